This design comes from an exercise in tuning for small area on the open sky130 flow, not from production work. Function was checked by simulation only, so behaviour that the tests miss may differ from the original. Runs are listed by start time; runs that overlapped did not see each other's results, and the first one shown may already differ from the original design. Not every run is shown, and edits may drop behaviour that the tests do not exercise. Power and IR drop assume default switching activity.

$ cat design/flow/config.mk
export PLATFORM = sky130hd
export DESIGN_NAME = tetris_display
export DESIGN_NICKNAME = tetris_display
export VERILOG_FILES = /design/flow/design.v
export SDC_FILE = /design/flow/constraint.sdc
export NUM_CORES = 4
export LEC_CHECK = 0
export CAP_MARGIN = 20
export CORE_MARGIN = 2
export CORE_UTILIZATION = 40
export SLEW_MARGIN = 20
$ cat design/flow/constraint.sdc
create_clock -name core_clock -period 8.0 [get_ports {iVGA_CLK}]
set_input_delay 1.6000 -clock core_clock [delete_from_list [all_inputs] [get_ports {iVGA_CLK}]]
set_output_delay 1.6000 -clock core_clock [all_outputs]
set_load 0.01 [all_outputs]
$ cat design/flow/design.v
`timescale 1ns/1ps
`default_nettype none
package tetris_pkg;
  typedef logic [9:0] coord_t;
  localparam coord_t CELL_PX    = 10'd20;
  localparam coord_t DIVIDER_X  = 10'd320;
  localparam int     BOARD_COLS = 16;
  localparam int     BOARD_ROWS = 24;
  localparam coord_t DIGIT_COL0_0   = 10'd19;
  localparam coord_t DIGIT_COL0_1   = 10'd23;
  localparam coord_t DIGIT_COL0_2   = 10'd27;
  localparam coord_t DIGIT_ROW0     = 10'd1;
  localparam coord_t DIGIT_W        = 10'd3;
  localparam coord_t DIGIT_H        = 10'd5;
  typedef logic [23:0] bgr_t;
  localparam bgr_t FILL_COLOR = 24'h00ff00;
  typedef logic [BOARD_COLS-1:0] board_row_t;
  typedef logic [BOARD_ROWS*BOARD_COLS-1:0] board_t;
  typedef logic [3:0] digit_t;
  typedef logic [11:0] digits_t;
  localparam logic [7:0] ADDR_SCORE = 8'h60;
  typedef enum logic [2:0] {
    REG_NONE,
    REG_BOARD,
    REG_DIVIDER,
    REG_DIGIT0,
    REG_DIGIT1,
    REG_DIGIT2
  } region_e;
  typedef logic [14:0] font_t;
  function automatic font_t font_glyph(logic [3:0] d);
    case (d)
      4'd0:    font_glyph = 15'b111_101_101_101_111;
      4'd1:    font_glyph = 15'b010_010_010_010_010;
      4'd2:    font_glyph = 15'b111_001_111_100_111;
      4'd3:    font_glyph = 15'b111_100_111_100_111;
      4'd4:    font_glyph = 15'b100_100_111_101_101;
      4'd5:    font_glyph = 15'b111_100_111_001_111;
      4'd6:    font_glyph = 15'b111_101_111_001_111;
      4'd7:    font_glyph = 15'b100_100_100_100_111;
      4'd8:    font_glyph = 15'b111_101_111_101_111;
      4'd9:    font_glyph = 15'b111_100_111_101_111;
      default: font_glyph = '0;
    endcase
  endfunction
endpackage
`default_nettype wire
`timescale 1ns/1ps
`default_nettype none
module video_timing
#(
  parameter int H_ACTIVE = 640,
  parameter int H_FRONT  = 16,
  parameter int H_SYNC   = 96,
  parameter int H_BACK   = 48,
  parameter int V_ACTIVE = 480,
  parameter int V_FRONT  = 10,
  parameter int V_SYNC   = 2,
  parameter int V_BACK   = 33
) (
  input  wire    iVGA_CLK,
  input  wire    iRST_n,
  output tetris_pkg::coord_t ras_x,
  output tetris_pkg::coord_t ras_y,
  output logic   ras_hs,
  output logic   ras_vs,
  output logic   ras_blank_n
);
  localparam tetris_pkg::coord_t H_ACT      = tetris_pkg::coord_t'(H_ACTIVE);
  localparam tetris_pkg::coord_t H_SYNC_ON  = tetris_pkg::coord_t'(H_ACTIVE + H_FRONT);
  localparam tetris_pkg::coord_t H_SYNC_OFF = tetris_pkg::coord_t'(H_ACTIVE + H_FRONT + H_SYNC);
  localparam tetris_pkg::coord_t H_LAST     = tetris_pkg::coord_t'(H_ACTIVE + H_FRONT + H_SYNC + H_BACK - 1);
  localparam tetris_pkg::coord_t V_ACT      = tetris_pkg::coord_t'(V_ACTIVE);
  localparam tetris_pkg::coord_t V_SYNC_ON  = tetris_pkg::coord_t'(V_ACTIVE + V_FRONT);
  localparam tetris_pkg::coord_t V_SYNC_OFF = tetris_pkg::coord_t'(V_ACTIVE + V_FRONT + V_SYNC);
  localparam tetris_pkg::coord_t V_LAST     = tetris_pkg::coord_t'(V_ACTIVE + V_FRONT + V_SYNC + V_BACK - 1);
  tetris_pkg::coord_t h_cnt;
  tetris_pkg::coord_t v_cnt;
  logic   line_end;
  logic   frame_end;
  assign line_end  = (h_cnt == H_LAST);
  assign frame_end = line_end && (v_cnt == V_LAST);
  always_ff @(posedge iVGA_CLK or negedge iRST_n) begin
    if (!iRST_n) begin
      h_cnt <= '0;
    end else if (line_end) begin
      h_cnt <= '0;
    end else begin
      h_cnt <= h_cnt + 10'd1;
    end
  end
  always_ff @(posedge iVGA_CLK or negedge iRST_n) begin
    if (!iRST_n) begin
      v_cnt <= '0;
    end else if (frame_end) begin
      v_cnt <= '0;
    end else if (line_end) begin
      v_cnt <= v_cnt + 10'd1;
    end
  end
  assign ras_x       = h_cnt;
  assign ras_y       = v_cnt;
  assign ras_hs      = !((h_cnt >= H_SYNC_ON) && (h_cnt < H_SYNC_OFF));
  assign ras_vs      = !((v_cnt >= V_SYNC_ON) && (v_cnt < V_SYNC_OFF));
  assign ras_blank_n = (h_cnt < H_ACT) && (v_cnt < V_ACT);
endmodule
`default_nettype wire
`timescale 1ns/1ps
`default_nettype none
module playfield_regs
(
  input  wire          iVGA_CLK,
  input  wire          iRST_n,
  input  wire  [7:0]   paddr,
  input  wire          psel,
  input  wire          penable,
  input  wire          pwrite,
  input  wire  [31:0]  pwdata,
  output logic [31:0]  prdata,
  output logic         pready,
  output logic         pslverr,
  output tetris_pkg::board_t       board,
  output tetris_pkg::digits_t      digits
);
  localparam int ROW_W = $clog2(tetris_pkg::BOARD_ROWS);
  logic             access;
  logic             is_score;
  logic             addr_bad;
  logic             bcd_bad;
  logic             wr_en;
  logic [ROW_W-1:0] row_idx;
  assign access   = psel && penable;
  assign is_score = (paddr == tetris_pkg::ADDR_SCORE);
  assign addr_bad = (paddr[1:0] != 2'b00) || (paddr > tetris_pkg::ADDR_SCORE);
  assign bcd_bad  = (pwdata[11:8] > 4'd9) || (pwdata[7:4] > 4'd9) ||
                    (pwdata[3:0] > 4'd9);
  assign row_idx  = paddr[ROW_W+1:2];
  assign pready  = 1'b1;
  assign pslverr = access && (addr_bad || (pwrite && is_score && bcd_bad));
  assign wr_en   = access && pwrite && !pslverr;
  always_comb begin
    prdata = '0;
    if (psel && !pwrite && !addr_bad) begin
      if (is_score) begin
        prdata = {20'd0, digits[3:0], digits[7:4], digits[11:8]};
      end else begin
        prdata = 32'(board[row_idx*tetris_pkg::BOARD_COLS +: tetris_pkg::BOARD_COLS]);
      end
    end
  end
  always_ff @(posedge iVGA_CLK or negedge iRST_n) begin
    if (!iRST_n) begin
      board  <= '0;
      digits <= '0;
    end else if (wr_en) begin
      if (is_score) begin
        digits[3:0]  <= pwdata[11:8];
        digits[7:4]  <= pwdata[7:4];
        digits[11:8] <= pwdata[3:0];
      end else begin
        board[row_idx*tetris_pkg::BOARD_COLS +: tetris_pkg::BOARD_COLS] <= pwdata[tetris_pkg::BOARD_COLS-1:0];
      end
    end
  end
endmodule
`default_nettype wire
`timescale 1ns/1ps
`default_nettype none
module cell_locator
(
  input  wire     iVGA_CLK,
  input  wire     iRST_n,
  input  tetris_pkg::coord_t  ras_in_x,
  input  tetris_pkg::coord_t  ras_in_y,
  input  wire     ras_in_hs,
  input  wire     ras_in_vs,
  input  wire     ras_in_blank_n,
  output logic    ras_out_hs,
  output logic    ras_out_vs,
  output logic    ras_out_blank_n,
  output tetris_pkg::region_e ras_out_in_region,
  output tetris_pkg::coord_t  ras_out_cell_col,
  output tetris_pkg::coord_t  ras_out_cell_row
);
  tetris_pkg::coord_t  col;
  tetris_pkg::coord_t  row;
  tetris_pkg::region_e region;
  function automatic logic in_digit(tetris_pkg::coord_t c, tetris_pkg::coord_t r, tetris_pkg::coord_t c0);
    in_digit = (c >= c0) && (c < c0 + tetris_pkg::DIGIT_W) &&
           (r >= tetris_pkg::DIGIT_ROW0) && (r < tetris_pkg::DIGIT_ROW0 + tetris_pkg::DIGIT_H);
  endfunction
  assign col = ras_in_x / tetris_pkg::CELL_PX;
  assign row = ras_in_y / tetris_pkg::CELL_PX;
  always_comb begin
    if (!ras_in_blank_n) begin
      region = tetris_pkg::REG_NONE;
    end else if (ras_in_x == tetris_pkg::DIVIDER_X) begin
      region = tetris_pkg::REG_DIVIDER;
    end else if ((ras_in_x < tetris_pkg::DIVIDER_X) && (row < tetris_pkg::coord_t'(tetris_pkg::BOARD_ROWS))) begin
      region = tetris_pkg::REG_BOARD;
    end else if (in_digit(col, row, tetris_pkg::DIGIT_COL0_0)) begin
      region = tetris_pkg::REG_DIGIT0;
    end else if (in_digit(col, row, tetris_pkg::DIGIT_COL0_1)) begin
      region = tetris_pkg::REG_DIGIT1;
    end else if (in_digit(col, row, tetris_pkg::DIGIT_COL0_2)) begin
      region = tetris_pkg::REG_DIGIT2;
    end else begin
      region = tetris_pkg::REG_NONE;
    end
  end
  always_ff @(posedge iVGA_CLK or negedge iRST_n) begin
    if (!iRST_n) begin
      ras_out_hs        <= 1'b1;
      ras_out_vs        <= 1'b1;
      ras_out_blank_n   <= 1'b0;
      ras_out_in_region <= tetris_pkg::REG_NONE;
    end else begin
      ras_out_hs        <= ras_in_hs;
      ras_out_vs        <= ras_in_vs;
      ras_out_blank_n   <= ras_in_blank_n;
      ras_out_in_region <= region;
    end
  end
  always_ff @(posedge iVGA_CLK) begin
    ras_out_cell_col <= col;
    ras_out_cell_row <= row;
  end
endmodule
`default_nettype wire
`timescale 1ns/1ps
`default_nettype none
module pixel_shader
#(
  parameter tetris_pkg::bgr_t BG_COLOR = 24'h202020
) (
  input  wire          iVGA_CLK,
  input  wire          iRST_n,
  input  wire          ras_in_hs,
  input  wire          ras_in_vs,
  input  wire          ras_in_blank_n,
  input  tetris_pkg::region_e      ras_in_in_region,
  input  tetris_pkg::coord_t       ras_in_cell_col,
  input  tetris_pkg::coord_t       ras_in_cell_row,
  input  wire tetris_pkg::board_t  board,
  input  wire tetris_pkg::digits_t digits,
  output logic         hs,
  output logic         vs,
  output logic         blank_n,
  output tetris_pkg::bgr_t         color
);
  localparam int ROW_W = $clog2(tetris_pkg::BOARD_ROWS);
  localparam int COL_W = $clog2(tetris_pkg::BOARD_COLS);
  tetris_pkg::coord_t ccol;
  tetris_pkg::coord_t crow;
  logic   lit;
  tetris_pkg::bgr_t   next_color;
  function automatic logic digit_lit(tetris_pkg::digit_t d, tetris_pkg::coord_t c0, tetris_pkg::coord_t c, tetris_pkg::coord_t r);
    tetris_pkg::coord_t lcol;
    tetris_pkg::coord_t lrow;
    tetris_pkg::coord_t idx;
    tetris_pkg::font_t  glyph;
    lcol  = c - c0;
    lrow  = r - tetris_pkg::DIGIT_ROW0;
    idx   = lrow * tetris_pkg::DIGIT_W + lcol;
    glyph = tetris_pkg::font_glyph(d);
    digit_lit = glyph[idx[3:0]];
  endfunction
  assign ccol = ras_in_cell_col;
  assign crow = ras_in_cell_row;
  always_comb begin
    case (ras_in_in_region)
      tetris_pkg::REG_BOARD:   lit = board[{crow[ROW_W-1:0], ccol[COL_W-1:0]}];
      tetris_pkg::REG_DIVIDER: lit = 1'b1;
      tetris_pkg::REG_DIGIT0:  lit = digit_lit(digits[3:0], tetris_pkg::DIGIT_COL0_0, ccol, crow);
      tetris_pkg::REG_DIGIT1:  lit = digit_lit(digits[7:4], tetris_pkg::DIGIT_COL0_1, ccol, crow);
      tetris_pkg::REG_DIGIT2:  lit = digit_lit(digits[11:8], tetris_pkg::DIGIT_COL0_2, ccol, crow);
      default:     lit = 1'b0;
    endcase
  end
  always_comb begin
    if (lit) begin
      next_color = tetris_pkg::FILL_COLOR;
    end else if (ras_in_blank_n) begin
      next_color = BG_COLOR;
    end else begin
      next_color = '0;
    end
  end
  always_ff @(posedge iVGA_CLK or negedge iRST_n) begin
    if (!iRST_n) begin
      hs      <= 1'b1;
      vs      <= 1'b1;
      blank_n <= 1'b0;
      color   <= '0;
    end else begin
      hs      <= ras_in_hs;
      vs      <= ras_in_vs;
      blank_n <= ras_in_blank_n;
      color   <= next_color;
    end
  end
endmodule
`default_nettype wire
`timescale 1ns/1ps
`default_nettype none
module tetris_display
#(
  parameter int   H_ACTIVE = 640,
  parameter int   H_FRONT  = 16,
  parameter int   H_SYNC   = 96,
  parameter int   H_BACK   = 48,
  parameter int   V_ACTIVE = 480,
  parameter int   V_FRONT  = 10,
  parameter int   V_SYNC   = 2,
  parameter int   V_BACK   = 33,
  parameter tetris_pkg::bgr_t BG_COLOR = 24'h202020
) (
  input  wire         iVGA_CLK,
  input  wire         iRST_n,
  input  wire  [7:0]  paddr,
  input  wire         psel,
  input  wire         penable,
  input  wire         pwrite,
  input  wire  [31:0] pwdata,
  output logic [31:0] prdata,
  output logic        pready,
  output logic        pslverr,
  output logic        hs,
  output logic        vs,
  output logic        blank_n,
  output logic [7:0]  r_data,
  output logic [7:0]  g_data,
  output logic [7:0]  b_data
);
  tetris_pkg::board_t       board;
  tetris_pkg::digits_t      digits;
  tetris_pkg::bgr_t         color;
  tetris_pkg::coord_t       ras_t_x;
  tetris_pkg::coord_t       ras_t_y;
  logic         ras_t_hs;
  logic         ras_t_vs;
  logic         ras_t_blank_n;
  logic         ras_c_hs;
  logic         ras_c_vs;
  logic         ras_c_blank_n;
  tetris_pkg::region_e      ras_c_in_region;
  tetris_pkg::coord_t       ras_c_cell_col;
  tetris_pkg::coord_t       ras_c_cell_row;
  video_timing #(
    .H_ACTIVE (H_ACTIVE),
    .H_FRONT  (H_FRONT),
    .H_SYNC   (H_SYNC),
    .H_BACK   (H_BACK),
    .V_ACTIVE (V_ACTIVE),
    .V_FRONT  (V_FRONT),
    .V_SYNC   (V_SYNC),
    .V_BACK   (V_BACK)
  ) video_timing_i (
    .iVGA_CLK (iVGA_CLK),
    .iRST_n   (iRST_n),
    .ras_x       (ras_t_x),
    .ras_y       (ras_t_y),
    .ras_hs      (ras_t_hs),
    .ras_vs      (ras_t_vs),
    .ras_blank_n (ras_t_blank_n)
  );
  cell_locator cell_locator_i (
    .iVGA_CLK (iVGA_CLK),
    .iRST_n   (iRST_n),
    .ras_in_x          (ras_t_x),
    .ras_in_y          (ras_t_y),
    .ras_in_hs         (ras_t_hs),
    .ras_in_vs         (ras_t_vs),
    .ras_in_blank_n    (ras_t_blank_n),
    .ras_out_hs        (ras_c_hs),
    .ras_out_vs        (ras_c_vs),
    .ras_out_blank_n   (ras_c_blank_n),
    .ras_out_in_region (ras_c_in_region),
    .ras_out_cell_col  (ras_c_cell_col),
    .ras_out_cell_row  (ras_c_cell_row)
  );
  pixel_shader #(
    .BG_COLOR (BG_COLOR)
  ) pixel_shader_i (
    .iVGA_CLK (iVGA_CLK),
    .iRST_n   (iRST_n),
    .ras_in_hs        (ras_c_hs),
    .ras_in_vs        (ras_c_vs),
    .ras_in_blank_n   (ras_c_blank_n),
    .ras_in_in_region (ras_c_in_region),
    .ras_in_cell_col  (ras_c_cell_col),
    .ras_in_cell_row  (ras_c_cell_row),
    .board    (board),
    .digits   (digits),
    .hs       (hs),
    .vs       (vs),
    .blank_n  (blank_n),
    .color    (color)
  );
  playfield_regs playfield_regs_i (
    .iVGA_CLK (iVGA_CLK),
    .iRST_n   (iRST_n),
    .paddr    (paddr),
    .psel     (psel),
    .penable  (penable),
    .pwrite   (pwrite),
    .pwdata   (pwdata),
    .prdata   (prdata),
    .pready   (pready),
    .pslverr  (pslverr),
    .board    (board),
    .digits   (digits)
  );
  assign b_data = color[23:16];
  assign g_data = color[15:8];
  assign r_data = color[7:0];
endmodule
`default_nettype wire
$ cat design/flow/run.sh
#!/bin/bash
# synth_recipe.tcl (not shown) runs the flow's synth.tcl, then flattens the netlist and writes it again
# the make line also repeats each setting of config.mk as NAME=value (left out here)
make -C /OpenROAD-flow-scripts/flow DESIGN_CONFIG=/design/flow/config.mk WORK_HOME=/design/flow/orfs CLKGATE_MAP_FILE= SYNTH_SCRIPT=/design/flow/synth_recipe.tcl finish
==> impl_metrics.env, run 1 <==
export IMPL_setup_viol=0
export IMPL_grt_pass1_vias=18600
export IMPL_final_util_pct=44.7
export IMPL_rsz0062_at_grt="false"
export IMPL_placed_area_um2=26200
export IMPL_syn_area_um2=25200
export IMPL_drt_iter0_drc=2207
export IMPL_gr_total_overflow=0
export IMPL_whs_ns=0.358
export IMPL_maxCapViolCount=0
export IMPL_holdBufCountCts=0
export IMPL_vias_per_cell=6.49
export IMPL_drt_pass1_iter_count=8
export IMPL_clkLatencyLatePin_ns=0.64
export IMPL_gp_congestion=0.951
export IMPL_syn_area_per_cell_um2=12.0
export IMPL_mostFrequentLayoutCell="dfrtp_1"
export IMPL_finalCritPeriodShare_pct=80.9
export IMPL_coreArea_um2=62600
export IMPL_post_drt_wl_per_cell_um=27.7
export IMPL_post_cts_buffers=0
export IMPL_cts_buffers=51
export IMPL_ys_ff_latch=437
export IMPL_skew_ns=0.0441
export IMPL_ios=106
export IMPL_dieArea_um2=65000
export IMPL_setup_tns_ns=0
export IMPL_crit_type="input port to output pin"
export IMPL_ys_flop_type="dfrtp_1"
export IMPL_routed_wl_mm=81.6
export IMPL_finalPower_mw=5.01
export IMPL_hold_viol_final=0
export IMPL_r2r_cells=14
export IMPL_r2r_start="cell_locator_i.ras_out_cell_row[1]"
export IMPL_grt_pass1_wl_mm=123
export IMPL_setup_slack_ns=1.53
export IMPL_holdPathStages=0
export IMPL_pre_cts_ws_ns=1.72
export IMPL_antenna_found_initial=1
export IMPL_slew_headroom_pct=25.3
export IMPL_yosys_warnings=4
export IMPL_crit_required_ns=6.40
export IMPL_htree_levels=2
export IMPL_ant_nets=0
export IMPL_root_buffer="clkbuf_16"
export IMPL_clkTransAtPathRegs_ns=0.06
export IMPL_crit_fanout=53
export IMPL_synth_async_sr_flop_share_pct=97.9
export IMPL_instances_no_fill=2952
export IMPL_crit_path_end_kind="output pin"
export IMPL_dp_cells=2860
export IMPL_yosysUniqueCellTypes=86
export IMPL_p_per_area_nw_per_um2=179
export IMPL_arrival_ns=4.87
export IMPL_grt_max_degree=174
export IMPL_vdd_drop_max_v=0.000149
export IMPL_drv_slew=0
export IMPL_cts_path_max_buffers=3
export IMPL_final_area_um2=28000
export IMPL_place_hpwl_mm=54.6
export IMPL_r2r_end="pixel_shader_i.color[13]"
export IMPL_cts_tree="built"
export IMPL_cts_resized=0
export IMPL_area_growth_pct=11.2
export IMPL_final_cell_mix="424 x dfrtp_1, 194 x mux4_2, 193 x a22o_1"
export IMPL_die_x_um=255
export IMPL_clock_sinks=437
export IMPL_outcome="complete, no violations"
export IMPL_layout_min_cycle_time_ns=6.47
export IMPL_nNetsFinal=2145
export IMPL_io_buffers=58
export IMPL_rrSetupSlack_ns=3.06
export IMPL_synth_edff_count=0
export IMPL_tightest_slew_ns=1.12
export IMPL_die_h_um=255
export IMPL_holdPathEnd="pixel_shader_i.vs"
export IMPL_final_layout_size_suffix_gt1_share_pct=23.4
export IMPL_hold_start="cell_locator_i.ras_out_vs"
export IMPL_track_usage_pct=25.3
export IMPL_clock_fmax_mhz=155
export IMPL_drc=0
export IMPL_p_leak_nw=12.0
export IMPL_startpoint_type="input port"
export IMPL_hold_class="register to register"
export IMPL_start_util_pct=40.2
export IMPL_syn_inst=2106
export IMPL_row_count=92
export IMPL_yosysSeqAreaShare_pct=43.2
export IMPL_diodes=0
export IMPL_via_count=19100
==> layout make-up <==
class | count | area [µm²]
fill | 5716 | 34600
clock inverter | 23 | 360
sequential | 437 | 10900
timing repair buffer | 106 | 985
multi-input combinational | 1425 | 13100
clock buffer | 69 | 1410
tap | 846 | 1060
inverter | 46 | 173
==> state kept, by name (all words and copies together), names as in the netlist, 3 cells and up <==
name                              count
pixel_shader_i.color                  3
cell_locator_i.ras_out_cell_col       4
cell_locator_i.ras_out_in_region      3
video_timing_i.v_cnt                 10
playfield_regs_i.digits              12
playfield_regs_i.board              384
video_timing_i.h_cnt                 10
cell_locator_i.ras_out_cell_row       5
==> report_power, final <==
group	switching, mW	internal, mW	leakage, nW
clock	1.00	1.48	0.868
combinational	0.189	0.0891	5.12
sequential	0.0217	2.23	5.99
total	1.21	3.80	12.0
==> cells in the mapped netlist, types with 7 or more instances <==
master | count | area share [%]
dfrtp_1 | 424 | 42
mux4_2 | 194 | 17
a22o_1 | 193 | 6.7
nand2_1 | 173 | 2.6
mux2_2 | 145 | 6.5
o21ai_0 | 133 | 2.6
clkbuf_1 | 125 | 1.9
nor2_1 | 79 | 1.2
a21oi_1 | 48 | 0.95
nand3_1 | 46 | 0.91
buf_4 | 44 | 1.3
inv_1 | 42 | 0.63
buf_2 | 33 | 0.66
ha_1 | 30 | 1.5
a22oi_1 | 29 | 0.86
mux2i_1 | 23 | 0.91
nor3_1 | 20 | 0.40
nor2b_1 | 19 | 0.47
o22ai_1 | 19 | 0.47
xnor2_1 | 18 | 0.63
buf_1 | 17 | 0.25
nand4_1 | 15 | 0.37
nand2b_1 | 13 | 0.32
a211oi_1 | 11 | 0.33
a221oi_1 | 10 | 0.35
and3_1 | 10 | 0.25
xor2_1 | 10 | 0.35
a222oi_1 | 9 | 0.36
dfxtp_1 | 9 | 0.71
nor4_1 | 8 | 0.20
a31oi_1 | 7 | 0.17
nor3b_1 | 7 | 0.21
o21a_1 | 7 | 0.21
==> critical path, stage by stage <==
cell and delay, ns:
buf_4 0.35, inv_1 0.19, ha_1 0.18, nand2b_1 0.24, nand3_1 0.19, nand4b_1 0.55
or2_2 0.61, nor2_1 0.30, clkdlybuf4s50_1 0.61
==> cells by family (layout without fill, tap and decap cells) <==
kind of cell / after synthesis / in the layout / synth area share [%]
flops: 437 / 437 / 43.2
compound gates: 533 / 533 / 15.4
fa+ha+maj: 37 / 37 / 1.89
xor+xnor: 29 / 29 / 1.06
mux: 366 / 366 / 25.1
other cells: 2 / 31 / 0.0298
simple gates: 429 / 429 / 8.06
buf+inv: 273 / 244 / 5.17
==> layer usage <==
metal | share of wire [%] | track usage [%]
met2 | 44 | 36.9
met1 | 41 | 35.9
met5 | 0.016 | 0
met4 | 3.7 | 9.31
met3 | 11 | 7.08
==> worst max path at each step <==
| stage | endpoint | slack, ns | cells after the start | startpoint |
|---|---|---|---|---|
| floorplan | prdata[11] | 2.60 | 11 | paddr[3] |
| global placement | prdata[13] | 1.75 | 9 | paddr[3] |
| detailed placement | prdata[13] | 1.72 | 9 | paddr[3] |
| CTS | prdata[13] | 1.72 | 9 | paddr[3] |
| global route | prdata[13] | 1.47 | 9 | paddr[3] |
| finish | prdata[13] | 1.53 | 9 | paddr[3] |
==> inputs of run 2 (changes only) <==
==> design/flow/design.v (replaced) <==
`timescale 1ns/1ps
`default_nettype none
package tetris_pkg;
  typedef logic [9:0] coord_t;
  localparam coord_t CELL_PX    = 10'd20;
  localparam coord_t DIVIDER_X  = 10'd320;
  localparam int     BOARD_COLS = 16;
  localparam int     BOARD_ROWS = 24;
  localparam coord_t DIGIT_COL0_0   = 10'd19;
  localparam coord_t DIGIT_COL0_1   = 10'd23;
  localparam coord_t DIGIT_COL0_2   = 10'd27;
  localparam coord_t DIGIT_ROW0     = 10'd1;
  localparam coord_t DIGIT_W        = 10'd3;
  localparam coord_t DIGIT_H        = 10'd5;
  typedef logic [23:0] bgr_t;
  localparam bgr_t FILL_COLOR = 24'h00ff00;
  typedef logic [BOARD_COLS-1:0] board_row_t;
  typedef logic [BOARD_ROWS*BOARD_COLS-1:0] board_t;
  typedef logic [3:0] digit_t;
  typedef logic [11:0] digits_t;
  localparam logic [7:0] ADDR_SCORE = 8'h60;
  typedef enum logic [2:0] {
    REG_NONE,
    REG_BOARD,
    REG_DIVIDER,
    REG_DIGIT0,
    REG_DIGIT1,
    REG_DIGIT2
  } region_e;
  typedef logic [14:0] font_t;
  function automatic font_t font_glyph(logic [3:0] d);
    case (d)
      4'd0:    font_glyph = 15'b111_101_101_101_111;
      4'd1:    font_glyph = 15'b010_010_010_010_010;
      4'd2:    font_glyph = 15'b111_001_111_100_111;
      4'd3:    font_glyph = 15'b111_100_111_100_111;
      4'd4:    font_glyph = 15'b100_100_111_101_101;
      4'd5:    font_glyph = 15'b111_100_111_001_111;
      4'd6:    font_glyph = 15'b111_101_111_001_111;
      4'd7:    font_glyph = 15'b100_100_100_100_111;
      4'd8:    font_glyph = 15'b111_101_111_101_111;
      4'd9:    font_glyph = 15'b111_100_111_101_111;
      default: font_glyph = '0;
    endcase
  endfunction
endpackage
`default_nettype wire
`timescale 1ns/1ps
`default_nettype none
module tetris_display
#(
  parameter int   H_ACTIVE = 640,
  parameter int   H_FRONT  = 16,
  parameter int   H_SYNC   = 96,
  parameter int   H_BACK   = 48,
  parameter int   V_ACTIVE = 480,
  parameter int   V_FRONT  = 10,
  parameter int   V_SYNC   = 2,
  parameter int   V_BACK   = 33,
  parameter tetris_pkg::bgr_t BG_COLOR = 24'h202020
) (
  input  wire         iVGA_CLK,
  input  wire         iRST_n,
  input  wire  [7:0]  paddr,
  input  wire         psel,
  input  wire         penable,
  input  wire         pwrite,
  input  wire  [31:0] pwdata,
  output logic [31:0] prdata,
  output logic        pready,
  output logic        pslverr,
  output logic        hs,
  output logic        vs,
  output logic        blank_n,
  output logic [7:0]  r_data,
  output logic [7:0]  g_data,
  output logic [7:0]  b_data
);
  logic [15:0] brd [0:23];    
  logic [23:0] vld;           
  logic [11:0] score;         
  logic        a_ok;          
  logic        a_row;         
  logic        a_score;
  logic        bcd_bad;
  logic        access;
  logic [4:0]  ridx;
  logic [23:0] rsel_w;
  logic [23:0] rsel_r;
  logic [15:0] rrow;
  assign ridx    = paddr[6:2];
  assign a_row   = (paddr[1:0] == 2'b00) && !paddr[7] && (ridx < 5'd24);
  assign a_score = (paddr == 8'h60);
  assign a_ok    = a_row || a_score;
  assign bcd_bad = (pwdata[11:8] > 4'd9) || (pwdata[7:4] > 4'd9) || (pwdata[3:0] > 4'd9);
  assign access  = psel && penable;
  assign pready  = 1'b1;
  assign pslverr = access && (!a_ok || (pwrite && a_score && bcd_bad));
  always_comb begin
    for (int r = 0; r < 24; r++) begin
      rsel_w[r] = (ridx == 5'(r));
      rsel_r[r] = (ridx == 5'(r)) && vld[r];
    end
  end
  always_comb begin
    rrow = '0;
    for (int r = 0; r < 24; r++)
      rrow = rrow | ({16{rsel_r[r]}} & brd[r]);
  end
  always_comb begin
    prdata = '0;
    if (psel && !pwrite) begin
      if (a_row)
        prdata[15:0] = rrow;
      else if (a_score)
        prdata[11:0] = score;
    end
  end
  always_ff @(posedge iVGA_CLK) begin
    for (int r = 0; r < 24; r++)
      if (access && pwrite && a_row && rsel_w[r])
        brd[r] <= pwdata[15:0];
  end
  always_ff @(posedge iVGA_CLK or negedge iRST_n) begin
    if (!iRST_n) begin
      vld <= '0;
    end else begin
      for (int r = 0; r < 24; r++)
        if (access && pwrite && a_row && rsel_w[r])
          vld[r] <= 1'b1;
    end
  end
  always_ff @(posedge iVGA_CLK or negedge iRST_n) begin
    if (!iRST_n)
      score <= '0;
    else if (access && pwrite && a_score && !bcd_bad)
      score <= pwdata[11:0];
  end
  logic [5:0] hc;    
  logic [4:0] hp;    
  logic [4:0] vc;    
  logic [4:0] vp;    
  logic h_wrap, line_end, v_wrap, frame_end;
  assign h_wrap    = (hp == 5'd19);
  assign line_end  = h_wrap && (hc == 6'd39);
  assign v_wrap    = (vp == 5'd19);
  assign frame_end = line_end && (vc == 5'd26) && (vp == 5'd4);
  always_ff @(posedge iVGA_CLK or negedge iRST_n) begin
    if (!iRST_n) begin
      hp <= 5'd19;
      hc <= 6'd39;
    end else if (line_end) begin
      hp <= '0;
      hc <= '0;
    end else if (h_wrap) begin
      hp <= '0;
      hc <= hc + 6'd1;
    end else begin
      hp <= hp + 5'd1;
    end
  end
  always_ff @(posedge iVGA_CLK or negedge iRST_n) begin
    if (!iRST_n) begin
      vp <= 5'd4;
      vc <= 5'd26;
    end else if (frame_end) begin
      vp <= '0;
      vc <= '0;
    end else if (line_end) begin
      if (v_wrap) begin
        vp <= '0;
        vc <= vc + 5'd1;
      end else begin
        vp <= vp + 5'd1;
      end
    end
  end
  logic        active;
  logic        hs_n;
  logic        vs_n;
  logic        divider;
  logic [15:0] drow;
  logic        board_lit;
  logic [3:0]  dig;
  logic [5:0]  dcol0;
  logic        in_dig;
  logic [3:0]  gidx;
  logic [14:0] glyph;
  logic        dig_lit;
  logic        lit;
  assign active = (hc < 6'd32) && (vc < 5'd24);
  assign hs_n = ((hc == 6'd32) && (hp >= 5'd16)) ||
                ((hc >= 6'd33) && (hc <= 6'd36)) ||
                ((hc == 6'd37) && (hp <= 5'd11));
  assign vs_n = (vc == 5'd24) && ((vp == 5'd10) || (vp == 5'd11));
  assign divider = (hc == 6'd16) && (hp == 5'd0);
  always_comb begin
    drow = '0;
    for (int r = 0; r < 24; r++)
      drow = drow | ({16{(vc == 5'(r)) && vld[r]}} & brd[r]);
  end
  assign board_lit = (hc < 6'd16) && drow[hc[3:0]];
  always_comb begin
    in_dig = 1'b1;
    dig    = score[11:8];
    dcol0  = 6'd19;
    if ((hc >= 6'd19) && (hc <= 6'd21)) begin
      dig   = score[11:8];
      dcol0 = 6'd19;
    end else if ((hc >= 6'd23) && (hc <= 6'd25)) begin
      dig   = score[7:4];
      dcol0 = 6'd23;
    end else if ((hc >= 6'd27) && (hc <= 6'd29)) begin
      dig   = score[3:0];
      dcol0 = 6'd27;
    end else begin
      in_dig = 1'b0;
    end
    if ((vc < 5'd1) || (vc > 5'd5))
      in_dig = 1'b0;
  end
  assign gidx    = 4'(({1'b0, vc[2:0]} - 4'd1) * 4'd3 + 4'(hc - dcol0));
  assign glyph   = tetris_pkg::font_glyph(dig);
  assign dig_lit = in_dig && glyph[gidx];
  assign lit = active && (divider || board_lit || dig_lit);
  logic hs_q, vs_q, blank_q, lit_q;
  always_ff @(posedge iVGA_CLK or negedge iRST_n) begin
    if (!iRST_n) begin
      hs_q    <= 1'b1;
      vs_q    <= 1'b1;
      blank_q <= 1'b0;
      lit_q   <= 1'b0;
    end else begin
      hs_q    <= !hs_n;
      vs_q    <= !vs_n;
      blank_q <= active;
      lit_q   <= lit;
    end
  end
  assign hs      = hs_q;
  assign vs      = vs_q;
  assign blank_n = blank_q;
  assign g_data  = {lit_q, lit_q, blank_q, {5{lit_q}}};
  assign r_data  = {2'b00, blank_q && !lit_q, 5'b00000};
  assign b_data  = r_data;
endmodule
`default_nettype wire
==> impl_metrics.env, run 2 <==
export IMPL_ys_flop_type="edfxtp_1"
export IMPL_grt_pass1_wl_mm=120
export IMPL_synth_top_cells_by_count="384 x edfxtp_1, 204 x a22oi_1, 112 x clkbuf_1"
export IMPL_rsz0062_at_grt="false"
export IMPL_synth_comb_area_leader="compound AO/OA/AOI/OAI gates"
export IMPL_drt_iter0_drc=3628
export IMPL_holdBufCountCts=0
export IMPL_drv_slew=0
export IMPL_startpoint_type="input port"
export IMPL_synth_xor_area_share_pct=0.516
export IMPL_largest_register="brd"
export IMPL_critical_path_max_stage_delay_ns=0.82
export IMPL_antenna_found_initial=5
export IMPL_drt_pass1_iter_count=10
export IMPL_cts_resized=0
export IMPL_finalPower_mw=4.98
export IMPL_coreArea_um2=50200
export IMPL_die_x_um=230
export IMPL_clock_fmax_mhz=142
export IMPL_p_leak_nw=8.11
export IMPL_track_usage_pct=32.6
export IMPL_clkTransAtPathRegs_ns=0.06
export IMPL_yosys_warnings=2
export IMPL_ys_ff_latch=445
export IMPL_synth_edff_count=384
export IMPL_root_buffer="clkbuf_16"
export IMPL_setup_tns_ns=0
export IMPL_area_growth_pct=15.7
export IMPL_crit_path_frequent_cell="clkdlybuf4s50_1"
export IMPL_die_h_um=230
export IMPL_skew_ns=0.0374
export IMPL_post_drt_wl_per_cell_um=37.9
export IMPL_synth_area_mux_share_pct=0.867
export IMPL_cts_path_max_buffers=3
export IMPL_finalCritPeriodShare_pct=88.3
export IMPL_final_cell_mix="384 x edfxtp_1, 204 x a22oi_1, 87 x buf_4"
export IMPL_ant_nets=0
export IMPL_io_buffers=58
export IMPL_mostFrequentLayoutCell="edfxtp_1"
export IMPL_reg_largest_list="brd: 384 flops, vld: 24 flops, score: 12 flops"
export IMPL_ios=106
export IMPL_slew_headroom_pct=16.3
export IMPL_cp_slowest_cell="clkdlybuf4s50_1"
export IMPL_grt_pass1_vias=15900
export IMPL_place_hpwl_mm=50.6
export IMPL_yosysSeqAreaShare_pct=64.2
export IMPL_synth_async_sr_flop_share_pct=13.7
export IMPL_outcome="complete, no violations"
export IMPL_start_util_pct=40.6
export IMPL_setup_viol=0
export IMPL_syn_area_um2=20400
export IMPL_yosysTopAreaCellShare_pct=56.6
export IMPL_syn_area_per_cell_um2=13.3
export IMPL_crit_path_cell_trace="clkdlybuf4s50_1 > nand2_1 > nor2_1 > and3_1 > buf_4 > a22o_1 > a221oi_1 > nand4_1 > o221a_2 > clkdlybuf4s50_1"
export IMPL_clock_sinks=445
export IMPL_synthSimpleGateAreaFrac_pct=10.6
export IMPL_crit_path_end_kind="output pin"
export IMPL_row_count=82
export IMPL_final_layout_size_suffix_gt1_share_pct=15.8
export IMPL_crit_required_ns=6.40
export IMPL_p_per_area_nw_per_um2=212
export IMPL_yosysUniqueCellTypes=67
export IMPL_ys_top_cells_by_area="edfxtp_1 57%, a22oi_1 7.5%, dfrtp_1 5.9%, a221oi_1 3.2%, a22o_1 2.8%"
export IMPL_vdd_drop_max_v=0.000155
export IMPL_dieArea_um2=52700
export IMPL_drc=0
export IMPL_htree_levels=2
export IMPL_whs_ns=0.485
export IMPL_synth_compound_area_share_pct=18.2
export IMPL_hold_class="register to register"
export IMPL_routed_wl_mm=87.6
export IMPL_yosysMostFrequentCell="edfxtp_1"
export IMPL_gr_total_overflow=0
export IMPL_gp_congestion=0.972
export IMPL_cts_tree="built"
export IMPL_tightest_slew_ns=1.24
export IMPL_via_count=16700
export IMPL_crit_fanout=12
export IMPL_nNetsFinal=1668
export IMPL_maxCapViolCount=0
export IMPL_syn_inst=1527
export IMPL_crit_type="input port to output pin"
export IMPL_arrival_ns=5.47
export IMPL_synth_largest_area_cell="edfxtp_1"
export IMPL_vias_per_cell=7.23
export IMPL_cts_buffers=47
export IMPL_synth_fa_ha_area_share_pct=1.65
export IMPL_clkLatencyLatePin_ns=0.63
export IMPL_hold_viol_final=0
export IMPL_layout_min_cycle_time_ns=7.07
export IMPL_grt_max_degree=62
export IMPL_post_cts_buffers=0
export IMPL_largest_register_ffs=384
[run 2: report_power, final]
| group | internal [mW] | switching (mW) | total [mW] | leakage, nW |
|---|---|---|---|---|
| Sequential | 2.53 | 0.00374 | 2.53 | 4.24 |
| Combinational | 0.0253 | 0.0722 | 0.0975 | 3.06 |
| Clock | 1.38 | 0.975 | 2.36 | 0.806 |
[run 2: worst paths after layout]
kind                            cells after the start  slack, ns   endpoint     start
worst max-delay path                               10       0.93  prdata[0]  paddr[2]
worst min-delay path                                1       0.49    vld[12]   vld[12]
worst max register to register                     18       1.50      lit_q     hc[1]
worst min register to register                      1       0.49    vld[12]   vld[12]
max in group asynchronous                           2       6.22   score[7]    iRST_n
min in group asynchronous                           2       1.19      vc[2]    iRST_n
[run 2: kinds of logic after synthesis]
kind of cell	count (synthesis)
AND/OR/NAND/NOR	385
flip-flops	445
AO/OA/AOI/OAI	468
buffers and inverters	174
XOR/XNOR	12
other	2
multiplexers	16
adder cells (fa/ha/maj)	25
[run 2: metal layers]
metal | share of wire (%) | up-vias | track usage, %
li1 | - | 6328 | -
met1 | 34 | 8060 | 40.7
met2 | 41 | 1786 | 47.2
met3 | 17 | 535 | 13.2
met4 | 7.9 | 0 | 20.3
met5 | 0 | - | 0
[run 2: area by class of cell]
cell class / instances / area (µm²)
clock buffers: 65 / 1320
clock inverters: 22 / 322
fillers: 4438 / 26600
diodes: 2 / 5.00
inverters: 21 / 78.8
repair buffers: 146 / 1230
well taps: 672 / 841
flip-flops and latches: 445 / 13100
multi-input cells: 937 / 6690
[run 2: per-stage QoR]
stage | instances | setup slack, ns | instance area, µm² | utilization [%]
floorplan | 1556 | 2.76 | 20500 | -
global placement | 2220 | 1.26 | 21900 | 43.7
detailed placement | 2221 | 1.22 | 21900 | 43.7
CTS | 2308 | 1.20 | 23500 | 46.9
global route | 2308 | 1.02 | 23600 | 46.9
finish | 2310 | 0.934 | 23600 | 46.9
[run 2: critical path, delay by kind of cell]
| family | cells | cell delay [ns] |
|---|---|---|
| AO/OA/AOI/OAI | 3 | 0.50 |
| AND/OR/NAND/NOR | 4 | 1.58 |
| buffers and inverters | 3 | 1.78 |
==> inputs of run 3 (changes only) <==
--- a/design/flow/config.mk
+++ b/design/flow/config.mk
@@ -5,6 +5,7 @@
 export SDC_FILE = /design/flow/constraint.sdc
 export NUM_CORES = 4
 export LEC_CHECK = 0
+export ABC_AREA = 1
 export CAP_MARGIN = 20
 export CORE_MARGIN = 2
 export CORE_UTILIZATION = 40
==> impl_metrics.env, run 3 <==
export IMPL_outcome="complete, no violations"
export IMPL_synth_edff_count=384
export IMPL_mostFrequentLayoutCell="nand2_1"
export IMPL_r2r_cells=19
export IMPL_setup_viol=0
export IMPL_ant_nets=0
export IMPL_die_h_um=235
export IMPL_cts_tree="built"
export IMPL_yosysTopAreaCellShare_pct=53.8
export IMPL_yosysSeqAreaShare_pct=61.0
export IMPL_maxCapViolCount=0
export IMPL_path_buf_inv=4
export IMPL_gr_total_overflow=0
export IMPL_r2r_end="lit_q"
export IMPL_clkLatencyLatePin_ns=0.60
export IMPL_whs_ns=0.495
export IMPL_fill_cells=4865
export IMPL_grt_pass1_vias=17400
export IMPL_final_area_um2=24700
export IMPL_drv_slew=0
export IMPL_syn_inst=2098
export IMPL_tightest_slew_ns=1.28
export IMPL_startpoint_type="input port"
export IMPL_start_util_pct=40.6
export IMPL_rsz0062_at_grt="false"
export IMPL_post_cts_buffers=0
export IMPL_placed_area_um2=23100
export IMPL_via_count=18500
export IMPL_regArea_um2=13100
export IMPL_clkTransAtPathRegs_ns=0.06
export IMPL_die_x_um=235
export IMPL_r2r_start="hc[0]"
export IMPL_reg_largest_list="brd: 384 flops, vld: 24 flops, score: 12 flops"
export IMPL_final_util_pct=46.9
export IMPL_multiInputGateArea_um2=6850
export IMPL_finalCritPeriodShare_pct=91.0
export IMPL_coreArea_um2=52800
export IMPL_layout_min_cycle_time_ns=7.28
export IMPL_routed_wl_mm=96.7
export IMPL_post_drt_wl_per_cell_um=32.9
export IMPL_crit_required_ns=6.40
export IMPL_p_leak_nw=9.67
export IMPL_crit_fanout=12
export IMPL_gp_congestion=1.00
export IMPL_rrSetupSlack_ns=2.41
export IMPL_crit_path_cell_trace="clkdlybuf4s50_1 > inv_1 > nand2_1 > nor2_1 > nand2_1 > inv_1 > a221oi_1 > o211ai_1 > nor4_1 > a211oi_1 > clkdlybuf4s50_1"
export IMPL_synth_largest_area_cell="edfxtp_1"
export IMPL_largest_register_ffs=384
export IMPL_arrival_ns=5.68
export IMPL_dieArea_um2=55400
export IMPL_grt_pass1_wl_mm=132
export IMPL_startpoint="paddr[6]"
export IMPL_track_usage_pct=34.2
export IMPL_io_buffers=58
export IMPL_final_cell_mix="436 x nand2_1, 384 x edfxtp_1, 298 x inv_1"
export IMPL_slew_headroom_pct=14.6
export IMPL_antenna_found_initial=3
export IMPL_ys_ff_latch=445
export IMPL_critical_path_max_stage_delay_ns=0.69
export IMPL_crit_path_end_kind="output pin"
export IMPL_drt_iter0_drc=3367
export IMPL_clock_fmax_mhz=137
export IMPL_clock_sinks=445
export IMPL_largest_register="brd"
export IMPL_skew_ns=0.0204
export IMPL_ys_top_cells_by_area="edfxtp_1 54%, nand2_1 7.6%, dfrtp_1 5.6%, inv_1 5.3%, nor2_1 2.9%"
export IMPL_vdd_drop_max_v=0.000156
export IMPL_hold_viol_final=0
export IMPL_grt_max_degree=62
export IMPL_cts_buffers=48
export IMPL_root_buffer="clkbuf_16"
export IMPL_yosysUniqueCellTypes=58
export IMPL_syn_area_per_cell_um2=10.2
export IMPL_yosys_warnings=2
export IMPL_cts_resized=0
export IMPL_cts_path_max_buffers=3
export IMPL_holdPathStages=2
export IMPL_drt_pass1_iter_count=9
export IMPL_holdBufCountCts=0
export IMPL_setup_tns_ns=0
export IMPL_synth_top_cells_by_count="436 x nand2_1, 384 x edfxtp_1, 301 x inv_1"
export IMPL_nNetsFinal=2280
export IMPL_cp_num_cells=11
export IMPL_crit_type="input port to output pin"
export IMPL_synth_async_sr_flop_share_pct=13.7
export IMPL_htree_levels=2
export IMPL_final_layout_size_suffix_gt1_share_pct=9.56
export IMPL_drc=0
export IMPL_critPathTopFamily="buffers and inverters"
export IMPL_critPathCapture="prdata[4]"
export IMPL_place_hpwl_mm=62.1
export IMPL_hold_class="register to register"
export IMPL_vias_per_cell=6.31
export IMPL_finalPower_mw=5.04
export IMPL_row_count=84
export IMPL_ys_flop_type="edfxtp_1"
export IMPL_yosysMostFrequentCell="nand2_1"
export IMPL_cp_slowest_cell="nor4_1"
export IMPL_syn_area_um2=21400
export IMPL_ios=106
export IMPL_p_per_area_nw_per_um2=204
export IMPL_area_growth_pct=15.5
-- run 3: cell types whose count changed in the layout (fill, tap and decap cells not counted), sizes merged, moves of 36 or more --
cell	change
and3	-51
nor2	+116
nand3	+68
a211oi	+36
o22ai	+69
inv	+287
a22oi	-180
a22o	-62
nand2	+397
o21ai	+46
-- run 3: how the worst min path moves through the flow --
stage,slack (ns),startpoint,endpoint
finish,0.49,vld[9],vld[9]
global route,0.51,vld[9],vld[9]
CTS,0.49,score[2],score[2]
detailed placement,0.48,vld[16],vld[16]
global placement,0.47,score[10],score[10]
floorplan,0.45,vld[13],vld[13]
-- run 3: layout make-up --
class / count / area share [%]
repair buffers: 118 / 4.31
diodes: 3 / 0.0304
well taps: 688 / 3.48
flip-flops and latches: 445 / 52.9
clock inverters: 33 / 1.74
inverters: 322 / 4.89
clock buffers: 55 / 5.00
multi-input cells: 1275 / 27.7
-- run 3: cells by family (layout without fill, tap and decap cells) --
family	after synthesis	count (layout)	share of synthesized area [%]
xor+xnor	9	9	0.368
buf+inv	407	528	7.93
simple gates	821	821	16.6
flops	445	445	61.0
mux	3	3	0.158
compound gates	386	386	12.3
fa+ha+maj	25	25	1.57
other cells	2	34	0.0351
-- run 3: layer usage --
layer	routed length (µm)	global-route usage, %	part of all wire (%)
met5	14	0	0.014
met4	6970	20.7	7.2
met3	15200	13.5	16
met2	39500	48.6	41
met1	35000	43.9	36
-- run 3: power by group --
| group | internal [mW] | switching [mW] |
|---|---|---|
| clock network | 1.41 | 0.979 |
| registers | 2.52 | 0.00213 |
| logic | 0.0314 | 0.0953 |
-- run 3: worst register-to-register path: cells and delay by family (launching register included) --
| family | cells | cell delay, ns |
|---|---|---|
| AOI/OAI and AO/OA | 3 | 0.41 |
| xor gates and xnor gates | 4 | 0.75 |
| buffers and inverters | 4 | 0.89 |
| and+or+nand+nor | 4 | 0.51 |
| DFF | 1 | 0.99 |
| adders and majority gates | 4 | 1.97 |
-- run 3: metrics by stage --
| stage | setup WS (ns) | instances |
|---|---|---|
| 2_1_floorplan | 3.10 | 2127 |
| 3_3_place_gp | 1.07 | 2846 |
| 3_5_place_dp | 1.03 | 2848 |
| 4_1_cts | 0.986 | 2936 |
| 5_1_grt | 0.683 | 2936 |
| 6_report | 0.720 | 2939 |
==> inputs of run 4 (changes only) <==
--- a/design/flow/config.mk
+++ b/design/flow/config.mk
@@ -5,8 +5,8 @@
 export SDC_FILE = /design/flow/constraint.sdc
 export NUM_CORES = 4
 export LEC_CHECK = 0
-export ABC_AREA = 1
 export CAP_MARGIN = 20
 export CORE_MARGIN = 2
 export CORE_UTILIZATION = 40
+export CTS_BUF_LIST = sky130_fd_sc_hd__clkbuf_8
 export SLEW_MARGIN = 20
==> impl_metrics.env, run 4 <==
export IMPL_clock_fmax_mhz=142
export IMPL_power_switching_mw=1.09
export IMPL_coreArea_um2=50200
export IMPL_die_h_um=230
export IMPL_gr_total_overflow=0
export IMPL_critPathTopFamily="buffers and inverters"
export IMPL_clkLatencyLatePin_ns=0.69
export IMPL_crit_required_ns=6.40
export IMPL_area_growth_pct=15.3
export IMPL_hold_viol_final=0
export IMPL_startpoint_type="input port"
export IMPL_setup_tns_ns=0
export IMPL_crit_fanout=12
export IMPL_track_usage_pct=32.8
export IMPL_drv_slew=0
export IMPL_htree_levels=3
export IMPL_seq_power_share_pct=53.0
export IMPL_io_buffers=58
export IMPL_post_drt_wl_per_cell_um=37.2
export IMPL_cts_resized=0
export IMPL_dieArea_um2=52700
export IMPL_yosysMostFrequentCell="edfxtp_1"
export IMPL_start_util_pct=40.6
export IMPL_rrSetupSlack_ns=1.58
export IMPL_antenna_found_initial=7
export IMPL_skew_ns=0.0300
export IMPL_crit_type="input port to output pin"
export IMPL_gp_congestion=0.972
export IMPL_cts_tree="built"
export IMPL_yosys_warnings=2
export IMPL_clock_sinks=445
export IMPL_ant_nets=0
export IMPL_row_count=82
export IMPL_p_sw_share_pct=22.8
export IMPL_p_int_mw=3.68
export IMPL_cts_buffers=77
export IMPL_synth_top_cells_by_count="384 x edfxtp_1, 204 x a22oi_1, 112 x clkbuf_1"
export IMPL_vdd_drop_max_v=0.000134
export IMPL_instances_no_fill=2368
export IMPL_final_area_um2=23500
export IMPL_via_count=17000
export IMPL_drc=0
export IMPL_reg_largest_list="brd: 384 flops, vld: 24 flops, score: 12 flops"
export IMPL_maxCapViolCount=0
export IMPL_final_cell_mix="384 x edfxtp_1, 204 x a22oi_1, 87 x buf_4"
export IMPL_crit_path_cell_trace="clkdlybuf4s50_1 > nand2_1 > nor2_1 > and3_1 > buf_4 > a22o_1 > a221oi_1 > nand4_1 > o221a_2 > clkdlybuf4s50_1"
export IMPL_drt_iter0_drc=3751
export IMPL_syn_inst=1527
export IMPL_grt_max_degree=62
export IMPL_critical_path_max_stage_delay_ns=0.83
export IMPL_slew_headroom_pct=19.8
export IMPL_ys_ff_latch=445
export IMPL_yosysSeqAreaShare_pct=64.2
export IMPL_syn_area_per_cell_um2=13.3
export IMPL_routed_wl_mm=88.2
export IMPL_synth_edff_count=384
export IMPL_dp_cells=2221
export IMPL_syn_area_um2=20400
export IMPL_hold_class="register to register"
export IMPL_post_cts_buffers=0
export IMPL_grt_pass1_wl_mm=121
export IMPL_ios=106
export IMPL_drt_pass1_iter_count=8
export IMPL_arrival_ns=5.46
export IMPL_largest_register="brd"
export IMPL_setup_viol=0
export IMPL_ys_top_cells_by_area="edfxtp_1 57%, a22oi_1 7.5%, dfrtp_1 5.9%, a221oi_1 3.2%, a22o_1 2.8%"
export IMPL_tightest_slew_ns=1.19
export IMPL_mostFrequentLayoutCell="edfxtp_1"
export IMPL_final_layout_size_suffix_gt1_share_pct=17.4
export IMPL_layout_min_cycle_time_ns=7.06
export IMPL_die_x_um=230
export IMPL_ys_flop_type="edfxtp_1"
export IMPL_holdBufCountCts=0
export IMPL_path_buf_inv=3
export IMPL_fill_cells=4491
export IMPL_whs_ns=0.483
export IMPL_pwr_share_comb_pct=2.0
export IMPL_rsz0062_at_grt="false"
export IMPL_finalCritPeriodShare_pct=88.3
export IMPL_nNetsFinal=1698
export IMPL_crit_path_frequent_cell="clkdlybuf4s50_1"
export IMPL_clkTransAtPathRegs_ns=0.06
export IMPL_p_per_area_nw_per_um2=203
export IMPL_pwr_share_clk_pct=45.0
export IMPL_place_hpwl_mm=50.6
export IMPL_cp_slowest_cell="clkdlybuf4s50_1"
export IMPL_synth_largest_area_cell="edfxtp_1"
export IMPL_yosysTopAreaCellShare_pct=56.6
export IMPL_grt_pass1_vias=16200
export IMPL_outcome="complete, no violations"
export IMPL_cts_path_max_buffers=3
export IMPL_synth_async_sr_flop_share_pct=13.7
export IMPL_yosysUniqueCellTypes=67
export IMPL_root_buffer="clkbuf_8"
export IMPL_p_leak_nw=8.20
export IMPL_vias_per_cell=7.18
export IMPL_largest_register_ffs=384
export IMPL_placed_area_um2=21900
export IMPL_crit_path_end_kind="output pin"
[run 4: cell types whose count changed after synthesis, sizes merged, moves of 46 or more]
cell,delta
nand2,-397
inv,-288
a22oi,+180
nor2,-116
clkbuf,+79
o22ai,-69
nand3,-68
a22o,+62
and3,+51
o21ai,-46
[run 4: routing by layer]
| layer | global-route usage (%) | vias to the layer above | wire, µm |
|---|---|---|---|
| met5 | 0.368 | - | 0 |
| li1 | - | 6414 | - |
| met1 | 40.2 | 8144 | 30200 |
| met3 | 14.3 | 546 | 14800 |
| met4 | 21.0 | 0 | 7270 |
| met2 | 47.1 | 1892 | 35900 |
[run 4: cells by family after synthesis]
logic type	Yosys count	share of synthesized area, %
multiplexers	16	0.867
AND/OR/NAND/NOR	385	10.6
XOR/XNOR	12	0.516
flip-flops	445	64.2
AO/OA/AOI/OAI	468	18.2
buffers and inverters	174	3.95
adder cells (fa/ha/maj)	25	1.65
other	2	0.0369
[run 4: cell type report]
cell class	instances	area, µm²	share of cell area [%]
inverter	21	78.8	0.336
clock inverter	61	419	1.78
tap	672	841	3.58
timing repair buffer	146	1230	5.25
clock buffer	83	1140	4.86
antenna	3	7.51	0.0320
sequential	445	13100	55.7
multi-input combinational	937	6690	28.5
[run 4: path summary, 6_finish.rpt]
kind                           from   endpoint  cells past startpoint
max in group asynchronous    iRST_n     vld[3]                      2
hold reg to reg              vld[8]     vld[8]                      1
min in group asynchronous    iRST_n      lit_q                      2
setup reg to reg              hc[1]      lit_q                     18
setup / recovery           paddr[2]  prdata[0]                     10
hold / removal               vld[8]     vld[8]                      1
[run 4: power by group through the flow]
stage | logic, mW | clock network, mW | registers, mW
floorplan | 0.0384 | 0 | 2.58
global placement | 0.0914 | 0 | 2.58
detailed placement | 0.0940 | 0 | 2.58
CTS | 0.0939 | 2.15 | 2.53
global route | 0.103 | 2.25 | 2.53
finish | 0.0973 | 2.15 | 2.53
[run 4: stage by stage]
step / worst slack (ns) / utilization (%) / power [mW]
after floorplan: 2.76 / - / 2.61
after global placement: 1.26 / 43.7 / 2.67
after detailed placement: 1.22 / 43.7 / 2.67
after CTS: 1.20 / 46.8 / 4.77
after global routing: 1.03 / 46.8 / 4.88
final: 0.936 / 46.8 / 4.77
==> inputs of run 5 (changes only) <==
--- a/design/flow/design.v
+++ b/design/flow/design.v
@@ -182,9 +182,6 @@
   logic [15:0] drow;
   logic        board_lit;
   logic [3:0]  dig;
-  logic [5:0]  dcol0;
-  logic        in_dig;
-  logic [3:0]  gidx;
   logic [14:0] glyph;
   logic        dig_lit;
   logic        lit;
@@ -200,28 +197,28 @@
       drow = drow | ({16{(vc == 5'(r)) && vld[r]}} & brd[r]);
   end
   assign board_lit = (hc < 6'd16) && drow[hc[3:0]];
-  always_comb begin
-    in_dig = 1'b1;
-    dig    = score[11:8];
-    dcol0  = 6'd19;
-    if ((hc >= 6'd19) && (hc <= 6'd21)) begin
-      dig   = score[11:8];
-      dcol0 = 6'd19;
-    end else if ((hc >= 6'd23) && (hc <= 6'd25)) begin
-      dig   = score[7:4];
-      dcol0 = 6'd23;
-    end else if ((hc >= 6'd27) && (hc <= 6'd29)) begin
-      dig   = score[3:0];
-      dcol0 = 6'd27;
-    end else begin
-      in_dig = 1'b0;
-    end
-    if ((vc < 5'd1) || (vc > 5'd5))
-      in_dig = 1'b0;
-  end
-  assign gidx    = 4'(({1'b0, vc[2:0]} - 4'd1) * 4'd3 + 4'(hc - dcol0));
-  assign glyph   = tetris_pkg::font_glyph(dig);
-  assign dig_lit = in_dig && glyph[gidx];
+  logic [2:0] lc;      
+  logic [2:0] ds;      
+  logic [2:0] gpat;    
+  assign ds[0] = (hc >= 6'd19) && (hc <= 6'd21);
+  assign ds[1] = (hc >= 6'd23) && (hc <= 6'd25);
+  assign ds[2] = (hc >= 6'd27) && (hc <= 6'd29);
+  assign lc[0] = (hc == 6'd19) || (hc == 6'd23) || (hc == 6'd27);
+  assign lc[1] = (hc == 6'd20) || (hc == 6'd24) || (hc == 6'd28);
+  assign lc[2] = (hc == 6'd21) || (hc == 6'd25) || (hc == 6'd29);
+  always_comb begin
+    dig = ({4{ds[0]}} & score[11:8]) | ({4{ds[1]}} & score[7:4]) | ({4{ds[2]}} & score[3:0]);
+    glyph = tetris_pkg::font_glyph(dig);
+    case (vc[2:0])
+      3'd1:    gpat = glyph[2:0];
+      3'd2:    gpat = glyph[5:3];
+      3'd3:    gpat = glyph[8:6];
+      3'd4:    gpat = glyph[11:9];
+      3'd5:    gpat = glyph[14:12];
+      default: gpat = 3'b000;
+    endcase
+  end
+  assign dig_lit = (vc[4:3] == 2'b00) && |(gpat & lc);
   assign lit = active && (divider || board_lit || dig_lit);
   logic hs_q, vs_q, blank_q, lit_q;
   always_ff @(posedge iVGA_CLK or negedge iRST_n) begin
==> design/flow/flow/run.sh (new file) <==
#!/bin/bash
# The standard layout (standard.sh), with three changes:
#  - synthesis maps logic with an area-oriented ABC script (my_synth.tcl, area.abc);
#    registers and their names are those of the standard synthesis
#  - port buffers are sky130_fd_sc_hd__buf_1
#  - clock tree: larger sink clusters, no dummy loads
set -euo pipefail
F=$(cd "$(dirname "${BASH_SOURCE[0]}")" && pwd)
W=$(dirname "$F")
cd "$W"
CTS="-sink_clustering_enable -repair_clock_nets -dont_use_dummy_load"
CTS="$CTS -root_buf sky130_fd_sc_hd__clkbuf_16 -buf_list sky130_fd_sc_hd__clkbuf_16"
CTS="$CTS -sink_clustering_size 25 -sink_clustering_max_diameter 70"
bash standard.sh \
  "SYNTH_SCRIPT=$F/my_synth.tcl" \
  "BUFFER_PORTS_ARGS=-buffer_cell sky130_fd_sc_hd__buf_1" \
  "CTS_ARGS=$CTS" \
  finish > "$W/standard_flow.log" 2>&1
==> design/flow/flow/area.abc (new file) <==
&get -n
&st
&dc2
&syn2
&dc2
&dch -f
&nf -R 1000 -p -C 32 -F 10 -A 10
&put
==> design/flow/flow/my_synth.tcl (new file) <==
# The standard synthesis, with ABC's mapping script swapped for an area-oriented one
set my_dir [file dirname [file normalize [info script]]]
proc abc {args} {
  global my_dir
  set i [lsearch $args -script]
  if {$i >= 0} {
    set args [lreplace $args [expr {$i+1}] [expr {$i+1}] [file join $my_dir area.abc]]
  }
  yosys abc {*}$args
}
source [file join $my_dir .. synth_recipe.tcl]
==> design/flow/standard.sh (new file) <==
#!/bin/bash
# synth_recipe.tcl (not shown) runs the flow's synth.tcl, then flattens the netlist and writes it again
# the make line also repeats each setting of config.mk as NAME=value (left out here)
make -C /OpenROAD-flow-scripts/flow DESIGN_CONFIG=/design/flow/config.mk WORK_HOME=/design/flow/orfs CLKGATE_MAP_FILE= SYNTH_SCRIPT=/design/flow/synth_recipe.tcl "${@:-finish}"
--- a/design/flow/config.mk
+++ b/design/flow/config.mk
@@ -8,5 +8,4 @@
 export CAP_MARGIN = 20
 export CORE_MARGIN = 2
 export CORE_UTILIZATION = 40
-export CTS_BUF_LIST = sky130_fd_sc_hd__clkbuf_8
 export SLEW_MARGIN = 20
removed: design/flow/run.sh
==> impl_metrics.env, run 5 <==
export IMPL_startpoint_type="input port"
export IMPL_yosysUniqueCellTypes=48
export IMPL_vias_per_cell=7.43
export IMPL_start_util_pct=40.2
export IMPL_synth_async_sr_flop_share_pct=13.7
export IMPL_startpoint="paddr[6]"
export IMPL_rrSetupSlack_ns=2.89
export IMPL_die_h_um=222
export IMPL_ios=106
export IMPL_pre_cts_ws_ns=1.88
export IMPL_drc=0
export IMPL_setup_viol=0
export IMPL_crit_type="input port to output pin"
export IMPL_path_buf_inv=3
export IMPL_whs_ns=0.490
export IMPL_ys_top_cells_by_area="edfxtp_1 60%, dfrtp_1 6.3%, a222oi_1 6.0%, a22oi_1 5.0%, nand4_1 2.1%"
export IMPL_instances_no_fill=2086
export IMPL_dieArea_um2=49400
export IMPL_final_util_pct=45.0
export IMPL_io_buffers=58
export IMPL_post_cts_buffers=0
export IMPL_ant_nets=0
export IMPL_syn_area_per_cell_um2=14.6
export IMPL_antenna_found_initial=1
export IMPL_ys_flop_type="edfxtp_1"
export IMPL_yosysTopAreaCellShare_pct=60.5
export IMPL_synth_largest_area_cell="edfxtp_1"
export IMPL_hold_class="register to register"
export IMPL_synth_top_cells_by_count="384 x edfxtp_1, 126 x a22oi_1, 115 x a222oi_1"
export IMPL_yosysMostFrequentCell="edfxtp_1"
export IMPL_maxCapViolCount=0
export IMPL_setup_slack_ns=1.77
export IMPL_final_area_um2=21300
export IMPL_yosys_warnings=2
export IMPL_clkLatencyLatePin_ns=0.62
export IMPL_critPathTopFamily="compound AO/OA/AOI/OAI gates"
export IMPL_crit_path_frequent_cell="buf_1"
export IMPL_largest_register="brd"
export IMPL_area_growth_pct=11.9
export IMPL_slew_headroom_pct=19.8
export IMPL_cts_buffers=29
export IMPL_holdBufCountCts=0
export IMPL_drt_iter0_drc=4085
export IMPL_clock_fmax_mhz=160
export IMPL_cts_tree="built"
export IMPL_grt_pass1_wl_mm=112
export IMPL_reg_largest_list="brd: 384 flops, vld: 24 flops, score: 12 flops"
export IMPL_cts_resized=0
export IMPL_p_leak_nw=6.95
export IMPL_placed_area_um2=20600
export IMPL_final_cell_mix="384 x edfxtp_1, 126 x a22oi_1, 115 x a222oi_1"
export IMPL_critical_path_max_stage_delay_ns=0.69
export IMPL_clkTransAtPathRegs_ns=0.07
export IMPL_track_usage_pct=32.1
export IMPL_finalCritPeriodShare_pct=77.9
export IMPL_die_x_um=222
export IMPL_hold_viol_final=0
export IMPL_ys_ff_latch=445
export IMPL_routed_wl_mm=81.6
export IMPL_fill_cells=4211
export IMPL_outcome="complete, no violations"
export IMPL_arrival_ns=4.63
export IMPL_clock_sinks=445
export IMPL_vdd_drop_max_v=0.000165
export IMPL_gp_congestion=0.983
export IMPL_root_buffer="clkbuf_16"
export IMPL_rsz0062_at_grt="false"
export IMPL_p_per_area_nw_per_um2=187
export IMPL_via_count=15500
export IMPL_grt_max_degree=62
export IMPL_finalPower_mw=3.99
export IMPL_hold_start="vld[9]"
export IMPL_coreArea_um2=47400
export IMPL_drv_slew=0
export IMPL_gr_total_overflow=0
export IMPL_post_drt_wl_per_cell_um=39.1
export IMPL_htree_levels=1
export IMPL_yosysSeqAreaShare_pct=68.5
export IMPL_grt_pass1_vias=14700
export IMPL_crit_path_cell_trace="buf_1 > and2_0 > and3_1 > buf_4 > a22o_1 > a221oi_1 > nand4_1 > a2111oi_0 > nor2_1 > buf_1"
export IMPL_synth_edff_count=384
export IMPL_crit_required_ns=6.40
export IMPL_cts_path_max_buffers=3
export IMPL_largest_register_ffs=384
export IMPL_final_layout_size_suffix_gt1_share_pct=10.9
export IMPL_tightest_slew_ns=1.19
export IMPL_crit_path_end_kind="output pin"
export IMPL_layout_min_cycle_time_ns=6.23
export IMPL_skew_ns=0.0515
export IMPL_setup_tns_ns=0
export IMPL_cp_slowest_cell="a2111oi_0"
export IMPL_crit_fanout=16
export IMPL_drt_pass1_iter_count=14
export IMPL_place_hpwl_mm=45.5
export IMPL_row_count=80
export IMPL_syn_inst=1310
export IMPL_r2r_start="hc[0]"
export IMPL_nNetsFinal=1537
export IMPL_mostFrequentLayoutCell="edfxtp_1"
export IMPL_syn_area_um2=19100
export IMPL_dp_cells=2056
run 5: cell count changes after synthesis, sizes merged, moves of 17 or more:
cell / change
a221oi: -33
a222oi: +100
a22o: -45
a22oi: -78
clkbuf: -112
inv: -21
nand2: +21
nor2: +17
run 5: worst reg2reg max path, cell delays in order, from the launching register on:
cell and delay [ns]:
dfstp_2 0.51, buf_4 0.35, clkinv_1 0.60, ha_1 0.51
nor3b_1 0.28, nor4_1 0.15, a222oi_1 0.67, clkinv_1 0.28
ha_1 0.41, nor2_1 0.06, nor2_1 0.11, a21oi_1 0.04
a21oi_1 0.16, o22ai_1 0.09, a211oi_1 0.29, a31oi_1 0.07
o21ai_0 0.11, o221ai_1 0.13, a21boi_0 0.20
run 5: report_power, final:
| part | switching (mW) | internal (mW) |
|---|---|---|
| Clock | 0.744 | 0.638 |
| Combinational | 0.0701 | 0.0153 |
| Sequential | 0.00317 | 2.52 |
| Total | 0.817 | 3.18 |
run 5: path summary, 6_finish.rpt:
check	to	depth (start not counted)
worst max-delay path	prdata[11]	10
worst max register to register	lit_q	18
min in group asynchronous	score[5]	2
worst min register to register	vld[9]	1
max in group asynchronous	score[3]	2
worst min-delay path	vld[9]	1
run 5: cell type report:
class                           count  area, µm²  share of cell area, %
Inverter                           16       60.1                  0.281
Clock buffer                       29        726                   3.40
Sequential cell                   445      13100                   61.3
Tap cell                          615        769                   3.61
Multi-Input combinational cell    838       5860                   27.4
Timing Repair Buffer              142        850                   3.98
Antenna cell                        1       2.50                 0.0117
run 5: logic make-up (layout without fill, tap and decap cells):
kind of cell	after synthesis	count (layout)	synth area share, %
and+or+nand+nor	367	367	10.0
adders and majority gates	20	20	1.31
other	2	32	0.0394
xor gates and xnor gates	5	5	0.230
DFF	445	445	68.5
buffers and inverters	56	187	1.89
muxes	12	12	0.708
AOI/OAI and AO/OA	403	403	17.2
run 5: metal layers:
metal	GRT usage (%)	vias up	routed length, µm
li1	-	5907	-
met1	41.1	7493	27500
met2	46.8	1658	33600
met3	13.8	434	14800
met4	15.7	4	5600
met5	0.684	-	50
==> inputs of run 6 (changes only) <==
--- a/design/flow/design.v
+++ b/design/flow/design.v
@@ -136,48 +136,72 @@
     else if (access && pwrite && a_score && !bcd_bad)
       score <= pwdata[11:0];
   end
+  function automatic logic [4:0] lfsr(logic [4:0] v);
+    lfsr = {v[3:0], v[4] ^ v[2]};
+  endfunction
+  localparam logic [4:0] P0  = 5'd1;
+  localparam logic [4:0] P4  = 5'd18;
+  localparam logic [4:0] P10 = 5'd19;
+  localparam logic [4:0] P12 = 5'd15;
+  localparam logic [4:0] P16 = 5'd24;
+  localparam logic [4:0] P19 = 5'd6;
+  localparam logic [4:0] R1  = 5'd2;
+  localparam logic [4:0] R2  = 5'd4;
+  localparam logic [4:0] R3  = 5'd9;
+  localparam logic [4:0] R4  = 5'd18;
+  localparam logic [4:0] R5  = 5'd5;
+  localparam logic [4:0] R24 = 5'd29;
+  localparam logic [4:0] R25 = 5'd26;
+  localparam logic [4:0] R26 = 5'd21;
   logic [5:0] hc;    
   logic [4:0] hp;    
   logic [4:0] vc;    
   logic [4:0] vp;    
   logic h_wrap, line_end, v_wrap, frame_end;
-  assign h_wrap    = (hp == 5'd19);
+  assign h_wrap    = (hp == P19);
   assign line_end  = h_wrap && (hc == 6'd39);
-  assign v_wrap    = (vp == 5'd19);
-  assign frame_end = line_end && (vc == 5'd26) && (vp == 5'd4);
-  always_ff @(posedge iVGA_CLK or negedge iRST_n) begin
-    if (!iRST_n) begin
-      hp <= 5'd19;
+  assign v_wrap    = (vp == P19);
+  assign frame_end = line_end && (vc == R26) && (vp == P4);
+  always_ff @(posedge iVGA_CLK or negedge iRST_n) begin
+    if (!iRST_n) begin
+      hp <= P19;
       hc <= 6'd39;
     end else if (line_end) begin
-      hp <= '0;
+      hp <= P0;
       hc <= '0;
     end else if (h_wrap) begin
-      hp <= '0;
+      hp <= P0;
       hc <= hc + 6'd1;
     end else begin
-      hp <= hp + 5'd1;
-    end
-  end
-  always_ff @(posedge iVGA_CLK or negedge iRST_n) begin
-    if (!iRST_n) begin
-      vp <= 5'd4;
-      vc <= 5'd26;
+      hp <= lfsr(hp);
+    end
+  end
+  always_ff @(posedge iVGA_CLK or negedge iRST_n) begin
+    if (!iRST_n) begin
+      vp <= P4;
+      vc <= R26;
     end else if (frame_end) begin
-      vp <= '0;
-      vc <= '0;
+      vp <= P0;
+      vc <= P0;
     end else if (line_end) begin
       if (v_wrap) begin
-        vp <= '0;
-        vc <= vc + 5'd1;
+        vp <= P0;
+        vc <= lfsr(vc);
       end else begin
-        vp <= vp + 5'd1;
+        vp <= lfsr(vp);
       end
     end
   end
+  logic [23:0] vrow;
+  always_comb begin
+    logic [4:0] st;
+    st = P0;
+    for (int r = 0; r < 24; r++) begin
+      vrow[r] = (vc == st);
+      st = lfsr(st);
+    end
+  end
   logic        active;
-  logic        hs_n;
-  logic        vs_n;
   logic        divider;
   logic [15:0] drow;
   logic        board_lit;
@@ -185,16 +209,17 @@
   logic [14:0] glyph;
   logic        dig_lit;
   logic        lit;
-  assign active = (hc < 6'd32) && (vc < 5'd24);
-  assign hs_n = ((hc == 6'd32) && (hp >= 5'd16)) ||
-                ((hc >= 6'd33) && (hc <= 6'd36)) ||
-                ((hc == 6'd37) && (hp <= 5'd11));
-  assign vs_n = (vc == 5'd24) && ((vp == 5'd10) || (vp == 5'd11));
-  assign divider = (hc == 6'd16) && (hp == 5'd0);
+  assign active = (hc < 6'd32) && (vc != R24) && (vc != R25) && (vc != R26);
+  logic hs_fall, hs_rise, vs_fall, vs_rise;
+  assign hs_fall = (hc == 6'd32) && (hp == P16);
+  assign hs_rise = (hc == 6'd37) && (hp == P12);
+  assign vs_fall = (hc == 6'd0) && (hp == P0) && (vc == R24) && (vp == P10);
+  assign vs_rise = (hc == 6'd0) && (hp == P0) && (vc == R24) && (vp == P12);
+  assign divider = (hc == 6'd16) && (hp == P0);
   always_comb begin
     drow = '0;
     for (int r = 0; r < 24; r++)
-      drow = drow | ({16{(vc == 5'(r)) && vld[r]}} & brd[r]);
+      drow = drow | ({16{vrow[r] && vld[r]}} & brd[r]);
   end
   assign board_lit = (hc < 6'd16) && drow[hc[3:0]];
   logic [2:0] lc;      
@@ -209,16 +234,16 @@
   always_comb begin
     dig = ({4{ds[0]}} & score[11:8]) | ({4{ds[1]}} & score[7:4]) | ({4{ds[2]}} & score[3:0]);
     glyph = tetris_pkg::font_glyph(dig);
-    case (vc[2:0])
-      3'd1:    gpat = glyph[2:0];
-      3'd2:    gpat = glyph[5:3];
-      3'd3:    gpat = glyph[8:6];
-      3'd4:    gpat = glyph[11:9];
-      3'd5:    gpat = glyph[14:12];
+    case (vc)
+      R1:      gpat = glyph[2:0];
+      R2:      gpat = glyph[5:3];
+      R3:      gpat = glyph[8:6];
+      R4:      gpat = glyph[11:9];
+      R5:      gpat = glyph[14:12];
       default: gpat = 3'b000;
     endcase
   end
-  assign dig_lit = (vc[4:3] == 2'b00) && |(gpat & lc);
+  assign dig_lit = |(gpat & lc);
   assign lit = active && (divider || board_lit || dig_lit);
   logic hs_q, vs_q, blank_q, lit_q;
   always_ff @(posedge iVGA_CLK or negedge iRST_n) begin
@@ -228,8 +253,8 @@
       blank_q <= 1'b0;
       lit_q   <= 1'b0;
     end else begin
-      hs_q    <= !hs_n;
-      vs_q    <= !vs_n;
+      hs_q    <= (hs_q && !hs_fall) || hs_rise;
+      vs_q    <= (vs_q && !vs_fall) || vs_rise;
       blank_q <= active;
       lit_q   <= lit;
     end
--- a/design/flow/config.mk
+++ b/design/flow/config.mk
@@ -7,5 +7,5 @@
 export LEC_CHECK = 0
 export CAP_MARGIN = 20
 export CORE_MARGIN = 2
-export CORE_UTILIZATION = 40
+export CORE_UTILIZATION = 65
 export SLEW_MARGIN = 20
==> impl_metrics.env, run 6 <==
export IMPL_via_count=15900
export IMPL_synth_compound_area_share_pct=16.9
export IMPL_vdd_drop_max_v=0.000244
export IMPL_holdPathStages=0
export IMPL_pwr_share_clk_pct=33.1
export IMPL_ys_flop_type="edfxtp_1"
export IMPL_antenna_found_initial=2
export IMPL_ios=106
export IMPL_final_cell_mix="384 x edfxtp_1, 125 x a22oi_1, 122 x a222oi_1"
export IMPL_finalCritPeriodShare_pct=79.4
export IMPL_synth_async_sr_flop_share_pct=13.7
export IMPL_crit_path_cell_trace="buf_1 > nor2b_1 > and2_0 > nand2_1 > nor2_2 > a222oi_1 > nand4_1 > nor3_1 > nor2_1 > buf_1"
export IMPL_crit_path_frequent_cell="buf_1"
export IMPL_startpoint_type="input port"
export IMPL_grt_pass1_wl_mm=106
export IMPL_place_hpwl_mm=43.4
export IMPL_power_switching_mw=0.782
export IMPL_root_buffer="clkbuf_16"
export IMPL_r2r_start="hc[0]"
export IMPL_vias_per_cell=8.56
export IMPL_path_buf_inv=2
export IMPL_synthSimpleGateAreaFrac_pct=10.7
export IMPL_grt_max_degree=62
export IMPL_synth_xor_area_share_pct=0.231
export IMPL_crit_required_ns=6.40
export IMPL_final_util_pct=72.6
export IMPL_synth_top_cells_by_count="384 x edfxtp_1, 125 x a22oi_1, 122 x a222oi_1"
export IMPL_area_growth_pct=9.84
export IMPL_arrival_ns=4.75
export IMPL_critical_path_max_stage_delay_ns=1.02
export IMPL_cp_slowest_cell="nor2_2"
export IMPL_syn_area_per_cell_um2=14.4
export IMPL_coreArea_um2=28700
export IMPL_syn_area_um2=19000
export IMPL_tightest_slew_ns=1.37
export IMPL_rrSetupSlack_ns=3.28
export IMPL_crit_type="input port to output pin"
export IMPL_slew_headroom_pct=8.24
export IMPL_synth_comb_area_leader="compound AO/OA/AOI/OAI gates"
export IMPL_synth_largest_area_cell="edfxtp_1"
export IMPL_layout_min_cycle_time_ns=6.35
export IMPL_r2r_end="lit_q"
export IMPL_yosysTopAreaCellShare_pct=60.8
export IMPL_multiInputGateArea_um2=5770
export IMPL_row_count=62
export IMPL_drc=0
export IMPL_outcome="complete, no violations"
export IMPL_p_int_mw=3.11
export IMPL_r2r_cells=13
export IMPL_cts_resized=0
export IMPL_die_h_um=175
export IMPL_seq_power_share_pct=64.9
export IMPL_p_sw_share_pct=20.1
export IMPL_dieArea_um2=30600
export IMPL_clock_fmax_mhz=157
export IMPL_final_layout_size_suffix_gt1_share_pct=10.3
export IMPL_clkTransAtPathRegs_ns=0.07
export IMPL_ant_nets=0
export IMPL_cts_buffers=26
export IMPL_post_cts_buffers=0
export IMPL_skew_ns=0.0530
export IMPL_largest_register="brd"
export IMPL_fill_cells=1954
export IMPL_dp_cells=1826
export IMPL_regArea_um2=13100
export IMPL_routed_wl_mm=76.8
export IMPL_p_per_area_nw_per_um2=187
export IMPL_crit_path_end_kind="output pin"
export IMPL_largest_register_ffs=384
export IMPL_pwr_share_comb_pct=2.0
export IMPL_maxCapViolCount=0
export IMPL_cts_tree="built"
export IMPL_p_leak_nw=6.91
export IMPL_mostFrequentLayoutCell="edfxtp_1"
export IMPL_yosysSeqAreaShare_pct=68.9
export IMPL_instances_no_fill=1853
export IMPL_synth_fa_ha_area_share_pct=0.659
export IMPL_yosysMostFrequentCell="edfxtp_1"
export IMPL_post_drt_wl_per_cell_um=41.4
export IMPL_htree_levels=1
export IMPL_nNetsFinal=1525
export IMPL_ys_top_cells_by_area="edfxtp_1 61%, a222oi_1 6.4%, dfrtp_1 6.3%, a22oi_1 4.9%, nand4_1 2.2%"
export IMPL_cts_path_max_buffers=3
export IMPL_crit_fanout=12
export IMPL_cp_num_cells=10
export IMPL_critPathTopFamily="simple AND/OR/NAND/NOR gates"
export IMPL_yosys_warnings=2
export IMPL_track_usage_pct=50.0
export IMPL_setup_viol=0
export IMPL_grt_pass1_vias=15000
export IMPL_gp_congestion=1.02
export IMPL_setup_tns_ns=0
export IMPL_hold_viol_final=0
export IMPL_start_util_pct=66.1
export IMPL_holdPathEnd="hp[1]"
export IMPL_clock_sinks=445
export IMPL_rsz0062_at_grt="false"
export IMPL_clkLatencyLatePin_ns=0.60
export IMPL_die_x_um=175
export IMPL_drv_slew=0
export IMPL_hold_start="hp[0]"
export IMPL_holdBufCountCts=0
export IMPL_ys_ff_latch=445
export IMPL_syn_inst=1314
export IMPL_drt_pass1_iter_count=14
export IMPL_io_buffers=58
export IMPL_synth_edff_count=384
export IMPL_yosysUniqueCellTypes=50
export IMPL_drt_iter0_drc=4423
export IMPL_gr_total_overflow=0
export IMPL_hold_class="register to register"
export IMPL_reg_largest_list="brd: 384 flops, vld: 24 flops, score: 12 flops"
export IMPL_synth_area_mux_share_pct=0.831
==> run 6: worst max-delay path by stage <==
stage | slack [ns] | startpoint | to
3_5_place_dp | 1.96 | paddr[4] | prdata[9]
5_1_grt | 1.79 | paddr[4] | prdata[11]
6_report | 1.65 | paddr[4] | prdata[11]
3_3_place_gp | 1.96 | paddr[4] | prdata[11]
2_1_floorplan | 3.08 | paddr[4] | prdata[9]
4_1_cts | 1.96 | paddr[4] | prdata[9]
==> run 6: power by group through the flow <==
| stage | sequential [mW] | combinational [mW] | clock (mW) |
|---|---|---|---|
| finish | 2.53 | 0.0786 | 1.29 |
| global placement | 2.58 | 0.0721 | 0 |
| global route | 2.53 | 0.0832 | 1.35 |
| CTS | 2.52 | 0.0741 | 1.27 |
| detailed placement | 2.58 | 0.0738 | 0 |
| floorplan | 2.58 | 0.0324 | 0 |
==> run 6: stage by stage <==
| stage | setup WS [ns] | cell area (µm²) | hold WS, ns | power, mW |
|---|---|---|---|---|
| finish | 1.65 | 20800 | 0.448 | 3.89 |
| global route | 1.79 | 20800 | 0.467 | 3.95 |
| CTS | 1.96 | 20800 | 0.449 | 3.87 |
| detailed placement | 1.96 | 20200 | 0.429 | 2.65 |
| global placement | 1.96 | 20200 | 0.411 | 2.65 |
| floorplan | 3.08 | 19100 | 0.449 | 2.61 |
==> run 6: layer usage <==
| metal | up-vias | track usage (%) | wire, µm |
|---|---|---|---|
| li1 | 5891 | - | - |
| met1 | 7374 | 64.2 | 23300 |
| met2 | 1998 | 69.8 | 30600 |
| met3 | 591 | 22.5 | 15500 |
| met4 | 0 | 31.3 | 7330 |
| met5 | - | 0 | 0 |
==> run 6: logic make-up after synthesis <==
family | after synthesis
AOI/OAI and AO/OA | 397
xor gates and xnor gates | 5
adders and majority gates | 10
buffers and inverters | 47
DFF | 445
muxes | 14
other | 2
and+or+nand+nor | 394
==> run 6: final cells by class <==
| type | instances | area share [%] |
|---|---|---|
| antenna | 1 | 0.0120 |
| multi-input combinational | 851 | 27.7 |
| timing repair buffer | 141 | 4.05 |
| clock buffer | 26 | 3.12 |
| inverter | 5 | 0.0900 |
| sequential | 445 | 62.7 |
| tap | 384 | 2.31 |
==> inputs of run 7 (changes only) <==
==> design/flow/flow/run.sh (replaced) <==
#!/bin/bash
# The standard layout (standard.sh), with these changes:
#  - synthesis maps logic with an area-oriented ABC script (my_synth.tcl, area.abc);
#    registers and their names are those of the standard synthesis
#  - before global placement, weak gates driving many pins get a stronger size
#    (upsize.tcl), so placement does not add buffers to those nets
#  - port buffers are sky130_fd_sc_hd__buf_1
#  - clock tree: larger sink clusters, no dummy loads
set -euo pipefail
F=$(cd "$(dirname "${BASH_SOURCE[0]}")" && pwd)
W=$(dirname "$F")
cd "$W"
CTS="-sink_clustering_enable -repair_clock_nets -dont_use_dummy_load"
CTS="$CTS -root_buf sky130_fd_sc_hd__clkbuf_16 -buf_list sky130_fd_sc_hd__clkbuf_16"
CTS="$CTS -sink_clustering_size 30 -sink_clustering_max_diameter 80"
bash standard.sh \
  "SYNTH_SCRIPT=$F/my_synth.tcl" \
  "PRE_GLOBAL_PLACE_TCL=$F/upsize.tcl" \
  "BUFFER_PORTS_ARGS=-buffer_cell sky130_fd_sc_hd__buf_1" \
  "CTS_ARGS=$CTS" \
  finish > "$W/standard_flow.log" 2>&1
==> design/flow/flow/upsize.tcl (new file) <==
# Before global placement: give weak gates that drive many pins a stronger
# size of the same function, so placement does not buffer those nets.
proc my_upsize_drivers {min_loads} {
  set db [ord::get_db]
  set block [ord::get_db_block]
  set n 0
  foreach net [$block getNets] {
    if {[$net getSigType] ne "SIGNAL"} { continue }
    set drv ""
    set loads 0
    foreach it [$net getITerms] {
      if {[$it isOutputSignal]} { set drv $it } elseif {[$it isInputSignal]} { incr loads }
    }
    if {$drv eq "" || $loads < $min_loads} { continue }
    set inst [$drv getInst]
    set m [[$inst getMaster] getName]
    if {![regexp {^(sky130_fd_sc_hd__[a-z0-9]+)_([012])$} $m -> base sz]} { continue }
    if {[regexp {df|dl|buf|inv|conb|tap|fill|decap|diode} $base]} { continue }
    # nor-like gates pull up through series devices: they need the 4x size
    if {[regexp {__(nor|o[0-9])} $base]} { set sizes {4} } elseif {$sz < 2} { set sizes {2 4} } else { continue }
    set target ""
    foreach s $sizes {
      if {[$db findMaster ${base}_$s] ne "NULL"} { set target ${base}_$s; break }
    }
    if {$target eq ""} { continue }
    replace_cell [$inst getName] $target
    incr n
  }
  puts "my_upsize_drivers: resized $n drivers of $min_loads or more pins"
}
my_upsize_drivers 10
==> impl_metrics.env, run 7 <==
export IMPL_clock_sinks=445
export IMPL_syn_inst=1314
export IMPL_synth_top_cells_by_count="384 x edfxtp_1, 125 x a22oi_1, 122 x a222oi_1"
export IMPL_seq_power_share_pct=67.6
export IMPL_reg_largest_list="brd: 384 flops, vld: 24 flops, score: 12 flops"
export IMPL_cp_slowest_cell="and3_2"
export IMPL_yosysTopAreaCellShare_pct=60.8
export IMPL_crit_fanout=16
export IMPL_yosysUniqueCellTypes=50
export IMPL_cts_resized=0
export IMPL_die_h_um=175
export IMPL_setup_viol=0
export IMPL_largest_register="brd"
export IMPL_drt_iter0_drc=4981
export IMPL_gp_congestion=0.954
export IMPL_grt_max_degree=62
export IMPL_synth_async_sr_flop_share_pct=13.7
export IMPL_vias_per_cell=8.76
export IMPL_routed_wl_mm=75.8
export IMPL_layout_min_cycle_time_ns=5.96
export IMPL_ant_nets=0
export IMPL_finalCritPeriodShare_pct=74.5
export IMPL_startpoint_type="input port"
export IMPL_outcome="complete, no violations"
export IMPL_root_buffer="clkbuf_16"
export IMPL_largest_register_ffs=384
export IMPL_ys_flop_type="edfxtp_1"
export IMPL_coreArea_um2=28700
export IMPL_yosys_warnings=2
export IMPL_power_switching_mw=0.771
export IMPL_pwr_share_clk_pct=30.3
export IMPL_start_util_pct=66.1
export IMPL_clock_fmax_mhz=168
export IMPL_antenna_found_initial=0
export IMPL_row_count=62
export IMPL_arrival_ns=4.36
export IMPL_hold_class="register to register"
export IMPL_clkTransAtPathRegs_ns=0.09
export IMPL_drv_slew=0
export IMPL_nNetsFinal=1452
export IMPL_ys_top_cells_by_area="edfxtp_1 61%, a222oi_1 6.4%, dfrtp_1 6.3%, a22oi_1 4.9%, nand4_1 2.2%"
export IMPL_post_cts_buffers=0
export IMPL_p_sw_share_pct=20.6
export IMPL_p_leak_nw=6.46
export IMPL_drt_pass1_iter_count=17
export IMPL_htree_levels=1
export IMPL_syn_area_per_cell_um2=14.4
export IMPL_crit_type="input port to output pin"
export IMPL_maxCapViolCount=0
export IMPL_critical_path_max_stage_delay_ns=0.77
export IMPL_rsz0062_at_grt="false"
export IMPL_dieArea_um2=30600
export IMPL_place_hpwl_mm=39.7
export IMPL_pwr_share_comb_pct=2.1
export IMPL_instances_no_fill=1781
export IMPL_slew_headroom_pct=21.7
export IMPL_crit_path_cell_trace="buf_1 > nand2b_1 > nor2_1 > and3_2 > a222oi_1 > nand4_1 > nor3_1 > nor2_1 > buf_1"
export IMPL_grt_pass1_wl_mm=104
export IMPL_ios=106
export IMPL_p_int_mw=2.97
export IMPL_yosysMostFrequentCell="edfxtp_1"
export IMPL_post_drt_wl_per_cell_um=42.6
export IMPL_yosysSeqAreaShare_pct=68.9
export IMPL_setup_tns_ns=0
export IMPL_final_layout_size_suffix_gt1_share_pct=9.10
export IMPL_cts_buffers=19
export IMPL_tightest_slew_ns=1.16
export IMPL_io_buffers=58
export IMPL_dp_cells=1758
export IMPL_synth_edff_count=384
export IMPL_gr_total_overflow=0
export IMPL_p_per_area_nw_per_um2=183
export IMPL_holdBufCountCts=0
export IMPL_whs_ns=0.460
export IMPL_crit_path_end_kind="output pin"
export IMPL_final_util_pct=71.1
export IMPL_synth_largest_area_cell="edfxtp_1"
export IMPL_cts_path_max_buffers=3
export IMPL_ys_ff_latch=445
export IMPL_hold_viol_final=0
export IMPL_via_count=15600
export IMPL_skew_ns=0.0440
export IMPL_syn_area_um2=19000
export IMPL_die_x_um=175
export IMPL_drc=0
export IMPL_mostFrequentLayoutCell="edfxtp_1"
export IMPL_vdd_drop_max_v=0.000270
export IMPL_area_growth_pct=7.59
export IMPL_cts_tree="built"
export IMPL_final_cell_mix="384 x edfxtp_1, 125 x a22oi_1, 122 x a222oi_1"
export IMPL_grt_pass1_vias=14500
export IMPL_clkLatencyLatePin_ns=0.58
export IMPL_track_usage_pct=49.3
export IMPL_crit_required_ns=6.40
-- run 7: cell counts after synthesis --
Identical to the previous run, type by type.
-- run 7: final timing paths --
path	start	end	slack, ns	cells after the start
max	paddr[2]	prdata[11]	2.04	9
min	vs_q	vs_q	0.46	2
max reg2reg	vc[2]	lit_q	3.18	11
min reg2reg	vs_q	vs_q	0.46	2
max in group asynchronous	iRST_n	score[0]	6.23	2
min in group asynchronous	iRST_n	score[2]	1.22	2
-- run 7: stage by stage --
stage,power [mW],cell area [µm²],worst slack (ns)
finish,3.74,20400,2.04
global route,3.79,20400,1.99
global placement,2.65,19900,2.27
detailed placement,2.65,19900,2.23
CTS,3.70,20400,2.22
floorplan,2.61,19100,3.08
-- run 7: logic make-up after synthesis --
logic type               Yosys count  share of synthesized area [%]
flip-flops                       445                           68.9
AO/OA/AOI/OAI                    397                           16.9
XOR/XNOR                           5                          0.231
adder cells (fa/ha/maj)           10                          0.659
AND/OR/NAND/NOR                  394                           10.7
buffers and inverters             47                           1.72
multiplexers                      14                          0.831
other                              2                         0.0396
-- run 7: critical path: cells and delay by family --
family	cells	cell delay [ns]
AND/OR/NAND/NOR	6	2.01
buffers and inverters	2	0.47
AO/OA/AOI/OAI	1	0.26
-- run 7: layer usage --
metal | global-route usage (%) | wire length, µm | vias up | part of all wire [%]
li1 | - | - | 5752 | -
met4 | 28.9 | 6410 | 0 | 8.5
met1 | 64.5 | 23300 | 7310 | 31
met3 | 22.8 | 15700 | 535 | 21
met2 | 67.9 | 30500 | 2006 | 40
met5 | 0 | 0 | - | 0
-- run 7: power groups by stage --
| stage | Sequential [mW] | Combinational, mW | Clock, mW |
|---|---|---|---|
| final | 2.53 | 0.0784 | 1.13 |
| after global routing | 2.53 | 0.0840 | 1.18 |
| after CTS | 2.52 | 0.0751 | 1.10 |
| after detailed placement | 2.58 | 0.0751 | 0 |
| after global placement | 2.58 | 0.0734 | 0 |
| after floorplan | 2.58 | 0.0324 | 0 |
-- run 7: final cells by class --
class                      instances  area [µm²]
sequential                       445       13100
tap                              384         480
multi-input combinational        851        6010
antenna                            2        5.00
inverter                           5        18.8
fill                            1964        8290
timing repair buffer              75         354
clock buffer                      19         475
==> inputs of run 8 (changes only) <==
--- a/design/flow/design.v
+++ b/design/flow/design.v
@@ -102,10 +102,12 @@
       rsel_r[r] = (ridx == 5'(r)) && vld[r];
     end
   end
-  always_comb begin
-    rrow = '0;
-    for (int r = 0; r < 24; r++)
-      rrow = rrow | ({16{rsel_r[r]}} & brd[r]);
+  logic [15:0] rg [0:7];
+  always_comb begin
+    for (int k = 0; k < 8; k++)
+      rg[k] = ~(({16{rsel_r[3*k]}} & brd[3*k]) | ({16{rsel_r[3*k+1]}} & brd[3*k+1]) |
+                ({16{rsel_r[3*k+2]}} & brd[3*k+2]));
+    rrow = ~(rg[0] & rg[1] & rg[2] & rg[3]) | ~(rg[4] & rg[5] & rg[6] & rg[7]);
   end
   always_comb begin
     prdata = '0;
@@ -216,10 +218,14 @@
   assign vs_fall = (hc == 6'd0) && (hp == P0) && (vc == R24) && (vp == P10);
   assign vs_rise = (hc == 6'd0) && (hp == P0) && (vc == R24) && (vp == P12);
   assign divider = (hc == 6'd16) && (hp == P0);
-  always_comb begin
-    drow = '0;
-    for (int r = 0; r < 24; r++)
-      drow = drow | ({16{vrow[r] && vld[r]}} & brd[r]);
+  logic [15:0] dg [0:7];
+  logic [23:0] dsel;
+  assign dsel = vrow & vld;
+  always_comb begin
+    for (int k = 0; k < 8; k++)
+      dg[k] = ~(({16{dsel[3*k]}} & brd[3*k]) | ({16{dsel[3*k+1]}} & brd[3*k+1]) |
+                ({16{dsel[3*k+2]}} & brd[3*k+2]));
+    drow = ~(dg[0] & dg[1] & dg[2] & dg[3]) | ~(dg[4] & dg[5] & dg[6] & dg[7]);
   end
   assign board_lit = (hc < 6'd16) && drow[hc[3:0]];
   logic [2:0] lc;      
==> design/flow/flow/area.abc (replaced) <==
&get -n
&st
&dch
&nf -R 1000 -p -C 32 -F 10 -A 10
&put
==> impl_metrics.env, run 8 <==
export IMPL_gp_congestion=0.960
export IMPL_synth_async_sr_flop_share_pct=13.7
export IMPL_hold_class="register to register"
export IMPL_arrival_ns=5.16
export IMPL_ant_nets=0
export IMPL_diodes=0
export IMPL_p_per_area_nw_per_um2=183
export IMPL_yosysTopAreaCellShare_pct=61.6
export IMPL_cp_slowest_cell="nor4b_4"
export IMPL_holdBufCountCts=0
export IMPL_grt_pass1_wl_mm=83.9
export IMPL_routed_wl_mm=58.2
export IMPL_rsz0062_at_grt="false"
export IMPL_yosys_warnings=4
export IMPL_slew_headroom_pct=22.5
export IMPL_final_area_um2=20300
export IMPL_r2r_start="hc[0]"
export IMPL_root_buffer="clkbuf_16"
export IMPL_reg_largest_list="brd: 384 flops, vld: 24 flops, score: 12 flops"
export IMPL_nNetsFinal=1343
export IMPL_placed_area_um2=19800
export IMPL_crit_type="input port to output pin"
export IMPL_post_cts_buffers=0
export IMPL_drt_iter0_drc=3635
export IMPL_ys_top_cells_by_area="edfxtp_1 62%, a222oi_1 14%, dfrtp_1 6.4%, nand4_1 2.4%, dfstp_2 1.8%"
export IMPL_outcome="complete, no violations"
export IMPL_finalCritPeriodShare_pct=84.5
export IMPL_clock_fmax_mhz=148
export IMPL_synth_top_cells_by_count="384 x edfxtp_1, 259 x a222oi_1, 72 x nand4_1"
export IMPL_vias_per_cell=8.27
export IMPL_yosysUniqueCellTypes=51
export IMPL_hold_viol_final=0
export IMPL_mostFrequentLayoutCell="edfxtp_1"
export IMPL_cts_path_max_buffers=3
export IMPL_clkLatencyLatePin_ns=0.56
export IMPL_coreArea_um2=28500
export IMPL_syn_area_um2=18700
export IMPL_gr_total_overflow=0
export IMPL_syn_inst=1198
export IMPL_track_usage_pct=38.1
export IMPL_layout_min_cycle_time_ns=6.76
export IMPL_die_h_um=174
export IMPL_ys_ff_latch=445
export IMPL_largest_register="brd"
export IMPL_row_count=62
export IMPL_final_layout_size_suffix_gt1_share_pct=10.7
export IMPL_start_util_pct=65.6
export IMPL_vdd_drop_max_v=0.000181
export IMPL_crit_required_ns=6.40
export IMPL_yosysSeqAreaShare_pct=69.8
export IMPL_critPathTopFamily="simple AND/OR/NAND/NOR gates"
export IMPL_synth_edff_count=384
export IMPL_cts_tree="built"
export IMPL_skew_ns=0.0749
export IMPL_clkTransAtPathRegs_ns=0.09
export IMPL_drv_slew=0
export IMPL_antenna_found_initial=0
export IMPL_ys_flop_type="edfxtp_1"
export IMPL_drc=0
export IMPL_crit_path_cell_trace="buf_1 > nor2b_1 > nand2_1 > nor4b_4 > a222oi_1 > nand4_1 > nor3_1 > nor3_1 > buf_1"
export IMPL_startpoint="paddr[4]"
export IMPL_syn_area_per_cell_um2=15.6
export IMPL_htree_levels=1
export IMPL_crit_path_end_kind="output pin"
export IMPL_cts_resized=0
export IMPL_setup_tns_ns=0
export IMPL_via_count=13800
export IMPL_cts_buffers=20
export IMPL_io_buffers=58
export IMPL_drt_pass1_iter_count=11
export IMPL_place_hpwl_mm=35.3
export IMPL_hold_start="vs_q"
export IMPL_critical_path_max_stage_delay_ns=1.10
export IMPL_final_cell_mix="384 x edfxtp_1, 259 x a222oi_1, 71 x nand4_1"
export IMPL_ios=106
export IMPL_tightest_slew_ns=1.16
export IMPL_grt_pass1_vias=13300
export IMPL_die_x_um=174
export IMPL_crit_fanout=13
export IMPL_dieArea_um2=30200
export IMPL_post_drt_wl_per_cell_um=34.8
export IMPL_synth_largest_area_cell="edfxtp_1"
export IMPL_yosysMostFrequentCell="edfxtp_1"
export IMPL_area_growth_pct=8.48
export IMPL_largest_register_ffs=384
export IMPL_setup_viol=0
export IMPL_p_leak_nw=6.63
export IMPL_grt_max_degree=62
export IMPL_path_buf_inv=2
export IMPL_clock_sinks=445
export IMPL_startpoint_type="input port"
export IMPL_maxCapViolCount=0
[run 8: cell types whose count changed in the layout (fill, tap and decap cells not counted), moves of 8 or more]
cell       before  now
a221oi_1       29    0
nor3_1         18   40
a22o_1         18    0
a222oi_1      122  259
a21oi_1        29   16
a2111oi_0       8    0
a31oi_1        14    4
nor2_4         29    8
o21ai_0        32   22
a22oi_1       125    2
nand2_1       104   36
[run 8: through the flow]
stage	total power, mW	cells	util (%)	worst slack (ns)	hold WS (ns)
after floorplan	2.61	1227	-	1.98	0.449
final	3.72	1670	71.1	1.24	0.492
after detailed placement	2.66	1649	69.3	1.49	0.474
after CTS	3.71	1669	71.1	1.47	0.492
after global placement	2.66	1648	69.3	1.50	0.459
after global routing	3.79	1670	71.1	1.13	0.505
[run 8: tightest hold or removal path: stages, from the launching register on]
cell     delay, ns
dfstp_2       0.37
o21ai_0       0.06
o31ai_1       0.06
[run 8: cells by family after synthesis]
family	after synthesis	share of synthesized area, %
other	2	0.0401
and+or+nand+nor	346	10.4
AOI/OAI and AO/OA	324	16.0
muxes	16	0.962
buffers and inverters	50	1.80
adders and majority gates	10	0.668
xor gates and xnor gates	5	0.234
DFF	445	69.8
[run 8: worst paths after layout]
path                       slack (ns)        end  depth (start not counted)
setup / recovery                 1.24  prdata[6]                          9
hold / removal                   0.49       vs_q                          2
setup reg to reg                 3.70      lit_q                         16
hold reg to reg                  0.49       vs_q                          2
max in group asynchronous        6.16     vld[5]                          2
min in group asynchronous        1.23      vp[0]                          2
[run 8: layout make-up]
| cell class | count | area (µm²) |
|---|---|---|
| well taps | 384 | 480 |
| multi-input cells | 732 | 5820 |
| clock buffers | 20 | 500 |
| repair buffers | 81 | 399 |
| flip-flops and latches | 445 | 13100 |
| inverters | 8 | 30.0 |
| fillers | 1917 | 8240 |
[run 8: report_power, final]
group	total (mW)	switching [mW]	internal, mW	leakage, nW
sequential	2.52	0.00270	2.52	4.25
clock	1.12	0.664	0.451	0.246
combinational	0.0842	0.0700	0.0142	2.14
[run 8: metal layers]
layer	global-route usage, %	part of all wire [%]	wire length, µm	vias up
li1	-	-	-	5564
met1	53.5	35	20400	6787
met2	56.8	44	25900	1321
met3	11.4	16	9570	147
met4	15.3	4.0	2320	0
met5	0	0	0	-
==> inputs of run 9 (changes only) <==
--- a/design/flow/design.v
+++ b/design/flow/design.v
@@ -40,7 +40,12 @@
       4'd7:    font_glyph = 15'b100_100_100_100_111;
       4'd8:    font_glyph = 15'b111_101_111_101_111;
       4'd9:    font_glyph = 15'b111_100_111_101_111;
-      default: font_glyph = '0;
+      4'd10:   font_glyph = 15'b111_101_111_101_111;
+      4'd11:   font_glyph = 15'b111_100_111_101_111;
+      4'd12:   font_glyph = 15'b101_100_111_101_101;
+      4'd13:   font_glyph = 15'b111_100_111_101_111;
+      4'd14:   font_glyph = 15'b111_101_111_101_111;
+      4'd15:   font_glyph = 15'b101_100_111_101_111;
     endcase
   endfunction
 endpackage
@@ -161,16 +166,16 @@
   logic [4:0] vp;    
   logic h_wrap, line_end, v_wrap, frame_end;
   assign h_wrap    = (hp == P19);
-  assign line_end  = h_wrap && (hc == 6'd39);
+  assign line_end  = h_wrap && (hc == 6'd40);
   assign v_wrap    = (vp == P19);
   assign frame_end = line_end && (vc == R26) && (vp == P4);
   always_ff @(posedge iVGA_CLK or negedge iRST_n) begin
     if (!iRST_n) begin
       hp <= P19;
-      hc <= 6'd39;
+      hc <= 6'd40;
     end else if (line_end) begin
       hp <= P0;
-      hc <= '0;
+      hc <= 6'd1;
     end else if (h_wrap) begin
       hp <= P0;
       hc <= hc + 6'd1;
@@ -211,13 +216,13 @@
   logic [14:0] glyph;
   logic        dig_lit;
   logic        lit;
-  assign active = (hc < 6'd32) && (vc != R24) && (vc != R25) && (vc != R26);
+  assign active = (!hc[5] || (hc == 6'd32)) && (vc != R24) && (vc != R25) && (vc != R26);
   logic hs_fall, hs_rise, vs_fall, vs_rise;
-  assign hs_fall = (hc == 6'd32) && (hp == P16);
-  assign hs_rise = (hc == 6'd37) && (hp == P12);
-  assign vs_fall = (hc == 6'd0) && (hp == P0) && (vc == R24) && (vp == P10);
-  assign vs_rise = (hc == 6'd0) && (hp == P0) && (vc == R24) && (vp == P12);
-  assign divider = (hc == 6'd16) && (hp == P0);
+  assign hs_fall = (hc == 6'd33) && (hp == P16);
+  assign hs_rise = (hc == 6'd38) && (hp == P12);
+  assign vs_fall = (hc == 6'd1) && (hp == P0) && (vc == R24) && (vp == P10);
+  assign vs_rise = (hc == 6'd1) && (hp == P0) && (vc == R24) && (vp == P12);
+  assign divider = (hc == 6'd17) && (hp == P0);
   logic [15:0] dg [0:7];
   logic [23:0] dsel;
   assign dsel = vrow & vld;
@@ -227,16 +232,16 @@
                 ({16{dsel[3*k+2]}} & brd[3*k+2]));
     drow = ~(dg[0] & dg[1] & dg[2] & dg[3]) | ~(dg[4] & dg[5] & dg[6] & dg[7]);
   end
-  assign board_lit = (hc < 6'd16) && drow[hc[3:0]];
+  assign board_lit = ((hc[5:4] == 2'b00) || (hc == 6'd16)) && drow[4'(hc[3:0] - 4'd1)];
   logic [2:0] lc;      
   logic [2:0] ds;      
   logic [2:0] gpat;    
-  assign ds[0] = (hc >= 6'd19) && (hc <= 6'd21);
-  assign ds[1] = (hc >= 6'd23) && (hc <= 6'd25);
-  assign ds[2] = (hc >= 6'd27) && (hc <= 6'd29);
-  assign lc[0] = (hc == 6'd19) || (hc == 6'd23) || (hc == 6'd27);
-  assign lc[1] = (hc == 6'd20) || (hc == 6'd24) || (hc == 6'd28);
-  assign lc[2] = (hc == 6'd21) || (hc == 6'd25) || (hc == 6'd29);
+  assign ds[0] = (hc[5:2] == 4'd5);
+  assign ds[1] = (hc[5:2] == 4'd6);
+  assign ds[2] = (hc[5:2] == 4'd7);
+  assign lc[0] = (ds != 3'b000) && (hc[1:0] == 2'd0);
+  assign lc[1] = (ds != 3'b000) && (hc[1:0] == 2'd1);
+  assign lc[2] = (ds != 3'b000) && (hc[1:0] == 2'd2);
   always_comb begin
     dig = ({4{ds[0]}} & score[11:8]) | ({4{ds[1]}} & score[7:4]) | ({4{ds[2]}} & score[3:0]);
     glyph = tetris_pkg::font_glyph(dig);
==> impl_metrics.env, run 9 <==
export IMPL_yosysMostFrequentCell="edfxtp_1"
export IMPL_synth_edff_count=384
export IMPL_setup_tns_ns=0
export IMPL_via_count=13800
export IMPL_largest_register="brd"
export IMPL_hold_start="hp[0]"
export IMPL_ys_top_cells_by_area="edfxtp_1 62%, a222oi_1 14%, dfrtp_1 6.7%, nand4_1 2.3%, buf_4 1.6%"
export IMPL_ys_ff_latch=445
export IMPL_cts_buffers=19
export IMPL_grt_pass1_wl_mm=82.7
export IMPL_place_hpwl_mm=35.2
export IMPL_reg_largest_list="brd: 384 flops, vld: 24 flops, score: 12 flops"
export IMPL_htree_levels=1
export IMPL_hold_viol_final=0
export IMPL_crit_required_ns=6.40
export IMPL_syn_area_um2=18600
export IMPL_track_usage_pct=37.6
export IMPL_clkTransAtPathRegs_ns=0.09
export IMPL_p_leak_nw=6.64
export IMPL_skew_ns=0.0292
export IMPL_yosysSeqAreaShare_pct=70.1
export IMPL_post_cts_buffers=0
export IMPL_p_sw_share_pct=20.2
export IMPL_finalCritPeriodShare_pct=84.1
export IMPL_io_buffers=58
export IMPL_slew_headroom_pct=21.1
export IMPL_p_int_mw=2.97
export IMPL_synth_async_sr_flop_share_pct=13.7
export IMPL_rsz0062_at_grt="false"
export IMPL_tightest_slew_ns=1.18
export IMPL_hold_class="register to register"
export IMPL_final_util_pct=72.6
export IMPL_diodes=0
export IMPL_final_cell_mix="384 x edfxtp_1, 258 x a222oi_1, 69 x nand4_1"
export IMPL_ant_nets=0
export IMPL_setup_viol=0
export IMPL_ios=106
export IMPL_nNetsFinal=1338
export IMPL_critical_path_max_stage_delay_ns=0.95
export IMPL_regArea_um2=13100
export IMPL_outcome="complete, no violations"
export IMPL_root_buffer="clkbuf_16"
export IMPL_die_h_um=173
export IMPL_p_per_area_nw_per_um2=183
export IMPL_path_buf_inv=2
export IMPL_final_layout_size_suffix_gt1_share_pct=10.8
export IMPL_whs_ns=0.431
export IMPL_crit_path_cell_trace="buf_1 > nor2b_1 > nand2_1 > nor3b_4 > a222oi_1 > nand4_1 > nor3_1 > nor3_1 > buf_1"
export IMPL_vias_per_cell=8.34
export IMPL_layout_min_cycle_time_ns=6.73
export IMPL_cp_slowest_cell="nor3b_4"
export IMPL_syn_inst=1190
export IMPL_clock_sinks=445
export IMPL_routed_wl_mm=57.8
export IMPL_ys_flop_type="edfxtp_1"
export IMPL_gp_congestion=0.923
export IMPL_r2r_start="vc[4]"
export IMPL_pwr_share_comb_pct=2.2
export IMPL_pwr_share_clk_pct=29.8
export IMPL_dieArea_um2=30000
export IMPL_area_growth_pct=9.10
export IMPL_mostFrequentLayoutCell="edfxtp_1"
export IMPL_crit_type="input port to output pin"
export IMPL_clock_fmax_mhz=149
export IMPL_critPathTopFamily="simple AND/OR/NAND/NOR gates"
export IMPL_startpoint_type="input port"
export IMPL_power_switching_mw=0.751
export IMPL_grt_pass1_vias=13100
export IMPL_maxCapViolCount=0
export IMPL_drt_iter0_drc=3778
export IMPL_drc=0
export IMPL_start_util_pct=66.5
export IMPL_grt_max_degree=62
export IMPL_arrival_ns=5.13
export IMPL_cts_tree="built"
export IMPL_row_count=61
export IMPL_clkLatencyLatePin_ns=0.55
export IMPL_syn_area_per_cell_um2=15.7
export IMPL_drt_pass1_iter_count=14
export IMPL_crit_path_end_kind="output pin"
export IMPL_gr_total_overflow=0
export IMPL_holdBufCountCts=0
export IMPL_yosysTopAreaCellShare_pct=61.9
export IMPL_fill_cells=1829
export IMPL_post_drt_wl_per_cell_um=34.8
export IMPL_antenna_found_initial=1
export IMPL_crit_fanout=16
export IMPL_cts_path_max_buffers=3
export IMPL_multiInputGateArea_um2=5840
export IMPL_cts_resized=0
export IMPL_synth_largest_area_cell="edfxtp_1"
export IMPL_vdd_drop_max_v=0.000187
export IMPL_coreArea_um2=28000
export IMPL_startpoint="paddr[5]"
export IMPL_largest_register_ffs=384
export IMPL_drv_slew=0
export IMPL_yosysUniqueCellTypes=48
export IMPL_die_x_um=173
export IMPL_synth_top_cells_by_count="384 x edfxtp_1, 258 x a222oi_1, 70 x nand4_1"
export IMPL_seq_power_share_pct=67.9
export IMPL_yosys_warnings=4
## run 9: final timing paths
check / slack (ns) / cells past startpoint / end
min in group asynchronous: 1.21 / 2 / vp[2]
min: 0.43 / 0 / hp[1]
max reg2reg: 3.54 / 11 / lit_q
min reg2reg: 0.43 / 0 / hp[1]
max in group asynchronous: 6.19 / 2 / vld[17]
max: 1.27 / 9 / prdata[3]
## run 9: cell families after synthesis
family / count (synthesis) / synth area share [%]
flip-flops: 445 / 70.1
AND/OR/NAND/NOR: 353 / 10.7
AO/OA/AOI/OAI: 309 / 15.5
buffers and inverters: 51 / 1.83
multiplexers: 14 / 0.846
adder cells (fa/ha/maj): 9 / 0.604
XOR/XNOR: 7 / 0.329
other: 2 / 0.0403
## run 9: power groups by stage
stage / clock network [mW] / registers, mW / logic [mW]
2_1_floorplan: 0 / 2.58 / 0.0323
3_3_place_gp: 0 / 2.58 / 0.0793
3_5_place_dp: 0 / 2.58 / 0.0814
4_1_cts: 1.09 / 2.52 / 0.0815
5_1_grt: 1.17 / 2.53 / 0.0903
6_report: 1.11 / 2.52 / 0.0836
## run 9: per-layer routing
metal	vias to the layer above	GRT usage, %	wire length, µm
met3	174	10.5	9950
li1	5548	-	-
met5	-	1.44	69
met4	4	17.2	2870
met1	6743	52.2	19500
met2	1369	56.1	25400
## run 9: area by class of cell
type	count	area share, %
well taps	378	2.33
clock buffers	19	2.34
inverters	9	0.166
repair buffers	86	2.15
flip-flops and latches	445	64.3
multi-input cells	723	28.7
## run 9: stage by stage
step | setup WS (ns) | instances | power, mW | cell area (µm²)
after floorplan | 1.98 | 1219 | 2.61 | 18700
after global placement | 1.49 | 1640 | 2.66 | 19800
after detailed placement | 1.51 | 1640 | 2.66 | 19800
after CTS | 1.48 | 1659 | 3.70 | 20300
after global routing | 1.20 | 1660 | 3.78 | 20300
final | 1.27 | 1660 | 3.72 | 20300
==> inputs of run 10 (changes only) <==
==> design/flow/design.v: back to that of run 8 <==
--- a/design/flow/flow/upsize.tcl
+++ b/design/flow/flow/upsize.tcl
@@ -16,8 +16,17 @@
     set m [[$inst getMaster] getName]
     if {![regexp {^(sky130_fd_sc_hd__[a-z0-9]+)_([012])$} $m -> base sz]} { continue }
     if {[regexp {df|dl|buf|inv|conb|tap|fill|decap|diode} $base]} { continue }
-    # nor-like gates pull up through series devices: they need the 4x size
-    if {[regexp {__(nor|o[0-9])} $base]} { set sizes {4} } elseif {$sz < 2} { set sizes {2 4} } else { continue }
+    # nor2 pulls up through two series devices: it needs the 4x size; wider
+    # nor-like gates are weak even at 4x, so they keep their size (and get a buffer)
+    if {[regexp {__nor2$} $base]} {
+      set sizes {4}
+    } elseif {[regexp {__(nor[34]|o[0-9])} $base]} {
+      continue
+    } elseif {$sz < 2} {
+      set sizes {2 4}
+    } else {
+      continue
+    }
     set target ""
     foreach s $sizes {
       if {[$db findMaster ${base}_$s] ne "NULL"} { set target ${base}_$s; break }
==> impl_metrics.env, run 10 <==
export IMPL_root_buffer="clkbuf_16"
export IMPL_p_per_area_nw_per_um2=184
export IMPL_start_util_pct=65.6
export IMPL_syn_area_per_cell_um2=15.6
export IMPL_p_leak_nw=6.54
export IMPL_crit_path_end_kind="output pin"
export IMPL_syn_area_um2=18700
export IMPL_vdd_drop_max_v=0.000251
export IMPL_largest_register_ffs=384
export IMPL_gp_congestion=0.988
export IMPL_dieArea_um2=30200
export IMPL_yosysMostFrequentCell="edfxtp_1"
export IMPL_yosys_warnings=4
export IMPL_startpoint="paddr[5]"
export IMPL_cts_buffers=20
export IMPL_fill_cells=1948
export IMPL_hold_start="hp[0]"
export IMPL_reg_largest_list="brd: 384 flops, vld: 24 flops, score: 12 flops"
export IMPL_row_count=62
export IMPL_synth_edff_count=384
export IMPL_pwr_share_comb_pct=2.2
export IMPL_area_growth_pct=8.20
export IMPL_via_count=13800
export IMPL_r2r_cells=17
export IMPL_cts_resized=0
export IMPL_setup_tns_ns=0
export IMPL_rrSetupSlack_ns=3.96
export IMPL_ys_flop_type="edfxtp_1"
export IMPL_startpoint_type="input port"
export IMPL_diodes=0
export IMPL_seq_power_share_pct=67.8
export IMPL_ys_top_cells_by_area="edfxtp_1 62%, a222oi_1 14%, dfrtp_1 6.4%, nand4_1 2.4%, dfstp_2 1.8%"
export IMPL_place_hpwl_mm=35.9
export IMPL_die_h_um=174
export IMPL_finalCritPeriodShare_pct=78.3
export IMPL_drv_slew=0
export IMPL_slew_headroom_pct=28.2
export IMPL_outcome="complete, no violations"
export IMPL_drc=0
export IMPL_instances_no_fill=1681
export IMPL_syn_inst=1198
export IMPL_final_layout_size_suffix_gt1_share_pct=11.4
export IMPL_antenna_found_initial=0
export IMPL_mostFrequentLayoutCell="edfxtp_1"
export IMPL_r2r_start="hc[0]"
export IMPL_p_int_mw=2.99
export IMPL_grt_pass1_vias=13200
export IMPL_final_cell_mix="384 x edfxtp_1, 259 x a222oi_1, 71 x nand4_1"
export IMPL_rsz0062_at_grt="false"
export IMPL_skew_ns=0.0359
export IMPL_cts_path_max_buffers=3
export IMPL_tightest_slew_ns=1.08
export IMPL_hold_viol_final=0
export IMPL_setup_viol=0
export IMPL_clkLatencyLatePin_ns=0.55
export IMPL_holdBufCountCts=0
export IMPL_critPathCapture="prdata[1]"
export IMPL_nNetsFinal=1354
export IMPL_power_switching_mw=0.736
export IMPL_pwr_share_clk_pct=30.0
export IMPL_drt_pass1_iter_count=13
export IMPL_ios=106
export IMPL_layout_min_cycle_time_ns=6.27
export IMPL_synth_largest_area_cell="edfxtp_1"
export IMPL_track_usage_pct=37.9
export IMPL_htree_levels=1
export IMPL_crit_required_ns=6.40
export IMPL_yosysUniqueCellTypes=51
export IMPL_yosysSeqAreaShare_pct=69.8
export IMPL_placed_area_um2=19700
export IMPL_routed_wl_mm=57.8
export IMPL_cts_tree="built"
export IMPL_die_x_um=174
export IMPL_finalPower_mw=3.72
export IMPL_clock_fmax_mhz=160
export IMPL_maxCapViolCount=0
export IMPL_final_area_um2=20300
export IMPL_r2r_end="lit_q"
export IMPL_clkTransAtPathRegs_ns=0.08
export IMPL_ant_nets=0
export IMPL_synth_async_sr_flop_share_pct=13.7
export IMPL_clock_sinks=445
export IMPL_largest_register="brd"
export IMPL_coreArea_um2=28500
export IMPL_vias_per_cell=8.19
export IMPL_crit_fanout=9
export IMPL_gr_total_overflow=0
export IMPL_yosysTopAreaCellShare_pct=61.6
export IMPL_post_drt_wl_per_cell_um=34.4
export IMPL_drt_iter0_drc=3317
export IMPL_arrival_ns=4.67
export IMPL_crit_type="input port to output pin"
export IMPL_synth_top_cells_by_count="384 x edfxtp_1, 259 x a222oi_1, 72 x nand4_1"
export IMPL_ys_ff_latch=445
export IMPL_grt_pass1_wl_mm=83.4
export IMPL_hold_class="register to register"
export IMPL_p_sw_share_pct=19.8
export IMPL_dp_cells=1661
export IMPL_grt_max_degree=62
export IMPL_io_buffers=58
export IMPL_post_cts_buffers=0
run 10: cell types whose count changed after synthesis, moves of 4 or more:
cell	before	now
a21oi_1	11	16
nand2_1	46	37
nand2b_1	8	12
nor2_1	39	43
nor2b_1	8	14
nor3_1	59	48
nor4_1	10	6
nor4b_1	10	5
run 10: power by group through the flow:
stage / Sequential [mW] / Combinational (mW) / Clock (mW)
CTS: 2.52 / 0.0777 / 1.11
floorplan: 2.58 / 0.0322 / 0
global placement: 2.58 / 0.0753 / 0
finish: 2.52 / 0.0801 / 1.12
detailed placement: 2.58 / 0.0777 / 0
global route: 2.53 / 0.0868 / 1.18
run 10: worst min path at each step:
stage	to	cells past startpoint	slack, ns
6_report	hp[1]	0	0.45
5_1_grt	hp[1]	0	0.46
4_1_cts	hp[1]	0	0.45
3_5_place_dp	hp[1]	0	0.44
3_3_place_gp	hp[1]	0	0.43
2_1_floorplan	vld[6]	1	0.45
run 10: through the flow:
| step | hold WS [ns] | util (%) | worst slack (ns) |
|---|---|---|---|
| 3_5_place_dp | 0.438 | 69.1 | 1.90 |
| 2_1_floorplan | 0.449 | - | 1.98 |
| 6_report | 0.453 | 71.0 | 1.73 |
| 4_1_cts | 0.454 | 70.9 | 1.90 |
| 5_1_grt | 0.460 | 71.0 | 1.57 |
| 3_3_place_gp | 0.433 | 69.1 | 1.93 |
run 10: per-layer routing:
metal	track usage [%]	vias up	wire, µm
met1	51.7	6722	20300
li1	-	5608	-
met2	58.0	1281	26200
met4	17.1	0	2500
met3	10.2	164	8790
met5	0	-	0
run 10: cell families after synthesis:
logic type,after synthesis,share of synthesized area [%]
buffers and inverters,50,1.80
and+or+nand+nor,346,10.4
adders and majority gates,10,0.668
AOI/OAI and AO/OA,324,16.0
other,2,0.0401
DFF,445,69.8
muxes,16,0.962
xor gates and xnor gates,5,0.234
run 10: cell type report:
cell class / instances / area, µm² / share of cell area [%]
sequential: 445 / 13100 / 64.5
multi-input combinational: 732 / 5700 / 28.1
clock buffer: 20 / 500 / 2.47
tap: 384 / 480 / 2.37
timing repair buffer: 92 / 474 / 2.34
inverter: 8 / 30.0 / 0.148
run 10: worst max-delay path, stage by stage:
cell	delay, ns
buf_1	0.16
nor2_1	0.43
nand2_1	0.41
nor3b_2	0.73
buf_4	0.35
a222oi_1	0.10
nand4_1	0.15
nor3_1	0.06
nor3_1	0.46
buf_1	0.21
==> inputs of run 11 (changes only) <==
==> design/flow/design.v: back to that of run 9 <==
==> impl_metrics.env, run 11 <==
export IMPL_top_usage_layer="met2"
export IMPL_pwr_share_comb_pct=2.2
export IMPL_synth_async_sr_flop_share_pct=13.7
export IMPL_clkLatencyLatePin_ns=0.55
export IMPL_seq_power_share_pct=68.5
export IMPL_crit_required_ns=6.40
export IMPL_power_switching_mw=0.719
export IMPL_antenna_found_initial=0
export IMPL_fill_cells=1842
export IMPL_slew_headroom_pct=31.6
export IMPL_p_leak_nw=6.46
export IMPL_hold_viol_final=0
export IMPL_clock_sinks=445
export IMPL_p_per_area_nw_per_um2=182
export IMPL_yosysSeqAreaShare_pct=70.1
export IMPL_reg_largest_list="brd: 384 flops, vld: 24 flops, score: 12 flops"
export IMPL_diodes=0
export IMPL_mostFrequentLayoutCell="edfxtp_1"
export IMPL_pwr_share_clk_pct=29.3
export IMPL_final_area_um2=20200
export IMPL_setup_viol=0
export IMPL_critical_path_max_stage_delay_ns=0.87
export IMPL_outcome="complete, no violations"
export IMPL_grt_pass1_vias=12800
export IMPL_dieArea_um2=30000
export IMPL_die_h_um=173
export IMPL_cts_resized=0
export IMPL_crit_path_end_kind="output pin"
export IMPL_root_buffer="clkbuf_16"
export IMPL_ant_nets=0
export IMPL_crit_type="input port to output pin"
export IMPL_largest_register_ffs=384
export IMPL_largest_register="brd"
export IMPL_via_count=13700
export IMPL_p_sw_share_pct=19.5
export IMPL_io_buffers=58
export IMPL_startpoint_type="input port"
export IMPL_drc=0
export IMPL_row_count=61
export IMPL_crit_path_cell_trace="buf_1 > nor2_1 > nand2_1 > nor3b_2 > buf_4 > a222oi_1 > nand4_1 > nor3_1 > nor3_1 > buf_1"
export IMPL_gr_total_overflow=0
export IMPL_final_util_pct=72.2
export IMPL_clock_fmax_mhz=154
export IMPL_synth_largest_area_cell="edfxtp_1"
export IMPL_drt_pass1_iter_count=13
export IMPL_cp_slowest_cell="nor3b_2"
export IMPL_nNetsFinal=1357
export IMPL_routed_wl_mm=56.8
export IMPL_grt_max_degree=62
export IMPL_grt_util_met2_pct=56.7
export IMPL_post_drt_wl_per_cell_um=33.8
export IMPL_die_x_um=173
export IMPL_track_usage_pct=36.9
export IMPL_vias_per_cell=8.16
export IMPL_ios=106
export IMPL_drv_slew=0
export IMPL_synth_edff_count=384
export IMPL_tightest_slew_ns=1.03
export IMPL_placed_area_um2=19700
export IMPL_gp_congestion=0.913
export IMPL_ys_ff_latch=445
export IMPL_final_cell_mix="384 x edfxtp_1, 258 x a222oi_1, 69 x nand4_1"
export IMPL_syn_area_um2=18600
export IMPL_ys_top_cells_by_area="edfxtp_1 62%, a222oi_1 14%, dfrtp_1 6.7%, nand4_1 2.3%, buf_4 1.6%"
export IMPL_skew_ns=0.0448
export IMPL_synth_top_cells_by_count="384 x edfxtp_1, 258 x a222oi_1, 70 x nand4_1"
export IMPL_rsz0062_at_grt="false"
export IMPL_start_util_pct=66.5
export IMPL_maxCapViolCount=0
export IMPL_yosysMostFrequentCell="edfxtp_1"
export IMPL_grt_pass1_wl_mm=81.1
export IMPL_dp_cells=1658
export IMPL_drt_iter0_drc=3682
export IMPL_setup_tns_ns=0
export IMPL_place_hpwl_mm=34.9
export IMPL_syn_inst=1190
export IMPL_final_layout_size_suffix_gt1_share_pct=12.1
export IMPL_ys_flop_type="edfxtp_1"
export IMPL_p_int_mw=2.97
export IMPL_cts_tree="built"
export IMPL_layout_min_cycle_time_ns=6.49
export IMPL_clkTransAtPathRegs_ns=0.10
export IMPL_grtUsageMet1_pct=51.6
export IMPL_syn_area_per_cell_um2=15.7
export IMPL_yosys_warnings=4
export IMPL_instances_no_fill=1679
export IMPL_crit_fanout=9
export IMPL_cts_buffers=19
export IMPL_post_cts_buffers=0
export IMPL_holdBufCountCts=0
export IMPL_arrival_ns=4.89
export IMPL_yosysUniqueCellTypes=48
export IMPL_coreArea_um2=28000
export IMPL_grtUsageMet3_pct=9.93
export IMPL_cts_path_max_buffers=3
export IMPL_hold_class="register to register"
export IMPL_vdd_drop_max_v=0.000198
export IMPL_yosysTopAreaCellShare_pct=61.9
export IMPL_htree_levels=1
export IMPL_finalCritPeriodShare_pct=81.2
export IMPL_area_growth_pct=8.55
## run 11: layer usage
layer	up-vias	part of all wire, %
met5	-	0
met4	0	3.9
met3	126	16
met2	1317	45
met1	6696	35
li1	5570	-
## run 11: metrics by stage
stage | hold WS [ns] | setup slack (ns) | power [mW]
floorplan | 0.449 | 1.98 | 2.61
global placement | 0.417 | 1.81 | 2.65
detailed placement | 0.429 | 1.75 | 2.65
CTS | 0.444 | 1.75 | 3.67
global route | 0.461 | 1.47 | 3.76
finish | 0.438 | 1.51 | 3.68
## run 11: cells by family (layout without fill, tap and decap cells)
logic type,after synthesis,after routing,share of synthesized area [%]
simple gates,353,353,10.7
buf+inv,51,133,1.83
mux,14,14,0.846
fa+ha+maj,9,9,0.604
other cells,2,31,0.0403
compound gates,309,309,15.5
xor+xnor,7,7,0.329
flops,445,445,70.1
## run 11: power groups by stage
stage	combinational, mW	clock (mW)	sequential, mW
final	0.0805	1.08	2.52
after CTS	0.0776	1.07	2.52
after global routing	0.0865	1.15	2.53
after global placement	0.0754	0	2.58
after detailed placement	0.0773	0	2.58
after floorplan	0.0323	0	2.58
## run 11: cell type report
cell class / count / area [µm²] / share of cell area (%)
Multi-Input combinational cell: 723 / 5610 / 27.7
Tap cell: 378 / 473 / 2.34
Sequential cell: 445 / 13100 / 64.6
Inverter: 9 / 33.8 / 0.167
Clock buffer: 19 / 475 / 2.35
Timing Repair Buffer: 105 / 573 / 2.83
## run 11: final timing paths
path,from,end,slack [ns],depth (start not counted)
worst max-delay path,paddr[5],prdata[6],1.51,10
worst min-delay path,hp[0],hp[1],0.44,0
worst max register to register,vc[2],lit_q,3.80,12
worst min register to register,hp[0],hp[1],0.44,0
max in group asynchronous,iRST_n,vld[3],6.17,2
min in group asynchronous,iRST_n,vld[11],1.27,2
## run 11: worst max-delay path: cells and delay by family
family | cells | cell delay (ns)
AO/OA/AOI/OAI | 1 | 0.11
AND/OR/NAND/NOR | 6 | 2.46
buffers and inverters | 3 | 0.71
==> inputs of run 12 (changes only) <==
--- a/design/flow/flow/run.sh
+++ b/design/flow/flow/run.sh
@@ -2,8 +2,9 @@
 # The standard layout (standard.sh), with these changes:
 #  - synthesis maps logic with an area-oriented ABC script (my_synth.tcl, area.abc);
 #    registers and their names are those of the standard synthesis
-#  - before global placement, weak gates driving many pins get a stronger size
-#    (upsize.tcl), so placement does not add buffers to those nets
+#  - before global placement, weak gates driving many pins get a stronger form
+#    of the same function (upsize.tcl: nor -> or + inv_2, others a larger size),
+#    so placement does not add buffers to those nets
 #  - port buffers are sky130_fd_sc_hd__buf_1
 #  - clock tree: larger sink clusters, no dummy loads
 set -euo pipefail
==> design/flow/flow/upsize.tcl (replaced) <==
# Before global placement: weak gates that drive many pins get a stronger
# form of the same function, so placement does not buffer those nets.
#  - a nor gate becomes the or gate of the same inputs and an inv_2
#  - other simple gates get the 2x (else 4x) size

proc my_drv_and_loads {net} {
  set drv ""
  set loads 0
  foreach it [$net getITerms] {
    if {[$it isOutputSignal]} { set drv $it } elseif {[$it isInputSignal]} { incr loads }
  }
  return [list $drv $loads]
}

proc my_split_nors {min_loads} {
  set db [ord::get_db]
  set block [ord::get_db_block]
  set inv [$db findMaster sky130_fd_sc_hd__inv_2]
  set n 0
  foreach net [$block getNets] {
    if {[$net getSigType] ne "SIGNAL"} { continue }
    lassign [my_drv_and_loads $net] drv loads
    if {$drv eq "" || $loads < $min_loads} { continue }
    set inst [$drv getInst]
    set m [[$inst getMaster] getName]
    if {![regexp {^sky130_fd_sc_hd__nor([234]b?b?)_[0-9]+$} $m -> kind]} { continue }
    set orm [$db findMaster sky130_fd_sc_hd__or${kind}_1]
    if {$orm eq "NULL"} { continue }
    set name [$inst getName]
    set orinst [odb::dbInst_create $block $orm "${name}_or"]
    set mid [odb::dbNet_create $block "${name}_orn"]
    foreach it [$inst getITerms] {
      if {[$it isInputSignal]} {
        [$orinst findITerm [[$it getMTerm] getName]] connect [$it getNet]
      }
    }
    [$orinst findITerm X] connect $mid
    set invinst [odb::dbInst_create $block $inv "${name}_inv"]
    [$invinst findITerm A] connect $mid
    $drv disconnect
    [$invinst findITerm Y] connect $net
    odb::dbInst_destroy $inst
    incr n
  }
  puts "my_split_nors: $n nor gates of $min_loads or more pins became or + inv_2"
}

proc my_upsize_drivers {min_loads} {
  set db [ord::get_db]
  set block [ord::get_db_block]
  set n 0
  foreach net [$block getNets] {
    if {[$net getSigType] ne "SIGNAL"} { continue }
    lassign [my_drv_and_loads $net] drv loads
    if {$drv eq "" || $loads < $min_loads} { continue }
    set inst [$drv getInst]
    set m [[$inst getMaster] getName]
    if {![regexp {^(sky130_fd_sc_hd__[a-z0-9]+)_([01])$} $m -> base sz]} { continue }
    if {[regexp {df|dl|buf|inv|conb|tap|fill|decap|diode|__nor|__o[0-9]} $base]} { continue }
    set target ""
    foreach s {2 4} {
      if {[$db findMaster ${base}_$s] ne "NULL"} { set target ${base}_$s; break }
    }
    if {$target eq ""} { continue }
    replace_cell [$inst getName] $target
    incr n
  }
  puts "my_upsize_drivers: resized $n drivers of $min_loads or more pins"
}

my_split_nors 10
my_upsize_drivers 10
global_connect
==> impl_metrics.env, run 12 <==
export IMPL_synthSimpleGateAreaFrac_pct=10.7
export IMPL_outcome="complete, no violations"
export IMPL_ys_ff_latch=445
export IMPL_syn_area_um2=18600
export IMPL_area_growth_pct=7.04
export IMPL_yosys_warnings=4
export IMPL_synth_async_sr_flop_share_pct=13.7
export IMPL_nNetsFinal=1358
export IMPL_cts_resized=0
export IMPL_crit_fanout=16
export IMPL_cts_path_max_buffers=3
export IMPL_clkTransAtPathRegs_ns=0.08
export IMPL_die_x_um=173
export IMPL_hold_viol_final=0
export IMPL_clock_sinks=445
export IMPL_ios=106
export IMPL_syn_inst=1190
export IMPL_crit_path_end_kind="output pin"
export IMPL_yosysUniqueCellTypes=48
export IMPL_crit_type="input port to output pin"
export IMPL_clock_fmax_mhz=159
export IMPL_largest_register_ffs=384
export IMPL_routed_wl_mm=58.6
export IMPL_htree_levels=1
export IMPL_synth_comb_area_leader="compound AO/OA/AOI/OAI gates"
export IMPL_drt_iter0_drc=3816
export IMPL_layout_min_cycle_time_ns=6.29
export IMPL_via_count=14000
export IMPL_p_per_area_nw_per_um2=185
export IMPL_synth_top_cells_by_count="384 x edfxtp_1, 258 x a222oi_1, 70 x nand4_1"
export IMPL_p_leak_nw=6.55
export IMPL_synth_compound_area_share_pct=15.5
export IMPL_pre_cts_ws_ns=1.99
export IMPL_io_buffers=58
export IMPL_ant_nets=0
export IMPL_yosysTopAreaCellShare_pct=61.9
export IMPL_place_hpwl_mm=34.9
export IMPL_slew_headroom_pct=32.0
export IMPL_clkLatencyLatePin_ns=0.55
export IMPL_setup_viol=0
export IMPL_reg_largest_list="brd: 384 flops, vld: 24 flops, score: 12 flops"
export IMPL_gp_congestion=0.919
export IMPL_coreArea_um2=28000
export IMPL_synth_fa_ha_area_share_pct=0.604
export IMPL_gr_total_overflow=0
export IMPL_finalPower_mw=3.70
export IMPL_diodes=0
export IMPL_final_area_um2=19900
export IMPL_whs_ns=0.442
export IMPL_vdd_drop_max_v=0.000191
export IMPL_skew_ns=0.0516
export IMPL_maxCapViolCount=0
export IMPL_post_cts_buffers=0
export IMPL_holdBufCountCts=0
export IMPL_syn_area_per_cell_um2=15.7
export IMPL_grt_pass1_vias=13100
export IMPL_start_util_pct=66.5
export IMPL_yosysSeqAreaShare_pct=70.1
export IMPL_synth_edff_count=384
export IMPL_mostFrequentLayoutCell="edfxtp_1"
export IMPL_drv_slew=0
export IMPL_synth_area_mux_share_pct=0.846
export IMPL_startpoint_type="input port"
export IMPL_dieArea_um2=30000
export IMPL_setup_slack_ns=1.71
export IMPL_cts_tree="built"
export IMPL_grt_max_degree=62
export IMPL_row_count=61
export IMPL_antenna_found_initial=0
export IMPL_ys_top_cells_by_area="edfxtp_1 62%, a222oi_1 14%, dfrtp_1 6.7%, nand4_1 2.3%, buf_4 1.6%"
export IMPL_die_h_um=173
export IMPL_crit_required_ns=6.40
export IMPL_largest_register="brd"
export IMPL_ys_flop_type="edfxtp_1"
export IMPL_arrival_ns=4.69
export IMPL_track_usage_pct=38.4
export IMPL_synth_xor_area_share_pct=0.329
export IMPL_setup_tns_ns=0
export IMPL_post_drt_wl_per_cell_um=34.9
export IMPL_hold_class="register to register"
export IMPL_rsz0062_at_grt="false"
export IMPL_tightest_slew_ns=1.02
export IMPL_synth_largest_area_cell="edfxtp_1"
export IMPL_final_layout_size_suffix_gt1_share_pct=9.52
export IMPL_vias_per_cell=8.34
export IMPL_root_buffer="clkbuf_16"
export IMPL_finalCritPeriodShare_pct=78.6
export IMPL_drt_pass1_iter_count=13
export IMPL_grt_pass1_wl_mm=84.4
export IMPL_final_cell_mix="384 x edfxtp_1, 258 x a222oi_1, 69 x nand4_1"
export IMPL_placed_area_um2=19500
export IMPL_drc=0
export IMPL_yosysMostFrequentCell="edfxtp_1"
export IMPL_cts_buffers=19
run 12: cell families after synthesis:
logic type	Yosys count
AO/OA/AOI/OAI	309
XOR/XNOR	7
adder cells (fa/ha/maj)	9
buffers and inverters	51
flip-flops	445
multiplexers	14
other	2
AND/OR/NAND/NOR	353
run 12: power breakdown:
part	switching, mW	internal, mW
logic	0.0641	0.0131
registers	0.00252	2.52
clock network	0.667	0.430
total	0.734	2.97
run 12: critical path, stage by stage:
cell and delay (ns):
buf_1 0.15, nor2_1 0.48, nand2_1 0.27, or4b_1 0.54, inv_2 0.40, a222oi_1 0.23, nand4_1 0.21, nor3_1 0.07
nor3_1 0.52, buf_1 0.22
run 12: routing by layer:
layer  wire length, µm  share of wire, %  GRT usage, %  up-vias
met1             20000                34          54.9     6741
met3             10300                18          10.4      180
met4              2460               4.2          15.5        0
met5                 0                 0             0        -
met2             25900                44          56.9     1490
li1                  -                 -             -     5595
run 12: worst paths after layout:
path	start	to	slack, ns	depth (start not counted)
hold reg to reg	hp[0]	hp[1]	0.44	0
min in group asynchronous	iRST_n	vld[19]	1.25	2
setup reg to reg	vc[2]	lit_q	3.95	12
setup / recovery	paddr[5]	prdata[3]	1.71	10
max in group asynchronous	iRST_n	vld[2]	6.19	2
hold / removal	hp[0]	hp[1]	0.44	0
run 12: final cells by class:
class / instances / area (µm²)
multi-input combinational: 723 / 5450
sequential: 445 / 13100
timing repair buffer: 71 / 314
fill: 1869 / 8060
clock buffer: 19 / 475
inverter: 44 / 165
tap: 378 / 473
run 12: stage by stage:
| step | utilization, % | instances |
|---|---|---|
| CTS | 71.2 | 1679 |
| global placement | 69.5 | 1660 |
| finish | 71.2 | 1680 |
| detailed placement | 69.5 | 1660 |
| global route | 71.2 | 1680 |
| floorplan | - | 1219 |

==> re-timing with driven ports <==
Ports are ideal in the flow. The routed layouts listed here were re-timed in OpenROAD.
Step 1 assumes that a clkbuf_16 drives the clock port and a buf_2 every other input.
Step 2 also shifts input and output timing later by t, the mid clock arrival at the registers, as if the neighbouring blocks saw the same clock.
Three values: ideal ports, drivers, drivers and shift; two values: the first two.
run	t (ns)	setup WS [ns]	hold slack, ns	worst setup path after step 2	worst data-port slew with drivers (ns)
run 1	0.681	1.531 / 1.507 / 1.507	0.358 / 0.358 / 0.358	input to output	0.05
run 2	0.675	0.934 / 0.910 / 0.910	0.485 / 0.485 / 0.485	input to output	0.06
run 3	0.655	0.720 / 0.688 / 0.688	0.495 / 0.495 / 0.495	input to output	0.10
run 4	0.740	0.936 / 0.912 / 0.912	0.483 / 0.483 / 0.483	input to output	0.06
run 5	0.647	1.768 / 1.729 / 1.729	0.490 / 0.490 / 0.490	input to output	0.06
run 6	0.608	1.647 / 1.611 / 1.611	0.448 / 0.447 / 0.447	input to output	0.05
run 7	0.611	2.039 / 2.002 / 2.002	0.460 / 0.460 / 0.460	input to output	0.06
run 8	0.579	1.238 / 1.216 / 1.216	0.492 / 0.492 / 0.492	input to output	0.04
run 9	0.591	1.269 / 1.231 / 1.231	0.431 / 0.431 / 0.431	input to output	0.04
run 10	0.583	1.732 / 1.710 / 1.710	0.453 / 0.453 / 0.453	input to output	0.04
run 11	0.580	1.508 / 1.485 / 1.485	0.438 / 0.438 / 0.438	input to output	0.04
run 12	0.583	1.713 / 1.687 / 1.687	0.442 / 0.442 / 0.442	input to output	0.03
After both steps setup and hold are still met in every run listed. For run 5, which loses most, drivers alone change the setup slack by -0.039 ns; drivers and shift together by -0.039 ns.
